Background: an optimization exercise with open tools, aiming at small area and few clock cycles per item. Do not read the settings as production practice. In this exercise RTL edits were held to simulation tests only and were not proved equivalent to the original. Runs are listed by start time; runs that overlapped did not see each other's results, and the first one shown may already differ from the original design. Not every run is shown, and edits may drop behaviour that the tests do not exercise. Power is estimated from default activity; no workload was simulated.

==> design.v <==
package cpt_pkg;
	typedef enum logic [1:0] {
		KIND_SAMPLE    = 2'd0,
		KIND_TICK      = 2'd1,
		KIND_CALIBRATE = 2'd2
	} kind_t;
	typedef enum logic [2:0] {
		CFG_WINDOW_MS     = 3'd0,
		CFG_SPREAD_GAIN   = 3'd1,
		CFG_SPREAD_OFFSET = 3'd2,
		CFG_ENABLED       = 3'd3,
		CFG_HOLDOFF_MS    = 3'd4,
		CFG_KEEPALIVE_MS  = 3'd5
	} cfg_index_t;
	localparam int CFG_INDEX_W = 3;
	localparam int CFG_DATA_W  = 22;
	localparam int WINDOW_W    = 16;
	localparam int GAIN_W      = 8;
	localparam int HOLDOFF_W   = 16;
	localparam int SINCE_W     = 22;
	localparam int TOTAL_W     = 32;
	localparam int SPREAD_W    = 15;
	localparam logic [WINDOW_W-1:0]  WINDOW_MS_RST     = 16'd10000;
	localparam logic [GAIN_W-1:0]    SPREAD_GAIN_RST   = 8'd1;
	localparam logic [GAIN_W-1:0]    SPREAD_OFFSET_RST = 8'd1;
	localparam logic                 ENABLED_RST       = 1'b1;
	localparam logic [HOLDOFF_W-1:0] HOLDOFF_MS_RST    = 16'd1000;
	localparam logic [SINCE_W-1:0]   KEEPALIVE_MS_RST  = 22'd1500000;
	localparam logic [SINCE_W-1:0]   SINCE_MAX         = 22'h3FFFFF;
	typedef struct packed {
		logic [SPREAD_W-1:0] spread_b;
		logic [SPREAD_W-1:0] spread_a;
		logic                calibration_done;
		logic                calibrating;
		logic [TOTAL_W-1:0]  flash_total;
		logic                flash;
	} result_t;
	localparam int RESULT_W    = 2 * SPREAD_W + 2 + TOTAL_W + 1;   
	localparam int OUT_TDATA_W = ((RESULT_W + 7) / 8) * 8;
	localparam int POS_FLASH       = 0;
	localparam int POS_TOTAL       = 1;
	localparam int POS_CALIBRATING = POS_TOTAL + TOTAL_W;
	localparam int POS_DONE        = POS_CALIBRATING + 1;
endpackage
module cpt_threshold #(
	parameter int DIST_W = 15
) (
	input  logic [DIST_W-1:0]          low,
	input  logic [DIST_W-1:0]          high,
	input  logic [cpt_pkg::GAIN_W-1:0] gain,
	input  logic [cpt_pkg::GAIN_W-1:0] offset,
	output logic [DIST_W-1:0]          limit,
	output logic                       negative
);
	localparam int PROD_W = DIST_W + cpt_pkg::GAIN_W;
	localparam int SUM_W  = PROD_W + 1;
	localparam int DIFF_W = SUM_W + 1;
	logic [DIST_W-1:0] spread;
	logic [PROD_W-1:0] product;
	logic [SUM_W-1:0]  margin;
	logic [DIFF_W-1:0] diff;
	always_comb begin
		spread   = high - low;
		product  = PROD_W'(spread) * PROD_W'(gain);
		margin   = SUM_W'(product) + SUM_W'(offset);
		diff     = DIFF_W'(low) - DIFF_W'(margin);
		negative = diff[DIFF_W-1];
		limit    = diff[DIST_W-1:0];
	end
endmodule
module calibrated_proximity_trigger_unit #(
	parameter  int DISTANCE_BITS = 15,
	localparam int IN_TDATA_W    = ((2 * DISTANCE_BITS + 7) / 8) * 8
) (
	input  logic                              clk,
	input  logic                              arst_n,
	input  logic                              s_tvalid,
	output logic                              s_tready,
	input  logic [IN_TDATA_W-1:0]             s_tdata,   
	input  logic [1:0]                        s_tuser,   
	output logic                              m_tvalid,
	input  logic                              m_tready,
	output logic [cpt_pkg::OUT_TDATA_W-1:0]   m_tdata,   
	input  logic                              cfg_valid,
	output logic                              cfg_ready,
	input  logic [cpt_pkg::CFG_INDEX_W-1:0]   cfg_index,
	input  logic [cpt_pkg::CFG_DATA_W-1:0]    cfg_data
);
	localparam int DW         = DISTANCE_BITS;
	localparam int SPREAD_EXT = (DW > cpt_pkg::SPREAD_W) ? DW : cpt_pkg::SPREAD_W;
	localparam int PAD_W      = cpt_pkg::OUT_TDATA_W - cpt_pkg::RESULT_W;
	logic [cpt_pkg::WINDOW_W-1:0]  window_ms_q;
	logic [cpt_pkg::GAIN_W-1:0]    spread_gain_q;
	logic [cpt_pkg::GAIN_W-1:0]    spread_offset_q;
	logic                          enabled_q;
	logic [cpt_pkg::HOLDOFF_W-1:0] holdoff_ms_q;
	logic [cpt_pkg::SINCE_W-1:0]   keepalive_ms_q;
	logic          valid_s1;
	logic [1:0]    kind_s1;
	logic [DW-1:0] dist_a_s1;
	logic [DW-1:0] dist_b_s1;
	logic                 out_valid_q;
	cpt_pkg::result_t     result_q;
	logic                          in_window_q;
	logic                          seen_q;
	logic [cpt_pkg::WINDOW_W-1:0]  elapsed_q;
	logic [DW-1:0]                 low_a_q, high_a_q, low_b_q, high_b_q;
	logic [DW-1:0]                 limit_a_q, limit_b_q;
	logic [cpt_pkg::SINCE_W-1:0]   since_q;
	logic [cpt_pkg::TOTAL_W-1:0]   counter_q;
	logic                          in_window_d;
	logic                          seen_d;
	logic [cpt_pkg::WINDOW_W-1:0]  elapsed_d;
	logic [DW-1:0]                 low_a_d, high_a_d, low_b_d, high_b_d;
	logic [DW-1:0]                 limit_a_d, limit_b_d;
	logic [cpt_pkg::SINCE_W-1:0]   since_d;
	logic [cpt_pkg::TOTAL_W-1:0]   counter_d;
	logic                          flash_d;
	logic                          done_d;
	logic [DW-1:0]                 spread_a_d, spread_b_d;
	logic [SPREAD_EXT-1:0]         spread_a_ext, spread_b_ext;
	cpt_pkg::result_t              result_d;
	logic [DW-1:0] thr_a, thr_b;
	logic          neg_a, neg_b;
	logic advance;    
	logic step;       
	assign advance   = !out_valid_q || m_tready;
	assign step      = valid_s1 && advance;
	assign s_tready  = !valid_s1 || advance;
	assign cfg_ready = 1'b1;
	assign m_tvalid  = out_valid_q;
	assign m_tdata   = {{PAD_W{1'b0}}, result_q};
	cpt_threshold #(
		.DIST_W (DW)
	) u_thr_a (
		.low      (low_a_q),
		.high     (high_a_q),
		.gain     (spread_gain_q),
		.offset   (spread_offset_q),
		.limit    (thr_a),
		.negative (neg_a)
	);
	cpt_threshold #(
		.DIST_W (DW)
	) u_thr_b (
		.low      (low_b_q),
		.high     (high_b_q),
		.gain     (spread_gain_q),
		.offset   (spread_offset_q),
		.limit    (thr_b),
		.negative (neg_b)
	);
	always_ff @(posedge clk or negedge arst_n) begin
		if (!arst_n) begin
			window_ms_q     <= cpt_pkg::WINDOW_MS_RST;
			spread_gain_q   <= cpt_pkg::SPREAD_GAIN_RST;
			spread_offset_q <= cpt_pkg::SPREAD_OFFSET_RST;
			enabled_q       <= cpt_pkg::ENABLED_RST;
			holdoff_ms_q    <= cpt_pkg::HOLDOFF_MS_RST;
			keepalive_ms_q  <= cpt_pkg::KEEPALIVE_MS_RST;
		end else if (cfg_valid) begin
			case (cfg_index)
				cpt_pkg::CFG_WINDOW_MS:     window_ms_q     <= cfg_data[cpt_pkg::WINDOW_W-1:0];
				cpt_pkg::CFG_SPREAD_GAIN:   spread_gain_q   <= cfg_data[cpt_pkg::GAIN_W-1:0];
				cpt_pkg::CFG_SPREAD_OFFSET: spread_offset_q <= cfg_data[cpt_pkg::GAIN_W-1:0];
				cpt_pkg::CFG_ENABLED:       enabled_q       <= cfg_data[0];
				cpt_pkg::CFG_HOLDOFF_MS:    holdoff_ms_q    <= cfg_data[cpt_pkg::HOLDOFF_W-1:0];
				cpt_pkg::CFG_KEEPALIVE_MS:  keepalive_ms_q  <= cfg_data[cpt_pkg::SINCE_W-1:0];
				default: ;
			endcase
		end
	end
	always_ff @(posedge clk or negedge arst_n) begin
		if (!arst_n) begin
			valid_s1 <= 1'b0;
		end else if (s_tready) begin
			valid_s1 <= s_tvalid;
		end
	end
	always_ff @(posedge clk) begin
		if (s_tvalid && s_tready) begin
			kind_s1   <= s_tuser;
			dist_a_s1 <= s_tdata[DW-1:0];
			dist_b_s1 <= s_tdata[2*DW-1:DW];
		end
	end
	always_comb begin
		in_window_d = in_window_q;
		seen_d      = seen_q;
		elapsed_d   = elapsed_q;
		low_a_d     = low_a_q;
		high_a_d    = high_a_q;
		low_b_d     = low_b_q;
		high_b_d    = high_b_q;
		limit_a_d   = limit_a_q;
		limit_b_d   = limit_b_q;
		since_d     = since_q;
		counter_d   = counter_q;
		flash_d     = 1'b0;
		done_d      = 1'b0;
		case (kind_s1)
			cpt_pkg::KIND_SAMPLE: begin
				if (in_window_q) begin
					if (!seen_q) begin
						low_a_d  = dist_a_s1;
						high_a_d = dist_a_s1;
						low_b_d  = dist_b_s1;
						high_b_d = dist_b_s1;
						seen_d   = 1'b1;
					end else begin
						if (dist_a_s1 < low_a_q)  low_a_d  = dist_a_s1;
						if (dist_a_s1 > high_a_q) high_a_d = dist_a_s1;
						if (dist_b_s1 < low_b_q)  low_b_d  = dist_b_s1;
						if (dist_b_s1 > high_b_q) high_b_d = dist_b_s1;
					end
				end else if (enabled_q
				             && (dist_a_s1 <= limit_a_q || dist_b_s1 <= limit_b_q)
				             && since_q >= cpt_pkg::SINCE_W'(holdoff_ms_q)) begin
					flash_d   = 1'b1;
					since_d   = '0;
					counter_d = counter_q + 32'd1;
				end
			end
			cpt_pkg::KIND_TICK: begin
				if (since_q != cpt_pkg::SINCE_MAX) since_d = since_q + 22'd1;
				if (in_window_q) begin
					if (elapsed_q >= window_ms_q) begin
						if (!seen_q) begin
							elapsed_d = '0;
						end else if (neg_a || neg_b) begin
							seen_d    = 1'b0;
							elapsed_d = '0;
						end else begin
							limit_a_d   = thr_a;
							limit_b_d   = thr_b;
							in_window_d = 1'b0;
							done_d      = 1'b1;
						end
					end else begin
						elapsed_d = elapsed_q + 16'd1;
					end
				end
				if (!in_window_d && since_d > keepalive_ms_q) begin
					flash_d   = 1'b1;
					since_d   = '0;
					counter_d = counter_q + 32'd1;
				end
			end
			cpt_pkg::KIND_CALIBRATE: begin
				in_window_d = 1'b1;
				seen_d      = 1'b0;
				elapsed_d   = '0;
			end
			default: ;
		endcase
		spread_a_d   = high_a_d - low_a_d;
		spread_b_d   = high_b_d - low_b_d;
		spread_a_ext = SPREAD_EXT'(spread_a_d);
		spread_b_ext = SPREAD_EXT'(spread_b_d);
		result_d.flash            = flash_d;
		result_d.flash_total      = counter_d;
		result_d.calibrating      = in_window_d;
		result_d.calibration_done = done_d;
		result_d.spread_a         = spread_a_ext[cpt_pkg::SPREAD_W-1:0];
		result_d.spread_b         = spread_b_ext[cpt_pkg::SPREAD_W-1:0];
	end
	always_ff @(posedge clk or negedge arst_n) begin
		if (!arst_n) begin
			in_window_q <= 1'b1;
			seen_q      <= 1'b0;
			elapsed_q   <= '0;
			low_a_q     <= '0;
			high_a_q    <= '0;
			low_b_q     <= '0;
			high_b_q    <= '0;
			limit_a_q   <= '0;
			limit_b_q   <= '0;
			since_q     <= '0;
			counter_q   <= '0;
		end else if (step) begin
			in_window_q <= in_window_d;
			seen_q      <= seen_d;
			elapsed_q   <= elapsed_d;
			low_a_q     <= low_a_d;
			high_a_q    <= high_a_d;
			low_b_q     <= low_b_d;
			high_b_q    <= high_b_d;
			limit_a_q   <= limit_a_d;
			limit_b_q   <= limit_b_d;
			since_q     <= since_d;
			counter_q   <= counter_d;
		end
	end
	always_ff @(posedge clk or negedge arst_n) begin
		if (!arst_n) begin
			out_valid_q <= 1'b0;
		end else if (advance) begin
			out_valid_q <= valid_s1;
		end
	end
	always_ff @(posedge clk) begin
		if (step) begin
			result_q <= result_d;
		end
	end
endmodule
==> run.sh <==
#!/bin/bash
# synth_recipe.tcl (not shown) runs the flow's synth.tcl, then flattens the netlist and writes it again
# the make line also repeats each setting of config.mk as NAME=value (left out here)
make -C /OpenROAD-flow-scripts/flow DESIGN_CONFIG=/design/flow/config.mk WORK_HOME=/design/flow/orfs CLKGATE_MAP_FILE= SYNTH_SCRIPT=/design/flow/synth_recipe.tcl finish
==> config.mk <==
export PLATFORM = sky130hd
export DESIGN_NAME = calibrated_proximity_trigger_unit
export DESIGN_NICKNAME = calibrated_proximity_trigger_unit
export VERILOG_FILES = /design/flow/design.v
export SDC_FILE = /design/flow/constraint.sdc
export NUM_CORES = 4
export LEC_CHECK = 0
export CAP_MARGIN = 20
export CORE_MARGIN = 2
export CORE_UTILIZATION = 40
export SLEW_MARGIN = 20
==> constraint.sdc <==
create_clock -name core_clock -period 10.0 [get_ports {clk}]
set_input_delay 2.0000 -clock core_clock [delete_from_list [all_inputs] [get_ports {clk}]]
set_output_delay 2.0000 -clock core_clock [all_outputs]
set_load 0.01 [all_outputs]
==> summary.txt, run 1 <==
Detailed Route WL 73900 um; # DRC 0; HPWL Detailed 55500 um; Final setup viols 0; dominant synthesized flop cell dfrtp_1; synthesized area per cell 9.35 um^2; fraction of layout cells with a size suffix above 1 6.98%; Clock Latency Late Sink 0.57 ns; largest net degree at the start of global routing 148; Adder-Cell Fraction of Synth Area 28.1%; CP Capture Type flip-flop; critical path class reg -> reg; worst path arrival time 9.66 ns; hold slack 0.482 ns; largest family of logic cells by synthesized area adder cells; # resized after CTS 0; total die area 77700 um^2; final hold vios 0; core area 74600 um^2; gr usage total 19.4%; share of the synthesized area in the top cell type 17.4%; Max Freq 0.109 GHz; Via density 5.19; RePlAce Congestion 0.808; WL/cell 17.0 um; post-synthesis sequential area ratio 29.2%; Post-Syn Area 30200 um^2; post-synthesis compound-gate area fraction 13.0%; Std-Cell Rows 100; Synth area leaders dfrtp_1, ha_1, fa_1; Nets 3955; DRT Pass-1 Iters 5; setup repair bufs after CTS 0; fin crit period 9.16 ns; headroom to the max-slew limit 27.5%; Post-synth EDFFs 97; Overflow after GRT 0; post-route clock period utilization 91.6%; Final ANT Viol Nets 0; skew final 0.0243 ns; worst hold path type reg -> reg; Chip Height 279 um; crit-path max FO 12; CTS H-tree depth 2; Synth Instances 3233; #FFs+latches synth 332; Post-synth ARST share 70.8%; Worst-path clk slew 0.06 ns; Setup crit start kind flip-flop; Clock Tree Root clkbuf_16; non-filler cells, final 4337; Worst EP required 10.49 ns; xor and xnor area share after synthesis 2.55%; placed inst area 32600 um^2; synth cell count leaders inv_1, ha_1, nand2_1, o21ai_0, dfrtp_1; Synth cell types 87; area delta synth->final 12.0%; routed vias 22500; cell area after layout 33800 um^2; fin. max-slew vios 0; drt first-iter violations 1400; cell accounting for the most synthesized area dfrtp_1; CTS Hold Buffers Added 0; max incr delay on CP 0.84 ns; simple-gate area share of the yosys netlist 15.6%; Initial Util 40.5%; Top-Level Pins 139; Syn. warnings 2; CTS Buf Count 39; RSZ-0062 raised after global routing false; most frequent cell after synthesis inv_1; CP most frequent cell fa_1; placed cells 4264; Fin Setup TNS 0 ns; max-cap viol count 0; antenna violations before repair 3; status finished clean; multiplexer share of the synthesized area 3.83%; Crit-path slowest cell nor2_1; CTS tree built; CTS Buffer Depth 3; wire length of the first global-routing pass 122000 um; # port buffers 128; Sink Count 332; Die Wd 279 um; Worst Tran Pin Value 1.08 ns; vias in the first global route 22500
[worst max-delay path, delay by kind of cell, from the launching register on]
| family | cells | cell delay, ns |
|---|---|---|
| buf+inv | 3 | 0.15 |
| xor+xnor | 1 | 0.63 |
| flops | 1 | 0.45 |
| simple gates | 6 | 1.63 |
| fa+ha+maj | 8 | 3.51 |
| compound gates | 11 | 2.46 |
| mux | 1 | 0.26 |
[final cells by class]
| cell class | instances | area (um^2) |
|---|---|---|
| antenna | 1 | 2.50 |
| clock buffer | 56 | 1120 |
| clock inverter | 16 | 156 |
| fill | 7291 | 40700 |
| inverter | 466 | 1760 |
| multi-input combinational | 2323 | 19100 |
| sequential | 332 | 8830 |
| tap | 969 | 1210 |
| timing repair buffer | 174 | 1640 |
[logic make-up after synthesis]
group	Yosys count
buffers and inverters	584
muxes	107
AOI/OAI and AO/OA	644
and+or+nand+nor	921
adders and majority gates	555
other	2
DFF	332
xor gates and xnor gates	88
[through the flow]
step | util (%) | setup slack [ns]
after floorplan | - | 2.16
after global placement | 43.7 | 0.920
after detailed placement | 43.7 | 0.897
after CTS | 45.4 | 0.835
after global routing | 45.4 | 0.240
final | 45.4 | 0.836
[placed cells by master, fill, tap and decap left out, types with 38 or more instances in the layout]
| cell type | netlist | routed |
|---|---|---|
| o21ai_0 | 256 | 256 |
| a21oi_1 | 134 | 134 |
| buf_4 | 13 | 45 |
| fa_1 | 206 | 206 |
| edfxtp_1 | 97 | 97 |
| nand2_1 | 263 | 263 |
| clkdlybuf4s50_1 | 0 | 127 |
| a31oi_1 | 38 | 38 |
| inv_1 | 465 | 464 |
| ha_1 | 349 | 349 |
| clkbuf_16 | 0 | 40 |
| xnor2_1 | 67 | 67 |
| nor2_1 | 132 | 132 |
| nand3_1 | 80 | 80 |
| mux2_2 | 69 | 69 |
| mux2i_1 | 38 | 38 |
| nor2b_1 | 76 | 76 |
| dfrtp_1 | 210 | 209 |
| and2_1 | 170 | 169 |
[routing by layer]
metal	vias to the layer above	global-route usage [%]	part of all wire, %
met5	-	0	0.011
li1	11100	-	-
met2	374	32.6	48
met1	10900	26.8	47
met4	2	4.30	1.9
met3	74	2.26	3.7
[path summary, 6_finish.rpt]
path / slack [ns] / end / cells past startpoint / from
setup / recovery: 0.84 / since_q[14] / 30 / low_a_q[0]
hold / removal: 0.48 / limit_b_q[10] / 2 / limit_b_q[10]
hold reg to reg: 0.48 / limit_b_q[10] / 2 / limit_b_q[10]
setup reg to reg: 0.84 / since_q[14] / 30 / low_a_q[0]
min in group asynchronous: 1.43 / counter_q[21] / 1 / arst_n
max in group asynchronous: 7.19 / low_b_q[13] / 2 / arst_n
[state kept, by name, summed over array words and instances, names as in the netlist, 15 cells and up]
name,flops
high_a_q,15
holdoff_ms_q,16
dist_b_s1,15
high_b_q,15
counter_q,32
low_a_q,15
dist_a_s1,15
low_b_q,15
limit_a_q,15
limit_b_q,15
keepalive_ms_q,22
window_ms_q,16
result_q,65
elapsed_q,16
since_q,22
Testbench counts, summed over its fixed seeds: cycles 32,016, items 32,000.
Power of run 1 is left out: the tool's default activity adds up to more than one toggle a clock period on the data nets, which glitch-free logic cannot reach.
==> run 2: changes to the inputs <==
--- a/design.v
+++ b/design.v
@@ -45,28 +45,30 @@
 module cpt_threshold #(
 	parameter int DIST_W = 15
 ) (
+	input  logic [DIST_W-1:0]          acc,       
+	input  logic                       bad,       
 	input  logic [DIST_W-1:0]          low,
-	input  logic [DIST_W-1:0]          high,
-	input  logic [cpt_pkg::GAIN_W-1:0] gain,
+	input  logic [DIST_W-1:0]          spread,    
+	input  logic                       first,     
+	input  logic                       mul,       
+	input  logic                       gbit,      
+	input  logic                       sub_low,   
 	input  logic [cpt_pkg::GAIN_W-1:0] offset,
-	output logic [DIST_W-1:0]          limit,
-	output logic                       negative
+	output logic [DIST_W-1:0]          acc_d,
+	output logic                       bad_d
 );
-	localparam int PROD_W = DIST_W + cpt_pkg::GAIN_W;
-	localparam int SUM_W  = PROD_W + 1;
-	localparam int DIFF_W = SUM_W + 1;
-	logic [DIST_W-1:0] spread;
-	logic [PROD_W-1:0] product;
-	logic [SUM_W-1:0]  margin;
-	logic [DIFF_W-1:0] diff;
-	always_comb begin
-		spread   = high - low;
-		product  = PROD_W'(spread) * PROD_W'(gain);
-		margin   = SUM_W'(product) + SUM_W'(offset);
-		diff     = DIFF_W'(low) - DIFF_W'(margin);
-		negative = diff[DIFF_W-1];
-		limit    = diff[DIST_W-1:0];
-	end
+	logic [DIST_W-1:0] offset_w;
+	logic [DIST_W-1:0] x, y;
+	logic [DIST_W:0]   sum;
+	logic              cin;
+	assign offset_w = DIST_W'(offset);
+	assign x   = mul ? (first ? '0 : {acc[DIST_W-2:0], 1'b0}) : (sub_low ? low : acc);
+	assign y   = mul ? (gbit ? spread : '0) : (sub_low ? ~acc : ~offset_w);
+	assign cin = !mul;
+	assign sum = {1'b0, x} + {1'b0, y} + {{DIST_W{1'b0}}, cin};
+	assign acc_d = sum[DIST_W-1:0];
+	assign bad_d = mul ? ((!first && (bad || acc[DIST_W-1])) || sum[DIST_W])
+	                   : (bad || !sum[DIST_W]);
 endmodule
 module calibrated_proximity_trigger_unit #(
 	parameter  int DISTANCE_BITS = 15,
@@ -87,20 +89,16 @@
 	input  logic [cpt_pkg::CFG_DATA_W-1:0]    cfg_data
 );
 	localparam int DW         = DISTANCE_BITS;
-	localparam int SPREAD_EXT = (DW > cpt_pkg::SPREAD_W) ? DW : cpt_pkg::SPREAD_W;
 	localparam int PAD_W      = cpt_pkg::OUT_TDATA_W - cpt_pkg::RESULT_W;
+	localparam logic [3:0] STEP_DONE = 4'd10;
 	logic [cpt_pkg::WINDOW_W-1:0]  window_ms_q;
 	logic [cpt_pkg::GAIN_W-1:0]    spread_gain_q;
 	logic [cpt_pkg::GAIN_W-1:0]    spread_offset_q;
 	logic                          enabled_q;
 	logic [cpt_pkg::HOLDOFF_W-1:0] holdoff_ms_q;
 	logic [cpt_pkg::SINCE_W-1:0]   keepalive_ms_q;
-	logic          valid_s1;
-	logic [1:0]    kind_s1;
-	logic [DW-1:0] dist_a_s1;
-	logic [DW-1:0] dist_b_s1;
-	logic                 out_valid_q;
-	cpt_pkg::result_t     result_q;
+	logic out_valid_q;
+	logic flash_q, done_q;
 	logic                          in_window_q;
 	logic                          seen_q;
 	logic [cpt_pkg::WINDOW_W-1:0]  elapsed_q;
@@ -108,47 +106,77 @@
 	logic [DW-1:0]                 limit_a_q, limit_b_q;
 	logic [cpt_pkg::SINCE_W-1:0]   since_q;
 	logic [cpt_pkg::TOTAL_W-1:0]   counter_q;
+	logic [3:0] step_q;
+	logic       bad_a_q, bad_b_q;
 	logic                          in_window_d;
 	logic                          seen_d;
 	logic [cpt_pkg::WINDOW_W-1:0]  elapsed_d;
 	logic [DW-1:0]                 low_a_d, high_a_d, low_b_d, high_b_d;
-	logic [DW-1:0]                 limit_a_d, limit_b_d;
 	logic [cpt_pkg::SINCE_W-1:0]   since_d;
 	logic [cpt_pkg::TOTAL_W-1:0]   counter_d;
 	logic                          flash_d;
 	logic                          done_d;
-	logic [DW-1:0]                 spread_a_d, spread_b_d;
-	logic [SPREAD_EXT-1:0]         spread_a_ext, spread_b_ext;
-	cpt_pkg::result_t              result_d;
-	logic [DW-1:0] thr_a, thr_b;
-	logic          neg_a, neg_b;
-	logic advance;    
-	logic step;       
-	assign advance   = !out_valid_q || m_tready;
-	assign step      = valid_s1 && advance;
-	assign s_tready  = !valid_s1 || advance;
-	assign cfg_ready = 1'b1;
-	assign m_tvalid  = out_valid_q;
-	assign m_tdata   = {{PAD_W{1'b0}}, result_q};
+	logic [DW-1:0] dist_a, dist_b;
+	logic [DW-1:0] spread_a, spread_b;
+	logic [DW-1:0] limit_a_d, limit_b_d;
+	logic          bad_a_d, bad_b_d;
+	logic          lt_a, gt_a, lt_b, gt_b;
+	logic          window_end;    
+	logic          thr_wait;      
+	logic          take;          
+	logic          restart;       
+	logic          run;           
+	logic          gbit;
+	assign dist_a    = s_tdata[DW-1:0];
+	assign dist_b    = s_tdata[2*DW-1:DW];
+	assign spread_a  = high_a_q - low_a_q;
+	assign spread_b  = high_b_q - low_b_q;
+	assign window_end = in_window_q && seen_q && elapsed_q >= window_ms_q;
+	assign thr_wait   = step_q != STEP_DONE;
+	assign s_tready   = (!out_valid_q || m_tready)
+	                    && !(s_tuser == cpt_pkg::KIND_TICK && window_end && thr_wait);
+	assign take       = s_tvalid && s_tready;
+	assign cfg_ready  = 1'b1;
+	assign m_tvalid   = out_valid_q;
+	assign m_tdata    = {{PAD_W{1'b0}}, spread_b, spread_a, done_q, in_window_q, counter_q, flash_q};
+	assign lt_a = dist_a < low_a_q;
+	assign gt_a = dist_a > high_a_q;
+	assign lt_b = dist_b < low_b_q;
+	assign gt_b = dist_b > high_b_q;
+	assign restart = cfg_valid
+	                 || (take && s_tuser == cpt_pkg::KIND_SAMPLE && in_window_q
+	                     && (!seen_q || lt_a || gt_a || lt_b || gt_b));
+	assign run     = in_window_q && thr_wait;
+	assign gbit    = spread_gain_q[3'd7 - step_q[2:0]];
 	cpt_threshold #(
 		.DIST_W (DW)
 	) u_thr_a (
-		.low      (low_a_q),
-		.high     (high_a_q),
-		.gain     (spread_gain_q),
-		.offset   (spread_offset_q),
-		.limit    (thr_a),
-		.negative (neg_a)
+		.acc     (limit_a_q),
+		.bad     (bad_a_q),
+		.low     (low_a_q),
+		.spread  (spread_a),
+		.first   (step_q == 4'd0),
+		.mul     (!step_q[3]),
+		.gbit    (gbit),
+		.sub_low (step_q == 4'd8),
+		.offset  (spread_offset_q),
+		.acc_d   (limit_a_d),
+		.bad_d   (bad_a_d)
 	);
 	cpt_threshold #(
 		.DIST_W (DW)
 	) u_thr_b (
-		.low      (low_b_q),
-		.high     (high_b_q),
-		.gain     (spread_gain_q),
-		.offset   (spread_offset_q),
-		.limit    (thr_b),
-		.negative (neg_b)
+		.acc     (limit_b_q),
+		.bad     (bad_b_q),
+		.low     (low_b_q),
+		.spread  (spread_b),
+		.first   (step_q == 4'd0),
+		.mul     (!step_q[3]),
+		.gbit    (gbit),
+		.sub_low (step_q == 4'd8),
+		.offset  (spread_offset_q),
+		.acc_d   (limit_b_d),
+		.bad_d   (bad_b_d)
 	);
 	always_ff @(posedge clk or negedge arst_n) begin
 		if (!arst_n) begin
@@ -170,20 +198,6 @@
 			endcase
 		end
 	end
-	always_ff @(posedge clk or negedge arst_n) begin
-		if (!arst_n) begin
-			valid_s1 <= 1'b0;
-		end else if (s_tready) begin
-			valid_s1 <= s_tvalid;
-		end
-	end
-	always_ff @(posedge clk) begin
-		if (s_tvalid && s_tready) begin
-			kind_s1   <= s_tuser;
-			dist_a_s1 <= s_tdata[DW-1:0];
-			dist_b_s1 <= s_tdata[2*DW-1:DW];
-		end
-	end
 	always_comb begin
 		in_window_d = in_window_q;
 		seen_d      = seen_q;
@@ -192,29 +206,27 @@
 		high_a_d    = high_a_q;
 		low_b_d     = low_b_q;
 		high_b_d    = high_b_q;
-		limit_a_d   = limit_a_q;
-		limit_b_d   = limit_b_q;
 		since_d     = since_q;
 		counter_d   = counter_q;
 		flash_d     = 1'b0;
 		done_d      = 1'b0;
-		case (kind_s1)
+		case (s_tuser)
 			cpt_pkg::KIND_SAMPLE: begin
 				if (in_window_q) begin
 					if (!seen_q) begin
-						low_a_d  = dist_a_s1;
-						high_a_d = dist_a_s1;
-						low_b_d  = dist_b_s1;
-						high_b_d = dist_b_s1;
+						low_a_d  = dist_a;
+						high_a_d = dist_a;
+						low_b_d  = dist_b;
+						high_b_d = dist_b;
 						seen_d   = 1'b1;
 					end else begin
-						if (dist_a_s1 < low_a_q)  low_a_d  = dist_a_s1;
-						if (dist_a_s1 > high_a_q) high_a_d = dist_a_s1;
-						if (dist_b_s1 < low_b_q)  low_b_d  = dist_b_s1;
-						if (dist_b_s1 > high_b_q) high_b_d = dist_b_s1;
+						if (lt_a) low_a_d  = dist_a;
+						if (gt_a) high_a_d = dist_a;
+						if (lt_b) low_b_d  = dist_b;
+						if (gt_b) high_b_d = dist_b;
 					end
 				end else if (enabled_q
-				             && (dist_a_s1 <= limit_a_q || dist_b_s1 <= limit_b_q)
+				             && (dist_a <= limit_a_q || dist_b <= limit_b_q)
 				             && since_q >= cpt_pkg::SINCE_W'(holdoff_ms_q)) begin
 					flash_d   = 1'b1;
 					since_d   = '0;
@@ -227,12 +239,10 @@
 					if (elapsed_q >= window_ms_q) begin
 						if (!seen_q) begin
 							elapsed_d = '0;
-						end else if (neg_a || neg_b) begin
+						end else if (bad_a_q || bad_b_q) begin
 							seen_d    = 1'b0;
 							elapsed_d = '0;
 						end else begin
-							limit_a_d   = thr_a;
-							limit_b_d   = thr_b;
 							in_window_d = 1'b0;
 							done_d      = 1'b1;
 						end
@@ -253,16 +263,6 @@
 			end
 			default: ;
 		endcase
-		spread_a_d   = high_a_d - low_a_d;
-		spread_b_d   = high_b_d - low_b_d;
-		spread_a_ext = SPREAD_EXT'(spread_a_d);
-		spread_b_ext = SPREAD_EXT'(spread_b_d);
-		result_d.flash            = flash_d;
-		result_d.flash_total      = counter_d;
-		result_d.calibrating      = in_window_d;
-		result_d.calibration_done = done_d;
-		result_d.spread_a         = spread_a_ext[cpt_pkg::SPREAD_W-1:0];
-		result_d.spread_b         = spread_b_ext[cpt_pkg::SPREAD_W-1:0];
 	end
 	always_ff @(posedge clk or negedge arst_n) begin
 		if (!arst_n) begin
@@ -273,11 +273,11 @@
 			high_a_q    <= '0;
 			low_b_q     <= '0;
 			high_b_q    <= '0;
-			limit_a_q   <= '0;
-			limit_b_q   <= '0;
 			since_q     <= '0;
 			counter_q   <= '0;
-		end else if (step) begin
+			flash_q     <= 1'b0;
+			done_q      <= 1'b0;
+		end else if (take) begin
 			in_window_q <= in_window_d;
 			seen_q      <= seen_d;
 			elapsed_q   <= elapsed_d;
@@ -285,22 +285,38 @@
 			high_a_q    <= high_a_d;
 			low_b_q     <= low_b_d;
 			high_b_q    <= high_b_d;
-			limit_a_q   <= limit_a_d;
-			limit_b_q   <= limit_b_d;
 			since_q     <= since_d;
 			counter_q   <= counter_d;
+			flash_q     <= flash_d;
+			done_q      <= done_d;
 		end
 	end
 	always_ff @(posedge clk or negedge arst_n) begin
 		if (!arst_n) begin
 			out_valid_q <= 1'b0;
-		end else if (advance) begin
-			out_valid_q <= valid_s1;
+		end else if (take) begin
+			out_valid_q <= 1'b1;
+		end else if (m_tready) begin
+			out_valid_q <= 1'b0;
+		end
+	end
+	always_ff @(posedge clk or negedge arst_n) begin
+		if (!arst_n) begin
+			step_q  <= '0;
+			bad_a_q <= 1'b0;
+			bad_b_q <= 1'b0;
+		end else if (restart) begin
+			step_q  <= '0;
+		end else if (run) begin
+			step_q  <= step_q + 4'd1;
+			bad_a_q <= bad_a_d;
+			bad_b_q <= bad_b_d;
 		end
 	end
 	always_ff @(posedge clk) begin
-		if (step) begin
-			result_q <= result_d;
+		if (run) begin
+			limit_a_q <= limit_a_d;
+			limit_b_q <= limit_b_d;
 		end
 	end
 endmodule
==> run 2 against run 1 <==
Still clean. Setup slack improved by 2.9 ns. Via count fell by 38%. Routed wire length fell by 39%. Synthesized area fell by 42%. Register-to-register slack improved by 3.5 ns. Cell count fell by 40%. Sequential cell count fell by 90. Die area fell by 42%.
==> summary.txt, run 2 <==
status finished clean; CTS Buf Count 30 (-23%); Worst-path clk slew 0.06 ns (about the same); max-cap viol count 0 (unchanged); gr usage total 20.4% (+0.98 points); Sw Ratio 41.6%; FF-to-FF End counter_q[13]; Post-Syn Area 17500 um^2 (-42%); Post-synth ARST share 87.6% (+17 points); fin crit period 6.22 ns (-2.94 ns); #FFs+latches synth 242 (-27%); Overflow after GRT 0 (unchanged); routed vias 13900 (-38%); largest net degree at the start of global routing 85 (-43%); Worst EP required 8.00 ns (-2.49 ns); P_leak 9.28 nW; Clock Power Share 17.9%; crit path cell chain inv_1 > ha_1 > inv_1 > fa_1 > a211oi_1 > o21bai_1 > a31oi_1 > o21ai_0 > o41ai_1 > o21ai_0 > xnor2_1 > clkdlybuf4s50_1; final hold vios 0 (unchanged); Reg power frac 24.9%; synthesized area per cell 9.24 um^2 (-1.2%); vias in the first global route 13900 (-38%); Crit path max-delay family compound AO/OA/AOI/OAI gates; Via density 5.35 (+3.2%); worst reg2reg path depth 19 (-37%); setup repair bufs after CTS 0 (unchanged); Filler cells 4125 (-43%); cell accounting for the most synthesized area dfrtp_1; share of the synthesized area in the top cell type 26.8% (+9.4 points); Synth cell types 87 (unchanged); Chip Height 213 um (-24%); crit-path max FO 3 (-9); Syn. warnings 1 (-1); fin. max-slew vios 0 (unchanged); Top reg by flops counter_q; # port buffers 128 (unchanged); PD cells 313 nW/um^2; Std-Cell Rows 76 (-24%); worst r2r src since_q[0]; drt first-iter violations 772 (-45%); DRT Pass-1 Iters 7 (+2); max reg flops 32 (-51%); CTS Hold Buffers Added 0 (unchanged); skew final 0.0189 ns (-0.00543 ns); Clock Tree Root clkbuf_16; final total power 0.00634 W; core area 43100 um^2 (-42%); max incr delay on CP 0.60 ns (-0.24 ns); wire length of the first global-routing pass 73800 um (-39%); Critical Path Source high_a_q[0]; Initial Util 40.5% (about the same); Detailed Route WL 45400 um (-39%); fraction of layout cells with a size suffix above 1 10.7% (+3.7 points); post-synthesis sequential area ratio 35.7% (+6.5 points); Synth Instances 1890 (-42%); hold worst-path end counter_q[5]; CTS Buffer Depth 3 (unchanged); Max Freq 0.161 GHz (+47%); Nets 2274 (-43%); Final ANT Viol Nets 0 (unchanged); dominant synthesized flop cell dfrtp_1; RePlAce Congestion 0.817 (+1.2%); # DRC 0 (unchanged); biggest regs counter_q (32), keepalive_ms_q (22), since_q (22); Net Sw Power 0.00264 W; Final Util 47.1% (+1.7 points); WL/cell 17.4 um (+2.3%); cell internal pwr 0.00370 W; Hold Startpoint counter_q[5]; worst path arrival time 4.22 ns (-5.44 ns); RSZ-0062 raised after global routing false; post-route clock period utilization 62.2% (-29 points); crit path buf inv count 3 (unchanged); commonest non-fill, non-tap cells in the layout ha_1, nand2_1, dfrtp_1; maximum VDD drop 0.209 mV; worst hold path type reg -> reg; Top-Level Pins 139 (unchanged); Worst Tran Pin Value 1.08 ns (+0.00662 ns); reg2reg setup slack 4.30 ns (+3.46 ns); antenna cells 0 (-1); Synth area leaders dfrtp_1, ha_1, edfxtp_1; critical path class reg -> out; most frequent cell after synthesis ha_1; CP Capture Type output port; Clock Latency Late Sink 0.58 ns (about the same); hold slack 0.485 ns (+0.00334 ns); hold path depth 1 (-1); Setup crit start kind flip-flop; Final setup viols 0 (unchanged); Post-synth EDFFs 30 (-69%); area delta synth->final 16.2%; # resized after CTS 0 (unchanged); headroom to the max-slew limit 27.8% (+0.29 points); CTS tree built; most common cell after layout, fill and taps aside ha_1; synth cell count leaders ha_1, nand2_1, dfrtp_1, inv_1, o21ai_0; Crit-path slowest cell o41ai_1; antenna violations before repair 0 (-3); HPWL Detailed 33800 um (-39%); Die Wd 213 um (-24%); combinational power share 57.3%; CTS H-tree depth 1 (-1); total die area 45300 um^2 (-42%); Sink Count 242 (-27%); Fin Setup TNS 0 ns (unchanged)
[run 2: cell count changes after synthesis, sizes merged, moves of 67 or more]
cell | previous run | this run
and2 | 172 | 9
edfxtp | 97 | 30
fa | 206 | 6
ha | 349 | 208
inv | 465 | 179
o21ai | 260 | 148
[run 2: area by class of cell]
type                    instances  area, um^2  share of cell area (%)
multi-input cells            1402       10200                    50.4
flip-flops and latches        242        6240                    30.8
repair buffers                141        1380                    6.82
clock buffers                  38         832                    4.10
well taps                     585         732                    3.61
inverters                     179         672                    3.31
clock inverters                18         195                   0.962
[run 2: power groups by stage]
stage	combinational (W)	clock (W)	sequential, W
after floorplan	0.00239	0	0.00152
after global placement	0.00355	0	0.00158
after detailed placement	0.00365	0	0.00159
after CTS	0.00367	0.00116	0.00158
after global routing	0.00408	0.00120	0.00162
final	0.00363	0.00113	0.00158
[run 2: how the worst max path moves through the flow]
| stage | slack [ns] | cells past startpoint | end |
|---|---|---|---|
| floorplan | 5.05 | 6 | s_tready |
| global placement | 3.81 | 11 | since_q[4] |
| detailed placement | 3.78 | 11 | since_q[5] |
| CTS | 3.73 | 12 | m_tdata[49] |
| global route | 3.44 | 12 | m_tdata[49] |
| finish | 3.78 | 12 | m_tdata[49] |
[run 2: logic make-up after synthesis]
logic type | after synthesis | share of synthesized area (%)
other | 2 | 0.0430
AOI/OAI and AO/OA | 472 | 16.8
adders and majority gates | 214 | 15.6
DFF | 242 | 35.7
buffers and inverters | 252 | 5.93
and+or+nand+nor | 515 | 14.6
xor gates and xnor gates | 102 | 5.12
muxes | 91 | 6.16
[run 2: metal layers]
metal	part of all wire (%)	track usage, %	wire, um
met4	2.0	4.27	929
met3	3.1	2.32	1410
met5	0	0	0
met1	46	27.3	20900
met2	49	35.3	22200
[run 2: stage by stage]
step | instances | cell area [um^2] | worst slack, ns
after floorplan | 1896 | 17500 | 5.05
after global placement | 2549 | 19300 | 3.81
after detailed placement | 2549 | 19300 | 3.78
after CTS | 2605 | 20300 | 3.73
after global routing | 2605 | 20300 | 3.44
final | 2605 | 20300 | 3.78
Testbench counts for the RTL of run 2, summed over its fixed seeds: cycles 32,209, items 32,000.
==> run 3: changes to the inputs <==
--- a/config.mk
+++ b/config.mk
@@ -8,4 +8,5 @@
 export CAP_MARGIN = 20
 export CORE_MARGIN = 2
 export CORE_UTILIZATION = 40
+export CTS_BUF_LIST = sky130_fd_sc_hd__clkbuf_4
 export SLEW_MARGIN = 20
==> run 3 against run 2 <==
Largest power group unchanged. Routed wire length is 0.89% higher. Clock skew is 0.051 ns higher. Register-to-register slack better by 0.05 ns. Sequential cell count stayed put. Sequential share of layout area hardly changed.
==> summary.txt, run 3 <==
status finished clean; Clock Power Share 17.2% (-0.7 points); Max Freq 0.155 GHz (-3.6%); Sink Count 242 (unchanged); Register Area 6240 um^2 (unchanged); Synth Instances 1890 (unchanged); Sw Ratio 42.4% (+0.76 points); CTS Hold Buffers Added 0 (unchanged); setup repair bufs after CTS 0 (unchanged); RSZ-0062 raised after global routing false; Worst Tran Pin Value 1.02 ns (-0.0601 ns); Final Util 47.2% (+0.061 points); RePlAce Congestion 0.817 (unchanged); post-route clock period utilization 64.6% (+2.3 points); Post-synth EDFFs 30 (unchanged); CTS Buf Count 76 (+150%); cell accounting for the most synthesized area dfrtp_1; Detailed Route WL 45800 um (+0.89%); area delta synth->final 16.4%; skew final 0.0697 ns (+0.0508 ns); maximum VDD drop 0.214 mV (+2.5%); core area 43100 um^2 (unchanged); total die area 45300 um^2 (unchanged); Crit-path slowest cell o41ai_1; wire length of the first global-routing pass 74700 um (+1.2%); vias in the first global route 14300 (+3.1%); Multi-input gate area 10200 um^2 (unchanged); Die Wd 213 um (unchanged); Synth area leaders dfrtp_1, ha_1, edfxtp_1; Clock Latency Late Sink 0.81 ns (+0.23 ns); Crit path max-delay family compound AO/OA/AOI/OAI gates; max incr delay on CP 0.62 ns (+0.02 ns); Chip Height 213 um (unchanged); Worst-path clk slew 0.06 ns (about the same); # resized after CTS 0 (unchanged); drt first-iter violations 807 (+4.5%); Clock Tree Root clkbuf_4; Filler cells 4174 (+1.2%); CTS tree built; Synth cell types 87 (unchanged); max reg flops 32 (unchanged); crit path cell chain inv_1 > ha_1 > inv_1 > fa_1 > a211oi_1 > o21bai_1 > a31oi_1 > o21ai_0 > o41ai_1 > o21ai_0 > xnor2_1 > clkdlybuf4s50_1; antenna violations before repair 2 (+2); # port buffers 128 (unchanged); Final ANT Viol Nets 0 (unchanged); placed inst area 19300 um^2 (unchanged); Top-Level Pins 139 (unchanged); worst hold path type reg -> reg; worst path arrival time 4.46 ns (+0.24 ns); Setup crit start kind flip-flop; fin. max-slew vios 0 (unchanged); max-cap viol count 0 (unchanged); CTS Buffer Depth 3 (unchanged); # DRC 0 (unchanged); final worst slack 3.54 ns (-0.234 ns); crit-path max FO 3 (unchanged); most frequent cell after synthesis ha_1; Final setup viols 0 (unchanged); post-synthesis sequential area ratio 35.7% (unchanged); synth cell count leaders ha_1, nand2_1, dfrtp_1, inv_1, o21ai_0; headroom to the max-slew limit 31.8% (+4.0 points); PD cells 310 nW/um^2 (-0.94%); crit path buf inv count 3 (unchanged); Net Sw Power 0.00267 W (+0.99%); most common cell after layout, fill and taps aside ha_1; DRT Pass-1 Iters 6 (-1); fin crit period 6.46 ns (+0.234 ns); P_leak 9.39 nW (+1.2%); pre-CTS setup slack 3.78 ns (unchanged); CP Capture Type output port; Worst EP required 8.00 ns (about the same); combinational power share 57.7% (+0.4 points); Top reg by flops counter_q; dominant synthesized flop cell dfrtp_1; Post-Syn Area 17500 um^2 (unchanged); largest net degree at the start of global routing 85 (unchanged); Overflow after GRT 0 (unchanged); fraction of layout cells with a size suffix above 1 13.7% (+3.0 points); Initial Util 40.5% (unchanged); routed vias 14300 (+2.2%); biggest regs counter_q (32), keepalive_ms_q (22), since_q (22); CTS H-tree depth 3 (+2); cell internal pwr 0.00363 W (-2.1%); synthesized area per cell 9.24 um^2 (unchanged); WL/cell 17.0 um (-2.4%); commonest non-fill, non-tap cells in the layout ha_1, nand2_1, dfrtp_1; cell area after layout 20300 um^2 (+0.13%); Std-Cell Rows 76 (unchanged); Post-synth ARST share 87.6% (unchanged); Syn. warnings 1 (unchanged); critical path class reg -> out; HPWL Detailed 33800 um (unchanged); Fin Setup TNS 0 ns (unchanged); share of the synthesized area in the top cell type 26.8% (unchanged); final hold vios 0 (unchanged); #FFs+latches synth 242 (unchanged); Reg power frac 25.1% (+0.2 points); Via density 5.30 (-1.1%); gr usage total 20.9% (+0.49 points); Nets 2320 (+2.0%)
[run 3: changes by cell type in the layout (fill, tap and decap cells not counted), sizes merged]
cell and change:
clkinvlp -2, clkinv +12, clkbuf +73, diode +4
[run 3: kinds of logic after synthesis]
family,share of synthesized area [%]
adders and majority gates,15.6
DFF,35.7
buffers and inverters,5.93
and+or+nand+nor,14.6
xor gates and xnor gates,5.12
other,0.0430
AOI/OAI and AO/OA,16.8
muxes,6.16
[run 3: final cells by class]
cell class | count | area share (%)
Clock inverter | 28 | 1.03
Sequential cell | 242 | 30.7
Tap cell | 585 | 3.60
Inverter | 179 | 3.31
Clock buffer | 111 | 4.10
Multi-Input combinational cell | 1402 | 50.4
Antenna cell | 4 | 0.0493
Timing Repair Buffer | 141 | 6.81
[run 3: worst register-to-register path: stages, from the launching register on]
cell and delay (ns):
dfrtp_1 0.43, ha_1 0.21, and3_1 0.21, and3_1 0.23
nand3_1 0.22, nand2b_1 0.22, nor3_2 0.59, nand4_1 0.27
xnor2_1 0.26, ha_1 0.28, and2_0 0.17, a221o_1 0.30
a221oi_1 0.31, o21ai_0 0.19, a21oi_1 0.38, o31ai_4 0.10
buf_4 0.23, or4b_1 0.62, nor4_1 0.13, xor2_1 0.17
[run 3: metrics by stage]
| stage | instances | hold WS [ns] | power [W] |
|---|---|---|---|
| after floorplan | 1896 | 0.451 | 0.00391 |
| after global placement | 2549 | 0.469 | 0.00514 |
| after detailed placement | 2549 | 0.470 | 0.00524 |
| after CTS | 2688 | 0.486 | 0.00637 |
| after global routing | 2692 | 0.509 | 0.00687 |
| final | 2692 | 0.484 | 0.00629 |
[run 3: worst paths after layout]
| check | from | end | slack [ns] | depth (start not counted) |
|---|---|---|---|---|
| worst max-delay path | high_a_q[0] | m_tdata[49] | 3.54 | 12 |
| worst min-delay path | counter_q[5] | counter_q[5] | 0.48 | 1 |
| worst max register to register | since_q[1] | counter_q[13] | 4.35 | 19 |
| worst min register to register | counter_q[5] | counter_q[5] | 0.48 | 1 |
| max in group asynchronous | arst_n | elapsed_q[9] | 7.34 | 2 |
| min in group asynchronous | arst_n | high_b_q[13] | 1.19 | 1 |
[run 3: power by group through the flow]
stage	registers, W	clock network [W]	logic (W)
6_report	0.00158	0.00108	0.00363
5_1_grt	0.00162	0.00118	0.00408
3_5_place_dp	0.00159	0	0.00365
4_1_cts	0.00158	0.00112	0.00367
2_1_floorplan	0.00152	0	0.00239
3_3_place_gp	0.00158	0	0.00355
[run 3: metal layers]
layer  track usage [%]  up-vias  wire length [um]
met4              6.05        0               938
met1              27.2     6807             20500
li1                  -     7062                 -
met2              35.1      319             22200
met5                 0        -                 0
met3              4.10       71              2260
==> run 4: changes to the inputs <==
--- a/config.mk
+++ b/config.mk
@@ -8,5 +8,6 @@
 export CAP_MARGIN = 20
 export CORE_MARGIN = 2
 export CORE_UTILIZATION = 40
-export CTS_BUF_LIST = sky130_fd_sc_hd__clkbuf_4
+export CTS_BUF_LIST = sky130_fd_sc_hd__clkbuf_2 sky130_fd_sc_hd__clkbuf_4
+export CTS_CLUSTER_SIZE = 30
 export SLEW_MARGIN = 20
==> run 4 against run 3 <==
Routed wire length unchanged. Non-clock buffer count unchanged. Via count unchanged. Critical path type unchanged.
==> summary.txt, run 4 <==
placed cells 2549 (unchanged); setup repair bufs after CTS 0 (unchanged); fin. max-slew vios 0 (unchanged); drt first-iter violations 807 (unchanged); Filler cells 4174 (unchanged); share of the synthesized area in the top cell type 26.8% (unchanged); Post-Syn Area 17500 um^2 (unchanged); post-synthesis compound-gate area fraction 16.8% (unchanged); Worst-path clk slew 0.06 ns (about the same); max incr delay on CP 0.62 ns (about the same); DRT Pass-1 Iters 6 (unchanged); PD cells 310 nW/um^2 (unchanged); routed vias 14300 (unchanged); most frequent cell after synthesis ha_1; post-route clock period utilization 64.6% (unchanged); headroom to the max-slew limit 31.8% (unchanged); cell accounting for the most synthesized area dfrtp_1; final hold vios 0 (unchanged); Post-synth EDFFs 30 (unchanged); gr usage total 20.9% (unchanged); max-cap viol count 0 (unchanged); maximum VDD drop 0.214 mV (unchanged); #FFs+latches synth 242 (unchanged); Adder-Cell Fraction of Synth Area 15.6% (unchanged); Sink Count 242 (unchanged); Synth area leaders dfrtp_1, ha_1, edfxtp_1; Clock Tree Root clkbuf_4; non-filler cells, final 2692 (unchanged); crit-path max FO 3 (unchanged); CTS tree built; Synth cell types 87 (unchanged); Top reg by flops counter_q; vias in the first global route 14300 (unchanged); Std-Cell Rows 76 (unchanged); Setup crit start kind flip-flop; largest family of logic cells by synthesized area compound AO/OA/AOI/OAI gates; CTS Buf Count 76 (unchanged); skew final 0.0697 ns (unchanged); cell area after layout 20300 um^2 (unchanged); largest net degree at the start of global routing 85 (unchanged); worst hold path type reg -> reg; # port buffers 128 (unchanged); CP Capture Type output port; Die Wd 213 um (unchanged); fin crit period 6.46 ns (unchanged); synthesized area per cell 9.24 um^2 (unchanged); hold slack 0.484 ns (unchanged); Crit-path slowest cell o41ai_1; CTS H-tree depth 3 (unchanged); Worst Tran Pin Value 1.02 ns (unchanged); core area 43100 um^2 (unchanged); simple-gate area share of the yosys netlist 14.6% (unchanged); Overflow after GRT 0 (unchanged); Nets 2320 (unchanged); Synth Instances 1890 (unchanged); worst path arrival time 4.46 ns (about the same); fraction of layout cells with a size suffix above 1 13.7% (unchanged); HPWL Detailed 33800 um (unchanged); Top-Level Pins 139 (unchanged); commonest non-fill, non-tap cells in the layout ha_1, nand2_1, dfrtp_1; synth cell count leaders ha_1, nand2_1, dfrtp_1, inv_1, o21ai_0; placed inst area 19300 um^2 (unchanged); CTS Buffer Depth 3 (unchanged); Initial Util 40.5% (unchanged); RSZ-0062 raised after global routing false; status finished clean; # DRC 0 (unchanged); RePlAce Congestion 0.817 (unchanged); post-synthesis sequential area ratio 35.7% (unchanged); crit path cell chain inv_1 > ha_1 > inv_1 > fa_1 > a211oi_1 > o21bai_1 > a31oi_1 > o21ai_0 > o41ai_1 > o21ai_0 > xnor2_1 > clkdlybuf4s50_1; wire length of the first global-routing pass 74700 um (unchanged); critical path class reg -> out; Detailed Route WL 45800 um (unchanged); # resized after CTS 0 (unchanged); CTS Hold Buffers Added 0 (unchanged); WL/cell 17.0 um (unchanged); xor and xnor area share after synthesis 5.12% (unchanged); antenna violations before repair 2 (unchanged); Fin Setup TNS 0 ns (unchanged); area delta synth->final 16.4% (unchanged); Chip Height 213 um (unchanged); multiplexer share of the synthesized area 6.16% (unchanged); max reg flops 32 (unchanged); Final ANT Viol Nets 0 (unchanged); dominant synthesized flop cell dfrtp_1; Post-synth ARST share 87.6% (unchanged); most common cell after layout, fill and taps aside ha_1; Via density 5.30 (unchanged); P_leak 9.39 nW (unchanged); Clock Latency Late Sink 0.81 ns (about the same); Syn. warnings 1 (unchanged); Max Freq 0.155 GHz (unchanged); total die area 45300 um^2 (unchanged); biggest regs counter_q (32), keepalive_ms_q (22), since_q (22); Worst EP required 8.00 ns (about the same); Final setup viols 0 (unchanged)
[run 4: metrics by stage]
step / total power, W / utilization [%] / setup WS (ns)
2_1_floorplan: 0.00391 / - / 5.05
3_3_place_gp: 0.00514 / 44.7 / 3.81
3_5_place_dp: 0.00524 / 44.7 / 3.78
4_1_cts: 0.00637 / 47.1 / 3.48
5_1_grt: 0.00687 / 47.2 / 3.17
6_report: 0.00629 / 47.2 / 3.54
[run 4: cell families (layout without fill, tap and decap cells)]
| logic type | count (synthesis) | count (layout) |
|---|---|---|
| and+or+nand+nor | 515 | 515 |
| AOI/OAI and AO/OA | 472 | 472 |
| buffers and inverters | 252 | 459 |
| DFF | 242 | 242 |
| adders and majority gates | 214 | 214 |
| xor gates and xnor gates | 102 | 102 |
| muxes | 91 | 91 |
| other | 2 | 12 |
[run 4: layout make-up]
cell class / instances / area, um^2 / area share, %
antenna: 4 / 10.0 / 0.0493
clock buffer: 111 / 833 / 4.10
clock inverter: 28 / 210 / 1.03
inverter: 179 / 672 / 3.31
multi-input combinational: 1402 / 10200 / 50.4
sequential: 242 / 6240 / 30.7
tap: 585 / 732 / 3.60
timing repair buffer: 141 / 1380 / 6.81
[run 4: critical path: cells and delay by family (launching register included)]
| kind | cells | cell delay, ns |
|---|---|---|
| XOR/XNOR | 1 | 0.24 |
| adder cells (fa/ha/maj) | 2 | 0.59 |
| AO/OA/AOI/OAI | 6 | 1.77 |
| flip-flops | 1 | 0.40 |
| buffers and inverters | 3 | 0.67 |
[run 4: routing by layer]
layer	vias up	wire [um]	global-route usage, %
met1	6807	20500	27.2
li1	7062	-	-
met2	319	22200	35.1
met3	71	2260	4.10
met5	-	0	0
met4	0	938	6.05
[run 4: power breakdown]
part	switching (W)	leakage, nW	internal [W]
clock	0.000493	0.603	0.000591
sequential	0.000222	2.97	0.00136
combinational	0.00195	5.82	0.00168
[run 4: path summary, 6_finish.rpt]
check	startpoint	end	slack, ns	depth (start not counted)
setup reg to reg	since_q[1]	counter_q[13]	4.35	19
setup / recovery	high_a_q[0]	m_tdata[49]	3.54	12
min in group asynchronous	arst_n	high_b_q[13]	1.19	1
hold / removal	counter_q[5]	counter_q[5]	0.48	1
hold reg to reg	counter_q[5]	counter_q[5]	0.48	1
max in group asynchronous	arst_n	elapsed_q[9]	7.34	2
==> run 5: changes to the inputs <==
--- a/design.v
+++ b/design.v
@@ -49,7 +49,6 @@
 	input  logic                       bad,       
 	input  logic [DIST_W-1:0]          low,
 	input  logic [DIST_W-1:0]          spread,    
-	input  logic                       first,     
 	input  logic                       mul,       
 	input  logic                       gbit,      
 	input  logic                       sub_low,   
@@ -62,14 +61,68 @@
 	logic [DIST_W:0]   sum;
 	logic              cin;
 	assign offset_w = DIST_W'(offset);
-	assign x   = mul ? (first ? '0 : {acc[DIST_W-2:0], 1'b0}) : (sub_low ? low : acc);
+	assign x   = mul ? {acc[DIST_W-2:0], 1'b0} : (sub_low ? low : acc);
 	assign y   = mul ? (gbit ? spread : '0) : (sub_low ? ~acc : ~offset_w);
 	assign cin = !mul;
-	assign sum = {1'b0, x} + {1'b0, y} + {{DIST_W{1'b0}}, cin};
+	cpt_add #(
+		.W (DIST_W)
+	) u_add (
+		.a    (x),
+		.b    (y),
+		.cin  (cin),
+		.sum  (sum[DIST_W-1:0]),
+		.cout (sum[DIST_W])
+	);
 	assign acc_d = sum[DIST_W-1:0];
-	assign bad_d = mul ? ((!first && (bad || acc[DIST_W-1])) || sum[DIST_W])
+	assign bad_d = mul ? (bad || acc[DIST_W-1] || sum[DIST_W])
 	                   : (bad || !sum[DIST_W]);
 endmodule
+module cpt_lt #(
+	parameter int W = 15
+) (
+	input  logic [W-1:0] a,
+	input  logic [W-1:0] b,
+	output logic         lt
+);
+	logic [W:0] c;
+	assign c[0] = 1'b0;
+	for (genvar i = 0; i < W; i++) begin : g_bit
+		assign c[i+1] = (a[i] ^ b[i]) ? b[i] : c[i];
+	end
+	assign lt = c[W];
+endmodule
+module cpt_add #(
+	parameter int W = 15
+) (
+	input  logic [W-1:0] a,
+	input  logic [W-1:0] b,
+	input  logic         cin,
+	output logic [W-1:0] sum,
+	output logic         cout
+);
+	logic [W:0] c;
+	assign c[0] = cin;
+	for (genvar i = 0; i < W; i++) begin : g_bit
+		assign sum[i]  = a[i] ^ b[i] ^ c[i];
+		assign c[i+1]  = (a[i] & b[i]) | (c[i] & (a[i] ^ b[i]));
+	end
+	assign cout = c[W];
+endmodule
+module cpt_inc #(
+	parameter int W = 16
+) (
+	input  logic [W-1:0] a,
+	output logic [W-1:0] sum,
+	output logic         cout
+);
+	logic [W:0] c;
+	assign c[0] = 1'b1;
+	for (genvar i = 0; i < W; i++) begin : g_bit
+		assign sum[i] = a[i] ^ c[i];
+		assign c[i+1] = a[i] & c[i];
+	end
+	assign cout = c[W];
+endmodule
 module calibrated_proximity_trigger_unit #(
 	parameter  int DISTANCE_BITS = 15,
 	localparam int IN_TDATA_W    = ((2 * DISTANCE_BITS + 7) / 8) * 8
@@ -118,8 +171,9 @@
 	logic                          done_d;
 	logic [DW-1:0] dist_a, dist_b;
 	logic [DW-1:0] spread_a, spread_b;
-	logic [DW-1:0] limit_a_d, limit_b_d;
-	logic          bad_a_d, bad_b_d;
+	logic [DW-1:0] thr_acc, thr_low, thr_spread, thr_acc_d;
+	logic          thr_bad, thr_bad_d;
+	logic          side_q;        
 	logic          lt_a, gt_a, lt_b, gt_b;
 	logic          window_end;    
 	logic          thr_wait;      
@@ -127,56 +181,70 @@
 	logic          restart;       
 	logic          run;           
 	logic          gbit;
+	logic          keepalive_due;
+	logic          above_a, above_b;             
+	logic          elapsed_lt, holdoff_lt, keepalive_lt, since_max;
+	logic [cpt_pkg::TOTAL_W-1:0]  counter_inc;
+	logic [cpt_pkg::SINCE_W-1:0]  since_inc;
+	logic [cpt_pkg::WINDOW_W-1:0] elapsed_inc;
+	logic          clear;         
+	logic [3:0]    lead;          
+	logic [3:0]    start;
 	assign dist_a    = s_tdata[DW-1:0];
 	assign dist_b    = s_tdata[2*DW-1:DW];
-	assign spread_a  = high_a_q - low_a_q;
-	assign spread_b  = high_b_q - low_b_q;
-	assign window_end = in_window_q && seen_q && elapsed_q >= window_ms_q;
-	assign thr_wait   = step_q != STEP_DONE;
+	cpt_add #(.W (DW)) u_spread_a (.a (high_a_q), .b (~low_a_q), .cin (1'b1), .sum (spread_a), .cout ());
+	cpt_add #(.W (DW)) u_spread_b (.a (high_b_q), .b (~low_b_q), .cin (1'b1), .sum (spread_b), .cout ());
+	assign window_end = in_window_q && seen_q && !elapsed_lt;
+	assign thr_wait   = !(side_q && step_q == STEP_DONE);
 	assign s_tready   = (!out_valid_q || m_tready)
 	                    && !(s_tuser == cpt_pkg::KIND_TICK && window_end && thr_wait);
 	assign take       = s_tvalid && s_tready;
 	assign cfg_ready  = 1'b1;
 	assign m_tvalid   = out_valid_q;
 	assign m_tdata    = {{PAD_W{1'b0}}, spread_b, spread_a, done_q, in_window_q, counter_q, flash_q};
-	assign lt_a = dist_a < low_a_q;
-	assign gt_a = dist_a > high_a_q;
-	assign lt_b = dist_b < low_b_q;
-	assign gt_b = dist_b > high_b_q;
+	cpt_lt #(.W (DW)) u_lt_a (.a (dist_a), .b (low_a_q), .lt (lt_a));
+	cpt_lt #(.W (DW)) u_gt_a (.a (high_a_q), .b (dist_a), .lt (gt_a));
+	cpt_lt #(.W (DW)) u_lt_b (.a (dist_b), .b (low_b_q), .lt (lt_b));
+	cpt_lt #(.W (DW)) u_gt_b (.a (high_b_q), .b (dist_b), .lt (gt_b));
+	cpt_lt #(.W (DW)) u_above_a (.a (limit_a_q), .b (dist_a), .lt (above_a));
+	cpt_lt #(.W (DW)) u_above_b (.a (limit_b_q), .b (dist_b), .lt (above_b));
+	cpt_lt #(.W (cpt_pkg::WINDOW_W)) u_elapsed_lt (.a (elapsed_q), .b (window_ms_q), .lt (elapsed_lt));
+	cpt_lt #(.W (cpt_pkg::SINCE_W)) u_holdoff_lt (.a (since_q), .b (cpt_pkg::SINCE_W'(holdoff_ms_q)), .lt (holdoff_lt));
+	cpt_lt #(.W (cpt_pkg::SINCE_W)) u_keepalive_lt (.a (since_q), .b (keepalive_ms_q), .lt (keepalive_lt));
+	cpt_inc #(.W (cpt_pkg::TOTAL_W)) u_counter_inc (.a (counter_q), .sum (counter_inc), .cout ());
+	cpt_inc #(.W (cpt_pkg::SINCE_W)) u_since_inc (.a (since_q), .sum (since_inc), .cout (since_max));
+	cpt_inc #(.W (cpt_pkg::WINDOW_W)) u_elapsed_inc (.a (elapsed_q), .sum (elapsed_inc), .cout ());
 	assign restart = cfg_valid
 	                 || (take && s_tuser == cpt_pkg::KIND_SAMPLE && in_window_q
 	                     && (!seen_q || lt_a || gt_a || lt_b || gt_b));
 	assign run     = in_window_q && thr_wait;
+	assign clear   = restart && in_window_q;
+	always_comb begin
+		lead = 4'd8;
+		for (int i = 0; i < 8; i++) begin
+			if (spread_gain_q[i]) lead = 4'(7 - i);
+		end
+	end
+	assign start = cfg_valid ? 4'd0 : lead;
 	assign gbit    = spread_gain_q[3'd7 - step_q[2:0]];
+	assign keepalive_due = !keepalive_lt && !(since_max && keepalive_ms_q == cpt_pkg::SINCE_MAX);
+	assign thr_acc    = side_q ? limit_b_q : limit_a_q;
+	assign thr_bad    = side_q ? bad_b_q   : bad_a_q;
+	assign thr_low    = side_q ? low_b_q   : low_a_q;
+	assign thr_spread = side_q ? spread_b  : spread_a;
 	cpt_threshold #(
 		.DIST_W (DW)
-	) u_thr_a (
-		.acc     (limit_a_q),
-		.bad     (bad_a_q),
-		.low     (low_a_q),
-		.spread  (spread_a),
-		.first   (step_q == 4'd0),
-		.mul     (!step_q[3]),
-		.gbit    (gbit),
-		.sub_low (step_q == 4'd8),
-		.offset  (spread_offset_q),
-		.acc_d   (limit_a_d),
-		.bad_d   (bad_a_d)
-	);
-	cpt_threshold #(
-		.DIST_W (DW)
-	) u_thr_b (
-		.acc     (limit_b_q),
-		.bad     (bad_b_q),
-		.low     (low_b_q),
-		.spread  (spread_b),
-		.first   (step_q == 4'd0),
+	) u_thr (
+		.acc     (thr_acc),
+		.bad     (thr_bad),
+		.low     (thr_low),
+		.spread  (thr_spread),
 		.mul     (!step_q[3]),
 		.gbit    (gbit),
 		.sub_low (step_q == 4'd8),
 		.offset  (spread_offset_q),
-		.acc_d   (limit_b_d),
-		.bad_d   (bad_b_d)
+		.acc_d   (thr_acc_d),
+		.bad_d   (thr_bad_d)
 	);
 	always_ff @(posedge clk or negedge arst_n) begin
 		if (!arst_n) begin
@@ -226,17 +294,17 @@
 						if (gt_b) high_b_d = dist_b;
 					end
 				end else if (enabled_q
-				             && (dist_a <= limit_a_q || dist_b <= limit_b_q)
-				             && since_q >= cpt_pkg::SINCE_W'(holdoff_ms_q)) begin
+				             && (!above_a || !above_b)
+				             && !holdoff_lt) begin
 					flash_d   = 1'b1;
 					since_d   = '0;
-					counter_d = counter_q + 32'd1;
+					counter_d = counter_inc;
 				end
 			end
 			cpt_pkg::KIND_TICK: begin
-				if (since_q != cpt_pkg::SINCE_MAX) since_d = since_q + 22'd1;
+				if (!since_max) since_d = since_inc;
 				if (in_window_q) begin
-					if (elapsed_q >= window_ms_q) begin
+					if (!elapsed_lt) begin
 						if (!seen_q) begin
 							elapsed_d = '0;
 						end else if (bad_a_q || bad_b_q) begin
@@ -247,13 +315,13 @@
 							done_d      = 1'b1;
 						end
 					end else begin
-						elapsed_d = elapsed_q + 16'd1;
+						elapsed_d = elapsed_inc;
 					end
 				end
-				if (!in_window_d && since_d > keepalive_ms_q) begin
+				if (!in_window_d && keepalive_due) begin
 					flash_d   = 1'b1;
 					since_d   = '0;
-					counter_d = counter_q + 32'd1;
+					counter_d = counter_inc;
 				end
 			end
 			cpt_pkg::KIND_CALIBRATE: begin
@@ -300,23 +368,32 @@
 			out_valid_q <= 1'b0;
 		end
 	end
-	always_ff @(posedge clk or negedge arst_n) begin
-		if (!arst_n) begin
-			step_q  <= '0;
-			bad_a_q <= 1'b0;
-			bad_b_q <= 1'b0;
-		end else if (restart) begin
-			step_q  <= '0;
+	always_ff @(posedge clk) begin
+		if (restart) begin
+			step_q <= start;
+			side_q <= 1'b0;
+			if (in_window_q) begin
+				bad_a_q <= 1'b0;
+				bad_b_q <= 1'b0;
+			end
 		end else if (run) begin
-			step_q  <= step_q + 4'd1;
-			bad_a_q <= bad_a_d;
-			bad_b_q <= bad_b_d;
+			if (!side_q && step_q == STEP_DONE - 4'd1) begin
+				step_q <= lead;
+				side_q <= 1'b1;
+			end else begin
+				step_q <= step_q + 4'd1;
+			end
+			if (side_q) bad_b_q <= thr_bad_d;
+			else        bad_a_q <= thr_bad_d;
 		end
 	end
 	always_ff @(posedge clk) begin
-		if (run) begin
-			limit_a_q <= limit_a_d;
-			limit_b_q <= limit_b_d;
+		if (clear) begin
+			limit_a_q <= '0;
+			limit_b_q <= '0;
+		end else if (run) begin
+			if (side_q) limit_b_q <= thr_acc_d;
+			else        limit_a_q <= thr_acc_d;
 		end
 	end
 endmodule
--- a/config.mk
+++ b/config.mk
@@ -8,6 +8,7 @@
 export CAP_MARGIN = 20
 export CORE_MARGIN = 2
 export CORE_UTILIZATION = 40
-export CTS_BUF_LIST = sky130_fd_sc_hd__clkbuf_2 sky130_fd_sc_hd__clkbuf_4
-export CTS_CLUSTER_SIZE = 30
+export CTS_BUF_LIST = sky130_fd_sc_hd__clkbuf_8
+export CTS_CLUSTER_DIAMETER = 60
+export CTS_CLUSTER_SIZE = 14
 export SLEW_MARGIN = 20
==> run 5 against run 4 <==
Still clean on timing, DRC and antenna. Routed wire length decreased by 17%. Maximum frequency decreased by 30%. Sequential share of layout area increased by 4.1 points. Clock skew decreased by 0.044 ns. Die area decreased by 15%. Clock power decreased by 32%. Non-clock buffer count increased by 4. Hold slack got worse by 0.014 ns. Synthesized cell count decreased by 23%. Utilization decreased by 0.21 points. Critical path type unchanged.
==> summary.txt, run 5 <==
largest family of logic cells by synthesized area multiplexers; Setup crit start kind flip-flop; # port buffers 128 (unchanged); synthesized area per cell 10.2 um^2 (+10%); synth cell count leaders dfrtp_1, nand2_1, inv_1, mux2i_1, ha_1; fin. max-slew vios 0 (unchanged); final worst slack 0.742 ns (-2.80 ns); CP most frequent cell fa_1; most frequent cell after synthesis dfrtp_1; biggest regs counter_q (32), keepalive_ms_q (22), since_q (22); non-filler cells, final 2064 (-23%); HPWL Detailed 28100 um (-17%); placed cells 2011 (-21%); # resized after CTS 0 (unchanged); Syn. warnings 1 (unchanged); antenna violations before repair 0 (-2); Worst-path clk slew 0.09 ns (+0.03 ns); Top-Level Pins 139 (unchanged); max incr delay on CP 0.60 ns (-0.02 ns); Top reg by flops counter_q; Post-synth EDFFs 6 (-80%); CTS Buf Count 28 (-63%); Synth cell types 81 (-6.9%); cell accounting for the most synthesized area dfrtp_1; Clock Latency Late Sink 0.62 ns (-0.19 ns); Final ANT Viol Nets 0 (unchanged); pre-CTS setup slack 1.40 ns (-2.38 ns); Via density 5.43 (+2.5%); worst hold path type reg -> reg; CTS Hold Buffers Added 0 (unchanged); Nets 1754 (-24%); RePlAce Congestion 0.833 (+2.0%); PD cells 295 nW/um^2 (-4.7%); simple-gate area share of the yosys netlist 10.8% (-3.8 points); commonest non-fill, non-tap cells in the layout dfrtp_1, nand2_1, inv_1; Synth Instances 1459 (-23%); area delta synth->final 15.8%; setup repair bufs after CTS 0 (unchanged); RSZ-0062 raised after global routing false; multiplexer share of the synthesized area 14.2% (+8.0 points); Detailed Route WL 38000 um (-17%); Initial Util 40.5% (about the same); WL/cell 18.4 um (+8.2%); DRT Pass-1 Iters 5 (-1); drt first-iter violations 637 (-21%); Worst EP required 8.00 ns (about the same); post-synthesis compound-gate area fraction 14.0% (-2.8 points); total die area 38700 um^2 (-15%); Max Freq 0.108 GHz (-30%); post-route clock period utilization 92.6% (+28 points); Post-Syn Area 14800 um^2 (-15%); crit path cell chain inv_1 > ha_1 > inv_1 > fa_1 > fa_1 > fa_1 > fa_1 > fa_1 > fa_1 > fa_1 > fa_1 > fa_1 > fa_1 > fa_1 > inv_1 > fa_1 > inv_1 > fa_1 > xnor2_1 > xnor2_1 > clkdlybuf4s50_1; gr usage total 19.8% (-1.0 points); Post-synth ARST share 84.8% (-2.8 points); # DRC 0 (unchanged); Crit-path slowest cell clkdlybuf4s50_1; largest net degree at the start of global routing 134 (+58%); max-cap viol count 0 (unchanged); xor and xnor area share after synthesis 0.472% (-4.6 points); antenna cells 0 (-4); reg2reg setup slack 1.37 ns (-2.98 ns); final hold vios 0 (unchanged); max reg flops 32 (unchanged); vias in the first global route 11100 (-23%); fin crit period 9.26 ns (+2.80 ns); CTS H-tree depth 1 (-2); skew final 0.0254 ns (-0.0443 ns); critical path class reg -> out; final total power 0.00507 W (-19%); crit-path max FO 3 (unchanged); #FFs+latches synth 243 (+0.41%); fraction of layout cells with a size suffix above 1 11.9% (-1.8 points); hold slack 0.470 ns (-0.0145 ns); Fin Setup TNS 0 ns (unchanged); Sink Count 243 (+0.41%); Synth area leaders dfrtp_1, ha_1, fa_1; headroom to the max-slew limit 32.5% (+0.68 points); most common cell after layout, fill and taps aside dfrtp_1; maximum VDD drop 0.125 mV (-42%); Chip Height 197 um (-7.7%); dominant synthesized flop cell dfrtp_1; Final setup viols 0 (unchanged); P_leak 7.43 nW (-21%); CP Capture Type output port; Adder-Cell Fraction of Synth Area 14.0% (-1.6 points); core area 36600 um^2 (-15%); post-synthesis sequential area ratio 40.3% (+4.6 points); Std-Cell Rows 70 (-7.9%); Worst Tran Pin Value 1.01 ns (-0.0119 ns); CTS tree built; Clock Tree Root clkbuf_8; share of the synthesized area in the top cell type 30.5% (+3.7 points); CTS Buffer Depth 3 (unchanged); worst path arrival time 7.26 ns (+2.80 ns); routed vias 11200 (-21%); Die Wd 197 um (-7.7%); wire length of the first global-routing pass 61100 um (-18%); Overflow after GRT 0 (unchanged); status finished clean
-- run 5: cell count changes after synthesis, sizes merged, moves of 34 or more --
cell and change:
a21o -43, xnor2 -66, mux2i +79, o22ai +42, a21oi -93, ha -133
nand2 -62, o21ai -52, inv -34, fa +35, nand3 -44
-- run 5: area by class of cell --
cell class	instances	area (um^2)
Sequential cell	243	5990
Inverter	150	563
Multi-Input combinational cell	1006	8020
Tap cell	468	586
Clock buffer	33	454
Timing Repair Buffer	145	1430
Clock inverter	19	139
Fill cell	3540	19400
-- run 5: layer usage --
layer  up-vias  wire, um  track usage [%]
li1       5396         -                -
met1      5473     18200             29.2
met5         -         0                0
met3        63      2170             3.25
met4         0      1240             6.02
met2       273     16500             30.0
-- run 5: metrics by stage --
| step | util, % | cell area, um^2 |
|---|---|---|
| 5_1_grt | 46.9 | 17200 |
| 4_1_cts | 46.8 | 17100 |
| 2_1_floorplan | - | 14900 |
| 3_3_place_gp | 45.2 | 16600 |
| 3_5_place_dp | 45.2 | 16600 |
| 6_report | 46.9 | 17200 |
-- run 5: final timing paths --
kind / from / to / cells past startpoint
max: high_a_q[0] / m_tdata[49] / 21
min reg2reg: done_q / done_q / 2
min in group asynchronous: arst_n / since_q[6] / 1
min: done_q / done_q / 2
max reg2reg: step_q[3] / bad_b_q / 24
max in group asynchronous: arst_n / counter_q[14] / 2
-- run 5: cell families (layout without fill, tap and decap cells) --
family / count (synthesis) / in the layout
other cells: 2 / 8
compound gates: 309 / 309
buf+inv: 216 / 347
fa+ha+maj: 148 / 148
flops: 243 / 243
mux: 194 / 194
xor+xnor: 8 / 8
simple gates: 339 / 339
-- run 5: report_power, final --
part | switching, W | total, W | internal, W
clock | 0.000418 | 0.000737 | 0.000319
sequential | 0.000294 | 0.00157 | 0.00128
combinational | 0.00145 | 0.00277 | 0.00131
total | 0.00216 | 0.00507 | 0.00291
-- run 5: worst max-delay path, delay by kind of cell, from the launching register on --
family | cells | cell delay [ns]
buffers and inverters | 5 | 0.85
XOR/XNOR | 2 | 0.39
flip-flops | 1 | 0.41
adder cells (fa/ha/maj) | 14 | 5.01
Testbench counts for the RTL of run 5, summed over its fixed seeds: cycles 32,133, items 32,000.

static timing again, ports no longer ideal:
No port has a modelled driver above. Below, the same layouts with a new extraction and two added sets of constraints.
Step 1: set_driving_cell puts a clkbuf_16 on clk and a buf_2 on each other input, an assumption about the parent block.
Step 2 moves the port delays by t, midway between the first and last clock arrival at a register: inputs arrive t later, outputs are due t later. That takes back most of the time a late clock gives input paths.
Three values: no drivers, after step 1, after step 2; two values: the first two.
| run | shift t [ns] | setup slack, ns | worst setup path at the end | slew at the worst register clock pin (ns) |
|---|---|---|---|---|
| run 1 | 0.621 | 0.836 / 0.836 / 0.836 | register to register | 0.06 / 0.06 |
| run 2 | 0.629 | 3.778 / 3.725 / 3.683 | input to register | 0.07 / 0.07 |
| run 3 | 0.821 | 3.544 / 3.498 / 3.703 | input to register | 0.07 / 0.07 |
| run 4 | 0.821 | 3.544 / 3.498 / 3.703 | input to register | 0.07 / 0.07 |
| run 5 | 0.655 | 0.742 / 0.692 / 1.347 | register to output | 0.10 / 0.10 |
After both steps every run listed still meets setup and hold. For run 2, which loses most, drivers alone change the setup slack by -0.053 ns; drivers and shift together by -0.095 ns.
